Background: an optimization exercise with open tools, aiming at small area. Do not read the settings as production practice.
Where RTL was checked, it was by simulation tests only, not by an equivalence proof against the original.
Order is by start time. A run may have started before the one above it ended, and the first run may already hold edits.
Some runs may be left out. An edit can pass the tests and still lose a function that they never use.
Function not checked in runs 3, 7 and 9: the RTL went through the layout flow alone.
Power figures rest on the tool's default switching activity, not on a simulated workload.

==> flow/design.v <==
module apb_slave_mem #(
  parameter int APB_AW      = 32,
  parameter int APB_DW      = 8,
  parameter int MEM_DEPTH   = 256,
  parameter int WAIT_CYCLES = 2
) (
  input  logic              PCLK,
  input  logic              PRESET,
  input  logic [APB_AW-1:0] PADDR,
  input  logic              PSEL,
  input  logic              PENABLE,
  input  logic              PWRITE,
  input  logic [APB_DW-1:0] PWDATA,
  output logic [APB_DW-1:0] PRDATA,
  output logic              PREADY,
  output logic              PSLVERR
);
  localparam int IDX_W = $clog2(MEM_DEPTH);
  localparam logic [APB_AW-1:0] DEPTH_A   = APB_AW'(MEM_DEPTH);
  localparam logic [3:0]        WAIT_INIT = 4'(WAIT_CYCLES);
  localparam logic [0:0] ST_IDLE   = 1'b0;
  localparam logic [0:0] ST_ACCESS = 1'b1;
  function automatic logic addr_err(input logic [APB_AW-1:0] a);
    addr_err = (a >= DEPTH_A);
  endfunction
  function automatic logic [IDX_W-1:0] idx_of(input logic [APB_AW-1:0] a);
    idx_of = a[IDX_W-1:0];
  endfunction
  logic [0:0]        state;
  logic [3:0]        cnt;
  logic [APB_AW-1:0] addr_q;
  logic              write_q;
  logic [APB_DW-1:0] wdata_q;
  logic [APB_DW-1:0] mem [MEM_DEPTH];
  logic              setup;
  logic              resp_now;
  logic              complete;
  logic              do_write;
  logic [APB_AW-1:0] rsp_addr;
  logic              rsp_write;
  logic              rsp_err;
  logic [APB_DW-1:0] rsp_rdata;
  always_comb begin
    setup     = (state == ST_IDLE) && PSEL && !PENABLE;
    rsp_addr  = setup ? PADDR  : addr_q;
    rsp_write = setup ? PWRITE : write_q;
    rsp_err   = addr_err(rsp_addr);
    rsp_rdata = rsp_err ? '0 : mem[idx_of(rsp_addr)];
    resp_now  = (setup && (WAIT_CYCLES == 0)) ||
                ((state == ST_ACCESS) && PSEL && !PREADY && (cnt == 4'd1));
    complete  = (state == ST_ACCESS) && PSEL && PREADY;
    do_write  = complete && write_q && !PSLVERR;
  end
  always_ff @(posedge PCLK or posedge PRESET) begin
    if (PRESET) begin
      state   <= ST_IDLE;
      cnt     <= 4'd0;
      PREADY  <= 1'b0;
      PSLVERR <= 1'b0;
      PRDATA  <= '0;
    end else begin
      case (state)
        ST_IDLE: begin
          if (setup) begin
            cnt   <= WAIT_INIT;
            state <= ST_ACCESS;
          end
        end
        default: begin
          if (!PSEL || PREADY) begin
            state   <= ST_IDLE;
            cnt     <= 4'd0;
            PREADY  <= 1'b0;
            PSLVERR <= 1'b0;
          end else if (cnt != 4'd0) begin
            cnt <= cnt - 4'd1;
          end
        end
      endcase
      if (resp_now) begin
        PREADY  <= 1'b1;
        PSLVERR <= rsp_err;
        if (!rsp_write) PRDATA <= rsp_rdata;
      end
    end
  end
  always_ff @(posedge PCLK) begin
    if (setup) begin
      addr_q  <= PADDR;
      write_q <= PWRITE;
      wdata_q <= PWDATA;
    end
  end
  always_ff @(posedge PCLK or posedge PRESET) begin
    if (PRESET) begin
      for (int i = 0; i < MEM_DEPTH; i++) mem[i] <= '0;
    end else if (do_write) begin
      mem[idx_of(addr_q)] <= wdata_q;
    end
  end
endmodule
==> flow/run.sh <==
#!/bin/bash
# synth_recipe.tcl (not shown) runs the flow's synth.tcl, then flattens the netlist and writes it again
# the make line also repeats each setting of config.mk as NAME=value (left out here)
make -C /OpenROAD-flow-scripts/flow DESIGN_CONFIG=/design/flow/config.mk WORK_HOME=/design/flow/orfs CLKGATE_MAP_FILE= SYNTH_SCRIPT=/design/flow/synth_recipe.tcl finish
==> flow/config.mk <==
export PLATFORM = sky130hd
export DESIGN_NAME = apb_slave_mem
export DESIGN_NICKNAME = apb_slave_mem
export VERILOG_FILES = /design/flow/design.v
export SDC_FILE = /design/flow/constraint.sdc
export NUM_CORES = 4
export LEC_CHECK = 0
export CAP_MARGIN = 40
export CORE_MARGIN = 2
export CORE_UTILIZATION = 30
export PLACE_DENSITY = 0.45
export SLEW_MARGIN = 40
==> flow/constraint.sdc <==
create_clock -name core_clock -period 10.0 [get_ports {PCLK}]
set_input_delay 2.0000 -clock core_clock [delete_from_list [all_inputs] [get_ports {PCLK}]]
set_output_delay 2.0000 -clock core_clock [all_outputs]
set_load 0.01 [all_outputs]
==> run summary, run 1 <==
layout cell share with drive strength beyond 1=0.446; Worst slew margin=0.282; P per Cell Area=179 nW/um^2; clock power share=0.470; fin worst setup slack=2500 ps; Post-Route Skew=51.5 ps; #FFs+latches synth=2104; Top Ports=55; CP endpoint kind=flop; Setup crit start=PSEL; area leader, netlist=dfrtp_1; final period utilization=0.750; hold_sp=addr_q[23]; Slowest Stage Delay on Critical Path=740 ps; Finished Layout Cells=12200; switching power=0.00626 W; Leak=52.4 nW; Seq/Total Area, Yosys=0.554; arrival time at the worst endpoint=8270 ps; first-pass GRT wire length=933000 um; Max Cap Viol=0; DR WL/cell=61.7 um; clk slew on worst S/H paths=60 ps; Iter 0 DRT Violations=13900; Slew Viols, Final=0; Slew @ Worst Pin=1070 ps; Hold WS=448 ps; cell mode on critical path=a32oi_1; Yosys warning count=2; top cells by count, synth=2067 x mux2_2, 2063 x dfrtp_1, 511 x a22oi_1; Max clock buf depth=4; CTS Hold Bufs=0; DP Area=107000 sq um; starting density of the core=0.301; initial antenna violation count=155; post-layout instance area=116000 sq um; core box area=315000 sq um; drt first pass iters=8; syn nets=7372; vias in the first global route=76400; CP max FO=84; worst vdd ir=0.107 mV; worst hold path class=reg -> reg; placed insts=11600; gpl congestion=1.07; syn_area_per_cell=12.9 sq um; detailed-route via count=83200; Synth Instances=7325; Post-CTS Resized=0; std cell rows=206; WL final=752000 um; Fin Setup TNS=0 ps; Crit path required time=10770 ps; cell internal pwr=0.0146 W; Crit Path Category=in -> reg; count leader, synth=mux2_2; Die X-Extent=566 um; Switching Fraction=0.300; global-route usage over all layers=0.457; RSZ-0062 raised after global routing=false; Final nets=7805; mapped cell area=94800 sq um; clock latency (worst-skew pair)=940 ps; via/cell ratio=6.83; R2R Setup Slk=3590 ps; FF-to-FF Start=state; largest net degree at the start of global routing=112; CTS tree=built; Hold Fails Final Rpt=0; IO buf count=54; Num CTS Buffers=264; Logic pwr share=0.116; Synth cell types=76; CTS sink count=2104; DIE AREA=320000 sq um; asr flop ratio synth=0.981; CTS Root Cell=clkbuf_16; fmax=133 MHz; Yosys top cell area share=0.545; status=complete, no violations; Area contributors post-synth=dfrtp_1 54%, mux2_2 25%, a22oi_1 4.0%; EDFF count, synth=8; final setup fails=0; Worst setup SP type=primary input; CP Cell Sequence=clkdlybuf4s50_1, or3b_4, inv_12, buf_4, mux2i_4, buf_12, nor2_1, a32oi_1, nand3_1, nor4_1, nand4_1, nor3_1, a32oi_1; post-CTS setup buffers=0; slowest stage cell, crit path=mux2i_4; Period minus WS final=7500 ps; Flop pwr share=0.413; Main synth FF type=dfrtp_1; htree depth=5; area delta synth->final=22.5%; gr ovfl total=0; Routed Antenna Nets=0; DRC Markers=0; chip height=566 um; layout filler cell count=30400; pre-CTS setup slack=2010 ps; post-DP HPWL=538000 um
layout make-up:
cell class	count	area, sq um	area share
diodes	74	185	0.00159
inverters	14	68.8	0.000592
clock inverters	64	661	0.00569
multi-input cells	4605	42200	0.363
repair buffers	769	7450	0.0642
clock buffers	394	7840	0.0675
flip-flops and latches	2104	52500	0.452
well taps	4160	5200	0.0448
worst max-delay path: cells and delay by family:
kind	cells	cell delay [ps]
and+or+nand+nor	6	2770
buffers and inverters	4	1750
AOI/OAI and AO/OA	2	870
muxes	1	740
per-layer routing:
metal / track usage / up-vias / routed length [um]
met5: 0 / - / 291
met4: 0.366 / 42 / 72300
met3: 0.174 / 1941 / 90800
met2: 0.624 / 7052 / 299000
met1: 0.573 / 45200 / 290000
li1: - / 29000 / -
power groups by stage:
stage / combinational [W] / clock (W) / sequential, W
2_1_floorplan: 0.000789 / 0 / 0.00879
3_3_place_gp: 0.00223 / 0 / 0.00876
3_5_place_dp: 0.00228 / 0 / 0.00877
4_1_cts: 0.00229 / 0.00982 / 0.00861
5_1_grt: 0.00233 / 0.0102 / 0.00861
6_report: 0.00242 / 0.00980 / 0.00861
placed cells by master (no fill, tap or decap), types with 49 or more instances in the layout:
cell	instances
a222oi_1	109
a22o_1	80
a22oi_1	501
a32oi_1	164
buf_4	558
clkbuf_1	63
clkbuf_16	271
clkbuf_8	62
clkdlybuf4s50_1	49
dfrtp_1	2063
diode_2	74
mux2_2	2052
nand2_1	189
nand3_1	173
nand4_1	98
nor2_1	245
nor2_2	83
nor2_4	106
o22ai_1	144
flip-flops by register name, summed over array words and instances, names as in the netlist:
register and cells:
PRDATA 8, PREADY 1, PSLVERR 1, addr_q 32, cnt 4, mem 2048, state 1, wdata_q 8
write_q 1
kinds of logic (layout without fill, tap and decap cells):
| group | count (synthesis) | in the layout | synth area share |
|---|---|---|---|
| AOI/OAI and AO/OA | 1323 | 1323 | 0.108 |
| xor gates and xnor gates | 5 | 5 | 0.000462 |
| adders and majority gates | 2 | 2 | 0.000264 |
| buffers and inverters | 616 | 1241 | 0.0255 |
| DFF | 2104 | 2104 | 0.554 |
| muxes | 2110 | 2110 | 0.251 |
| other | 0 | 74 | 0 |
| and+or+nand+nor | 1165 | 1165 | 0.0608 |
path summary, 6_finish.rpt:
check                              end  cells after the start
max in group asynchronous  mem[218][7]                      6
max reg2reg                  PRDATA[5]                     12
min reg2reg                 addr_q[23]                      2
min in group asynchronous  mem[168][7]                      2
min                         addr_q[23]                      2
max                          PRDATA[5]                     13
through the flow:
step	power, W	utilization
final	0.0208	0.369
after global routing	0.0211	0.369
after CTS	0.0207	0.367
after detailed placement	0.0110	0.340
after global placement	0.0110	0.332
after floorplan	0.00957	-
==> run 2, diff against run 1 <==
==> flow/design.v (replaced) <==
module apb_slave_mem (
  input  logic        PCLK,
  input  logic        PRESET,
  input  logic [31:0] PADDR,
  input  logic        PSEL,
  input  logic        PENABLE,
  input  logic        PWRITE,
  input  logic [7:0]  PWDATA,
  output logic [7:0]  PRDATA,
  output logic        PREADY,
  output logic        PSLVERR
);
  localparam int NG = 86;
  logic       acc1, acc2;           
  logic       setup;
  logic       write_q;
  logic [7:0] wdata_q;
  logic [6:0] g_q;
  logic [1:0] o_q;
  logic [1:0] ph;
  logic [1:0] clr;                  
  logic       clearing;
  logic       pend;
  logic [6:0] pend_g;
  logic [1:0] pend_o;
  logic [7:0] pend_d;
  assign setup    = !acc1 && !acc2 && !PREADY && PSEL && !PENABLE;
  assign clearing = (clr != 2'd0);
  logic [7:0] a_idx;
  logic [6:0] a_g;
  logic [1:0] a_o;
  assign a_idx = PADDR[7:0];
  always_comb begin
    a_g = 7'(a_idx / 8'd3);
    a_o = 2'(a_idx % 8'd3);
  end
  always_ff @(posedge PCLK or posedge PRESET) begin
    if (PRESET) begin
      acc1   <= 1'b0;
      acc2   <= 1'b0;
      PREADY <= 1'b0;
    end else begin
      acc1   <= setup;
      acc2   <= acc1 && PSEL;
      PREADY <= acc2 && PSEL;
    end
  end
  always_ff @(posedge PCLK) begin
    if (setup) begin
      PSLVERR <= |PADDR[31:8];
      write_q <= PWRITE;
      wdata_q <= PWDATA;
      g_q     <= a_g;
      o_q     <= a_o;
    end
  end
  always_ff @(posedge PCLK or posedge PRESET) begin
    if (PRESET) begin
      ph  <= 2'd0;
      clr <= 2'd3;
    end else begin
      ph  <= (ph == 2'd2) ? 2'd0 : ph + 2'd1;
      if (clearing) clr <= clr - 2'd1;
    end
  end
  logic complete_wr;
  logic aligned;      
  logic commit;
  assign complete_wr = PREADY && PSEL && write_q && !PSLVERR;
  assign aligned     = (pend_g == 7'(NG - 1)) ||
                       (pend_o == ((ph == 2'd2) ? 2'd0 : ph + 2'd1));
  assign commit      = pend && aligned;
  always_ff @(posedge PCLK or posedge PRESET) begin
    if (PRESET) begin
      pend <= 1'b0;
    end else begin
      if (complete_wr) pend <= 1'b1;
      else if (commit) pend <= 1'b0;
    end
  end
  always_ff @(posedge PCLK) begin
    if (complete_wr) begin
      pend_g <= g_q;
      pend_o <= o_q;
      pend_d <= wdata_q;
    end
  end
  logic [7:0] wbus;
  logic [7:0] tap [NG];
  assign wbus = clearing ? 8'd0 : pend_d;
  genvar g;
  generate
    for (g = 0; g < NG - 1; g++) begin : grp
      logic [7:0] s0, s1, s2;
      logic       we;
      assign we = clearing || (commit && pend_g == 7'(g));
      always_ff @(posedge PCLK) begin
        s0 <= we ? wbus : s2;
        s1 <= s0;
        s2 <= s1;
      end
      assign tap[g] = s0;
    end
    begin : last
      logic [7:0] s0;
      logic       we;
      assign we = clearing || (commit && pend_g == 7'(NG - 1));
      always_ff @(posedge PCLK) begin
        if (we) s0 <= wbus;
      end
      assign tap[NG-1] = s0;
    end
  endgenerate
  logic [6:0] r_g;
  logic [1:0] r_o;
  logic       r_err;
  logic       r_hit;
  logic       r_load;
  logic [7:0] r_data;
  always_comb begin
    r_g    = setup ? a_g : g_q;
    r_o    = setup ? a_o : o_q;
    r_err  = setup ? (|PADDR[31:8]) : PSLVERR;
    r_hit  = pend && (pend_g == r_g) && (pend_o == r_o);
    r_load = (setup || acc1 || acc2) && ((r_g == 7'(NG - 1)) || (r_o == ph));
    if (r_err || (clearing && !r_hit)) r_data = 8'd0;
    else if (r_hit)                    r_data = pend_d;
    else                               r_data = tap[r_g];
  end
  always_ff @(posedge PCLK) begin
    if (r_load) PRDATA <= r_data;
  end
endmodule
==> run summary, run 2 <==
status=complete, no violations; Post-Route Skew=86.3 ps; final period utilization=0.800; post-CTS setup buffers=0; Final nets=5623; Largest regs=grp.s0 x680, grp.s1 x680, grp.s2 x680; Synth cell types=107; RSZ-0062 raised after global routing=false; Period minus WS final=8000 ps; Max Cap Viol=0; CTS sink count=2100; P per Cell Area=237 nW/um^2; starting density of the core=0.302; Synth Instances=5552; final setup fails=0; vias in the first global route=42300; CP endpoint kind=flop; Fin Setup TNS=0 ps; largest net degree at the start of global routing=152; count leader, synth=dfxtp_1; worst vdd ir=0.170 mV; Max clock buf depth=3; CTS Hold Bufs=0; arrival time at the worst endpoint=8580 ps; std cell rows=165; layout filler cell count=20000; Slew Viols, Final=0; Leak=26.4 nW; DIE AREA=208000 sq um; Main synth FF type=dfxtp_1; fmax=125 MHz; asr flop ratio synth=0.00381; mapped cell area=61200 sq um; area leader, netlist=dfxtp_1; htree depth=4; most common cell after layout, fill and taps aside=dfxtp_1; post-DP HPWL=153000 um; Crit path required time=10580 ps; Post-CTS Resized=0; gpl congestion=0.941; #FFs+latches synth=2100; WL final=241000 um; clk slew on worst S/H paths=60 ps; Num CTS Buffers=208; CP max FO=19; Worst slew margin=0.372; top cells by count, synth=2050 x dfxtp_1, 732 x nand2_1, 593 x nand3_1; EDFF count, synth=42; CP Cell Sequence=clkdlybuf4s50_1, buf_4, and2b_1, a221o_1, o2bb2ai_1, or2_1, ha_1, buf_4, a221oi_1, and3_1, a21oi_1, inv_1, ha_1, nor3_1, a22o_2, nor3_1, or2_1, and3_1, a2111oi_0, a31oi_1, a221o_1; worst hold path class=reg -> reg; IO buf count=54; pre-CTS setup slack=1250 ps; final core area utilization=0.358; Die X-Extent=456 um; post-layout instance area=72400 sq um; Seq/Total Area, Yosys=0.695; Top Ports=55; chip height=456 um; global-route usage over all layers=0.225; via/cell ratio=5.14; Area contributors post-synth=dfxtp_1 67%, nand3_1 4.8%, a21oi_1 4.7%; Hold Fails Final Rpt=0; layout cell share with drive strength beyond 1=0.107; first-pass GRT wire length=336000 um; syn nets=5600; DRC Markers=0; DR WL/cell=28.5 um; Routed Antenna Nets=0; Crit Path Category=in -> reg; CTS tree=built; Yosys top cell area share=0.671; initial antenna violation count=17; Worst setup SP type=primary input; Iter 0 DRT Violations=4857; syn_area_per_cell=11.0 sq um; Worst path top cell family by delay=compound AO/OA/AOI/OAI gates; clock latency (worst-skew pair)=880 ps; Buf/Inv on CP=4; fin worst setup slack=2000 ps; DP Area=65200 sq um; Slowest Stage Delay on Critical Path=940 ps; area delta synth->final=18.4%; drt first pass iters=7; Slew @ Worst Pin=942 ps; core box area=203000 sq um; detailed-route via count=43300; CTS Root Cell=clkbuf_16; R2R Setup Slk=4450 ps; most frequent cells in the layout=2050 x dfxtp_1, 731 x nand2_1, 593 x nand3_1; slowest stage cell, crit path=clkdlybuf4s50_1; gr ovfl total=0; Yosys warning count=2
run 2: final timing paths:
| check | from | end | cells after the start |
|---|---|---|---|
| max reg2reg | PREADY | PRDATA[5] | 11 |
| max in group asynchronous | PRESET | clr[0] | 2 |
| min in group asynchronous | PRESET | pend | 2 |
| min | grp[44].s1[2] | grp[44].s2[2] | 0 |
| max | PADDR[4] | PRDATA[6] | 21 |
| min reg2reg | grp[44].s1[2] | grp[44].s2[2] | 0 |
run 2: cell families after synthesis:
logic type                 count (synthesis)  share of synthesized area
AOI/OAI and AO/OA                       1076                      0.114
DFF                                     2100                      0.695
and+or+nand+nor                         1781                      0.134
muxes                                    159                     0.0260
xor gates and xnor gates                  21                    0.00313
buffers and inverters                    412                     0.0276
adders and majority gates                  3                   0.000613
run 2: metal layers:
| layer | vias up | wire, um | global-route usage |
|---|---|---|---|
| li1 | 19400 | - | - |
| met1 | 21800 | 111000 | 0.322 |
| met2 | 1740 | 103000 | 0.335 |
| met3 | 408 | 17400 | 0.0442 |
| met4 | 0 | 8820 | 0.0801 |
| met5 | - | 0 | 0 |
run 2: final cells by class:
class | instances | area (sq um) | share of cell area
Multi-Input combinational cell | 3040 | 17500 | 0.241
Sequential cell | 2100 | 42500 | 0.587
Inverter | 15 | 63.8 | 0.000881
Clock inverter | 76 | 973 | 0.0134
Antenna cell | 6 | 15.0 | 0.000207
Timing Repair Buffer | 210 | 1880 | 0.0260
Tap cell | 2672 | 3340 | 0.0462
Clock buffer | 313 | 6190 | 0.0855
run 2: per-stage QoR:
| stage | std cells | hold WS, ps | power, W |
|---|---|---|---|
| floorplan | 5552 | 310 | 0.00891 |
| global placement | 8022 | 310 | 0.00929 |
| detailed placement | 8036 | 312 | 0.00929 |
| CTS | 8425 | 255 | 0.0172 |
| global route | 8427 | 272 | 0.0176 |
| finish | 8432 | 266 | 0.0171 |
run 2: report_power, final:
group	switching (W)	total, W	internal [W]
Clock	0.00343	0.00801	0.00458
Combinational	0.000516	0.000673	0.000156
Sequential	0.0000460	0.00846	0.00841
Total	0.00399	0.0171	0.0131
==> run 3, diff against run 2 <==
==> flow/design.v (replaced) <==
module apb_slave_mem (
  input  logic        PCLK,
  input  logic        PRESET,
  input  logic [31:0] PADDR,
  input  logic        PSEL,
  input  logic        PENABLE,
  input  logic        PWRITE,
  input  logic [7:0]  PWDATA,
  output logic [7:0]  PRDATA,
  output logic        PREADY,
  output logic        PSLVERR
);
  localparam int NG = 85;           
  logic       acc1, acc2;           
  logic       setup;
  logic       write_q;
  logic [7:0] wdata_q;
  logic [6:0] g_q;                  
  logic [1:0] o_q;
  logic [1:0] ph;
  logic       lp;
  logic [1:0] ph_n;
  logic       lp_n;
  logic [1:0] clr, clr_b;           
  logic       clearing, clearing_b;
  logic       pend, pend_b;         
  logic [6:0] pend_g, pend_g_b;     
  logic [1:0] pend_o, pend_o_b;     
  logic [7:0] pend_d;
  assign setup    = !acc1 && !acc2 && !PREADY && PSEL && !PENABLE;
  assign clearing   = (clr != 2'd0);
  assign clearing_b = (clr_b != 2'd0);
  logic [6:0] a_g;
  logic [1:0] a_o;
  always_comb begin
    a_g = 7'(PADDR[7:0] / 8'd3);
    a_o = 2'(PADDR[7:0] % 8'd3);
  end
  always_ff @(posedge PCLK or posedge PRESET) begin
    if (PRESET) begin
      acc1   <= 1'b0;
      acc2   <= 1'b0;
      PREADY <= 1'b0;
    end else begin
      acc1   <= setup;
      acc2   <= acc1 && PSEL;
      PREADY <= acc2 && PSEL;
    end
  end
  always_ff @(posedge PCLK) begin
    if (setup) begin
      PSLVERR <= |PADDR[31:8];
      write_q <= PWRITE;
      wdata_q <= PWDATA;
      g_q     <= a_g;
      o_q     <= a_o;
    end
  end
  assign ph_n = (ph == 2'd2) ? 2'd0 : ph + 2'd1;
  assign lp_n = lp ^ (ph == 2'd2);
  always_ff @(posedge PCLK or posedge PRESET) begin
    if (PRESET) begin
      ph  <= 2'd0;
      lp  <= 1'b0;
      clr <= 2'd3;
      clr_b <= 2'd3;
    end else begin
      ph  <= ph_n;
      lp  <= lp_n;
      if (clearing) clr <= clr - 2'd1;
      if (clearing_b) clr_b <= clr_b - 2'd1;
    end
  end
  logic complete_wr;
  logic commit, commit_b;
  logic last_hit;
  assign complete_wr = PREADY && PSEL && write_q && !PSLVERR;
  assign last_hit    = (pend_g == 7'd85);
  assign commit      = pend && (last_hit || pend_o == ph_n);
  assign commit_b    = pend_b && (pend_g_b == 7'd85 || pend_o_b == ph_n);
  always_ff @(posedge PCLK or posedge PRESET) begin
    if (PRESET) begin
      pend   <= 1'b0;
      pend_b <= 1'b0;
    end else begin
      if (complete_wr) pend <= 1'b1;
      else if (commit) pend <= 1'b0;
      if (complete_wr) pend_b <= 1'b1;
      else if (commit_b) pend_b <= 1'b0;
    end
  end
  always_ff @(posedge PCLK) begin
    if (complete_wr) begin
      pend_g <= g_q;
      pend_o <= o_q;
      pend_g_b <= g_q;
      pend_o_b <= o_q;
      pend_d <= wdata_q;
    end
  end
  logic [7:0] wval;                 
  logic [7:0] wbus;                 
  logic [7:0] tap [NG];
  logic [7:0] last;
  assign wval = clearing ? 8'd0 : pend_d;
  assign wbus = ~(wval ^ {8{lp_n}});
  logic [NG-1:0] we, nwe;
  always_comb begin
    for (int i = 0; i < NG; i++) begin
      we[i]  = clearing || (commit && pend_g == 7'(i));
      nwe[i] = !(clearing_b || (commit_b && pend_g_b == 7'(i)));
    end
  end
  genvar g;
  generate
    for (g = 0; g < NG; g++) begin : grp
      logic [7:0] s0, s1, s2;
      always_ff @(posedge PCLK) begin
        s0 <= ~((s2 | {8{we[g]}}) & (wbus | {8{nwe[g]}}));
        s1 <= s0;
        s2 <= s1;
      end
      assign tap[g] = s0;
    end
  endgenerate
  always_ff @(posedge PCLK) begin
    if (clearing || (commit && last_hit)) last <= wval;
  end
  logic [6:0]  r_g;
  logic [1:0]  r_o;
  logic        r_err;
  logic        r_hit;
  logic        r_last;
  logic        r_load;
  logic [NG-1:0] r_sel;
  logic [7:0]  r_mux;
  logic [7:0]  r_data;
  always_comb begin
    r_g    = setup ? a_g : g_q;
    r_o    = setup ? a_o : o_q;
    r_err  = setup ? (|PADDR[31:8]) : PSLVERR;
    r_last = (r_g == 7'd85);
    r_hit  = pend && (pend_g == r_g) && (pend_o == r_o);
    r_load = (setup || acc1 || acc2) && (r_last || (r_o == ph));
    for (int i = 0; i < NG; i++) r_sel[i] = (r_g == 7'(i));
    r_mux = 8'd0;
    for (int i = 0; i < NG; i++) r_mux = r_mux | (tap[i] & {8{r_sel[i]}});
    if (r_err || (clearing && !r_hit)) r_data = 8'd0;
    else if (r_hit)                    r_data = pend_d;
    else if (r_last)                   r_data = last;
    else                               r_data = r_mux ^ {8{lp}};
  end
  always_ff @(posedge PCLK) begin
    if (r_load) PRDATA <= r_data;
  end
endmodule
==> flow/flow/run.sh (new file) <==
#!/bin/bash
# The standard layout with two changes:
#  - synthesis maps logic with an area-oriented ABC script (flow/abc_area.script);
#    everything else in synthesis is synth_recipe.tcl unchanged
#  - the clock tree uses small clock buffers and no dummy loads
# ORFS keeps each tool's log under orfs/logs; make's output goes to flow.log.
set -o pipefail
HERE=$(pwd)
cat > mysynth.tcl <<EOT
proc abc {args} {
  set i [lsearch \$args -script]
  set args [lreplace \$args \$i [expr {\$i + 1}] -script $HERE/flow/abc_area.script]
  yosys abc {*}\$args
}
source $HERE/synth_recipe.tcl
EOT
sed "s|SYNTH_SCRIPT=[^ ]*|SYNTH_SCRIPT=$HERE/mysynth.tcl|" standard.sh > mystandard.sh
export CTS_ARGS="-sink_clustering_enable -repair_clock_nets -dont_use_dummy_load -buf_list {sky130_fd_sc_hd__clkbuf_4 sky130_fd_sc_hd__clkbuf_8} -sink_clustering_size 20 -sink_clustering_max_diameter 50"
bash mystandard.sh 2>&1 | tee flow.log
==> flow/flow/abc_area.script (new file) <==
strash
&get -n
&st
&syn2
&dch -f
&nf -p -R 1000
&put
topo
==> flow/standard.sh (new file) <==
#!/bin/bash
# synth_recipe.tcl (not shown) runs the flow's synth.tcl, then flattens the netlist and writes it again
# the make line also repeats each setting of config.mk as NAME=value (left out here)
make -C /OpenROAD-flow-scripts/flow DESIGN_CONFIG=/design/flow/config.mk WORK_HOME=/design/flow/orfs CLKGATE_MAP_FILE= SYNTH_SCRIPT=/design/flow/synth_recipe.tcl "${@:-finish}"
--- a/flow/config.mk
+++ b/flow/config.mk
@@ -8,5 +8,5 @@
 export CAP_MARGIN = 40
 export CORE_MARGIN = 2
-export CORE_UTILIZATION = 30
-export PLACE_DENSITY = 0.45
+export CORE_UTILIZATION = 60
+export PLACE_DENSITY = 0.7
 export SLEW_MARGIN = 40
removed: flow/run.sh
==> run summary, run 3 <==
status=complete, no violations; via/cell ratio=6.30; CTS Root Cell=clkbuf_8; gr ovfl total=0; final setup fails=0; Fin Setup TNS=0 ps; Seq/Total Area, Yosys=0.807; area leader, netlist=dfxtp_1; area delta synth->final=8.88%; CP endpoint kind=flop; gpl congestion=0.951; most common cell after layout, fill and taps aside=dfxtp_1; P per Cell Area=224 nW/um^2; Synth Instances=3715; CTS tree=built; first-pass GRT wire length=209000 um; Slowest Stage Delay on Critical Path=660 ps; WHS Endpoint=grp[26].s2[7]; Die X-Extent=301 um; DIE AREA=90400 sq um; Post-CTS Resized=0; drt first pass iters=9; global-route usage over all layers=0.315; starting density of the core=0.607; post-DP HPWL=92100 um; CTS sink count=2104; Top Ports=55; largest net degree at the start of global routing=61; RSZ-0062 raised after global routing=false; hold_sp=grp[26].s1[7]; Leak=21.6 nW; asr flop ratio synth=0.00570; layout filler cell count=6440; vias in the first global route=31400; Yosys top cell area share=0.777; cells on worst reg2reg path=17; Hold Fails Final Rpt=0; #FFs+latches synth=2104; Yosys warning count=2; DRC Markers=0; DR WL/cell=27.9 um; htree depth=4; Final nets=4026; R2R Setup Slk=3230 ps; Iter 0 DRT Violations=3721; FF-to-FF Start=acc1; EDFF count, synth=42; slowest stage cell, crit path=nor3_1; r2r endpoint=PRDATA[5]; Crit Path Category=in -> reg; mapped cell area=52800 sq um; Crit path required time=10550 ps; Area contributors post-synth=dfxtp_1 78%, o22ai_1 8.1%, edfxtp_1 2.4%; count leader, synth=dfxtp_1; syn_area_per_cell=14.2 sq um; clock latency (worst-skew pair)=890 ps; chip height=301 um; worst vdd ir=0.184 mV; Largest regs=grp.s0 x680, grp.s1 x680, grp.s2 x680; initial antenna violation count=3; Worst setup SP type=primary input; final period utilization=0.912; Hold Crit Depth=0; post-CTS setup buffers=0; Routed Antenna Nets=0; most frequent cells in the layout=2050 x dfxtp_1, 681 x o22ai_1, 135 x clkbuf_8; std cell rows=108; Worst slew margin=0.382; Slew Viols, Final=0; core box area=87000 sq um; clk slew on worst S/H paths=100 ps; Max Cap Viol=0; Main synth FF type=dfxtp_1; Post-Route Skew=101 ps; Synth cell types=38; Max clock buf depth=3; IO buf count=54; Slew @ Worst Pin=921 ps; detailed-route via count=32300; Num CTS Buffers=135; CP max FO=8; CTS Hold Bufs=0; layout cell share with drive strength beyond 1=0.0594; top cells by count, synth=2050 x dfxtp_1, 681 x o22ai_1, 119 x nor2_1; Period minus WS final=9120 ps; worst hold path class=reg -> reg; syn nets=3764; WL final=143000 um; Pwr Total=0.0129 W; arrival time at the worst endpoint=9670 ps; fmax=110 MHz
run 3: per-stage QoR:
stage / area (sq um) / hold slack [ps] / instances / worst slack (ps) / util
after CTS: 57400 / 266 / 5128 / 1140 / 0.660
after floorplan: 52800 / 310 / 3715 / 2820 / -
final: 57500 / 269 / 5134 / 876 / 0.660
after global placement: 55400 / 310 / 4989 / 391 / 0.637
after global routing: 57500 / 271 / 5131 / 445 / 0.660
after detailed placement: 55600 / 312 / 4993 / 312 / 0.638
run 3: worst max-delay path: cells and delay by family:
kind	cells	cell delay [ps]
and+or+nand+nor	15	3380
AOI/OAI and AO/OA	11	2440
buffers and inverters	3	860
xor gates and xnor gates	3	550
adders and majority gates	2	420
run 3: layer usage:
layer	wire length (um)	share of wire	global-route usage	up-vias
li1	-	-	-	14400
met1	60900	0.43	0.433	16000
met2	63300	0.44	0.478	1530
met3	12200	0.085	0.0680	396
met4	6920	0.048	0.147	4
met5	27	0.00019	0	-
run 3: final cells by class:
class                   instances  area [sq um]  share of cell area
clock buffers                 135          1860              0.0323
diodes                          4          10.0            0.000174
repair buffers                125          1140              0.0199
well taps                    1155          1450              0.0251
multi-input cells            1589         10300               0.180
inverters                      22          82.6             0.00144
flip-flops and latches       2104         42600               0.741
run 3: worst max-delay path by stage:
stage / from / to / slack [ps] / depth (start not counted)
after floorplan: PADDR[6] / PRDATA[7] / 2820 / 33
final: PADDR[7] / PRDATA[5] / 880 / 34
after detailed placement: PADDR[7] / PRDATA[5] / 310 / 36
after CTS: PADDR[7] / PRDATA[5] / 1140 / 36
after global routing: PADDR[7] / PRDATA[5] / 440 / 36
after global placement: PADDR[7] / PRDATA[5] / 390 / 34
run 3: cells by family after synthesis:
logic type,count (synthesis),share of synthesized area
buffers and inverters,22,0.00156
multiplexers,5,0.000996
XOR/XNOR,34,0.00564
AO/OA/AOI/OAI,1166,0.151
adder cells (fa/ha/maj),4,0.000948
flip-flops,2104,0.807
AND/OR/NAND/NOR,380,0.0329
run 3: power by group:
group	total (W)	switching [W]	internal (W)	leakage (nW)
clock network	0.00362	0.00240	0.00122	0.971
logic	0.000799	0.000541	0.000258	2.79
registers	0.00843	0.00000982	0.00842	17.8
total	0.0128	0.00295	0.00990	21.6
==> run 4, diff against run 3 <==
--- a/flow/design.v
+++ b/flow/design.v
@@ -22,13 +22,12 @@
   logic [1:0] ph_n;
   logic       lp_n;
-  logic [1:0] clr, clr_b;           
-  logic       clearing, clearing_b;
-  logic       pend, pend_b;         
-  logic [6:0] pend_g, pend_g_b;     
-  logic [1:0] pend_o, pend_o_b;     
+  logic [1:0] clr;                  
+  logic       clearing;
+  logic       pend;
+  logic [6:0] pend_g;
+  logic [1:0] pend_o;
   logic [7:0] pend_d;
   assign setup    = !acc1 && !acc2 && !PREADY && PSEL && !PENABLE;
-  assign clearing   = (clr != 2'd0);
-  assign clearing_b = (clr_b != 2'd0);
+  assign clearing = (clr != 2'd0);
   logic [6:0] a_g;
   logic [1:0] a_o;
@@ -64,28 +63,22 @@
       lp  <= 1'b0;
       clr <= 2'd3;
-      clr_b <= 2'd3;
     end else begin
       ph  <= ph_n;
       lp  <= lp_n;
       if (clearing) clr <= clr - 2'd1;
-      if (clearing_b) clr_b <= clr_b - 2'd1;
     end
   end
   logic complete_wr;
-  logic commit, commit_b;
+  logic commit;
   logic last_hit;
   assign complete_wr = PREADY && PSEL && write_q && !PSLVERR;
   assign last_hit    = (pend_g == 7'd85);
   assign commit      = pend && (last_hit || pend_o == ph_n);
-  assign commit_b    = pend_b && (pend_g_b == 7'd85 || pend_o_b == ph_n);
   always_ff @(posedge PCLK or posedge PRESET) begin
     if (PRESET) begin
-      pend   <= 1'b0;
-      pend_b <= 1'b0;
+      pend <= 1'b0;
     end else begin
       if (complete_wr) pend <= 1'b1;
       else if (commit) pend <= 1'b0;
-      if (complete_wr) pend_b <= 1'b1;
-      else if (commit_b) pend_b <= 1'b0;
     end
   end
@@ -94,6 +87,4 @@
       pend_g <= g_q;
       pend_o <= o_q;
-      pend_g_b <= g_q;
-      pend_o_b <= o_q;
       pend_d <= wdata_q;
     end
@@ -105,10 +96,8 @@
   assign wval = clearing ? 8'd0 : pend_d;
   assign wbus = ~(wval ^ {8{lp_n}});
-  logic [NG-1:0] we, nwe;
+  logic [NG-1:0] we;
   always_comb begin
-    for (int i = 0; i < NG; i++) begin
-      we[i]  = clearing || (commit && pend_g == 7'(i));
-      nwe[i] = !(clearing_b || (commit_b && pend_g_b == 7'(i)));
-    end
+    for (int i = 0; i < NG; i++)
+      we[i] = clearing || (commit && pend_g == 7'(i));
   end
   genvar g;
@@ -117,5 +106,5 @@
       logic [7:0] s0, s1, s2;
       always_ff @(posedge PCLK) begin
-        s0 <= ~((s2 | {8{we[g]}}) & (wbus | {8{nwe[g]}}));
+        s0 <= ~(we[g] ? wbus : s2);
         s1 <= s0;
         s2 <= s1;
==> flow/flow/run.sh (replaced) <==
#!/bin/bash
set -o pipefail
export CTS_ARGS="-sink_clustering_enable -repair_clock_nets -dont_use_dummy_load -buf_list {sky130_fd_sc_hd__clkbuf_4 sky130_fd_sc_hd__clkbuf_8} -sink_clustering_size 20 -sink_clustering_max_diameter 50"
bash standard.sh 2>&1 | tee flow.log
removed: flow/flow/abc_area.script
==> run summary, run 4 <==
Crit path required time=10590 ps; Synth Instances=4947; DR WL/cell=30.6 um; htree depth=4; post-layout instance area=62100 sq um; Max clock buf depth=3; fmax=127 MHz; pre-CTS setup slack=1370 ps; Top Ports=55; worst hold path class=reg -> reg; Yosys warning count=2; arrival time at the worst endpoint=8490 ps; Routed Antenna Nets=0; EDFF count, synth=42; status=complete, no violations; gpl congestion=1.03; P per Cell Area=222 nW/um^2; Num CTS Buffers=139; WHS Endpoint=grp[65].s2[6]; global-route usage over all layers=0.386; Worst slew margin=0.353; WL final=191000 um; Post-CTS Resized=0; Leak=22.9 nW; clk slew on worst S/H paths=110 ps; layout cell share with drive strength beyond 1=0.0808; Area contributors post-synth=dfxtp_1 71%, o21ai_0 6.2%, nand2_1 5.2%; syn_area_per_cell=11.7 sq um; layout filler cell count=7318; Worst setup SP type=primary input; CTS tree=built; via/cell ratio=6.07; final period utilization=0.789; largest net degree at the start of global routing=69; #FFs+latches synth=2101; CP max FO=22; Slew @ Worst Pin=968 ps; clock latency (worst-skew pair)=890 ps; CTS sink count=2101; std cell rows=113; Crit Path Category=in -> reg; core box area=95200 sq um; area delta synth->final=7.65%; starting density of the core=0.606; FF-to-FF Start=PREADY; Main synth FF type=dfxtp_1; drt first pass iters=8; hold_sp=grp[65].s1[6]; Yosys top cell area share=0.712; IO buf count=54; syn nets=4995; Final nets=5015; Period minus WS final=7890 ps; chip height=314 um; initial antenna violation count=9; mapped cell area=57700 sq um; count leader, synth=dfxtp_1; first-pass GRT wire length=266000 um; post-CTS setup buffers=0; gr ovfl total=0; worst vdd ir=0.168 mV; area leader, netlist=dfxtp_1; Post-Route Skew=99.4 ps; most common cell after layout, fill and taps aside=dfxtp_1; cells on worst reg2reg path=15; CTS Root Cell=clkbuf_8; fin worst setup slack=2110 ps; CP endpoint kind=flop; Seq/Total Area, Yosys=0.738; RSZ-0062 raised after global routing=false; Hold Crit Depth=0; Hold WS=277 ps; asr flop ratio synth=0.00428; R2R Setup Slk=4160 ps; Synth cell types=98; CTS Hold Bufs=0; DP Area=60100 sq um; Fin Setup TNS=0 ps; vias in the first global route=35000; Iter 0 DRT Violations=4865; r2r endpoint=PRDATA[1]; DRC Markers=0; final core area utilization=0.652; post-DP HPWL=131000 um; Max Cap Viol=0; Hold Fails Final Rpt=0; Die X-Extent=314 um; top cells by count, synth=2050 x dfxtp_1, 793 x nand2_1, 710 x o21ai_0; most frequent cells in the layout=2050 x dfxtp_1, 792 x nand2_1, 707 x o21ai_0; detailed-route via count=37800; Slew Viols, Final=0; DIE AREA=98600 sq um; final setup fails=0; Largest regs=grp.s0 x680, grp.s1 x680, grp.s2 x680
==> run 4: cell count changes in the layout (fill, tap and decap cells not counted), moves of 58 or more <==
cell | before | now
o21ai_0 | 10 | 707
nand2_1 | 103 | 792
o22ai_1 | 681 | 32
o21a_1 | 90 | 7
a222oi_1 | 114 | 28
nand3_1 | 39 | 97
==> run 4: layout make-up <==
type	instances	area, sq um	area share
Timing Repair Buffer	181	1560	0.0251
Sequential cell	2101	42500	0.685
Tap cell	1265	1580	0.0255
Antenna cell	4	10.0	0.000161
Multi-Input combinational cell	2524	14400	0.232
Clock buffer	139	1910	0.0308
Inverter	20	80.1	0.00129
==> run 4: worst max path at each step <==
stage | from | end | depth (start not counted)
after floorplan | PADDR[2] | PRDATA[3] | 23
after global placement | PADDR[7] | PRDATA[3] | 21
after detailed placement | PADDR[7] | PRDATA[3] | 21
after CTS | PADDR[7] | PRDATA[3] | 21
after global routing | PADDR[4] | PRDATA[3] | 21
final | PADDR[4] | PRDATA[3] | 21
==> run 4: kinds of logic (layout without fill, tap and decap cells) <==
logic type | count (synthesis) | count (layout) | share of synthesized area
multiplexers | 36 | 36 | 0.00699
AO/OA/AOI/OAI | 1294 | 1294 | 0.138
buffers and inverters | 322 | 340 | 0.0243
flip-flops | 2101 | 2101 | 0.738
other | 0 | 4 | 0
adder cells (fa/ha/maj) | 3 | 3 | 0.000651
XOR/XNOR | 25 | 25 | 0.00406
AND/OR/NAND/NOR | 1166 | 1166 | 0.0880
==> run 4: worst max-delay path, cell delays in order <==
cell and delay, ps:
clkdlybuf4s50_1 800, or3b_4 580, a221oi_2 330, a31oi_2 110
nand2_2 190, ha_1 410, nand3b_1 180, a21oi_1 50
mux2_2 270, ha_1 350, nand2b_1 280, nor4_1 510
or2_1 200, buf_4 280, nor2_1 70, buf_4 220
a222oi_1 390, a21oi_1 110, a311o_1 320, nor4_1 640
mux2i_1 160
==> run 4: per-layer routing <==
metal | routed length, um | global-route usage
met1 | 81100 | 0.556
met2 | 77300 | 0.539
met3 | 21800 | 0.101
met4 | 10200 | 0.189
met5 | 48 | 0
==> run 4: report_power, final <==
group	internal, W	total, W	leakage (nW)	switching, W
clock network	0.00125	0.00367	0.999	0.00241
registers	0.00842	0.00845	17.8	0.0000367
logic	0.000451	0.00166	4.09	0.00121
==> run 4: metrics by stage <==
stage                     total power [W]  std cells
after floorplan                   0.00938       4947
after global placement             0.0102       6083
after detailed placement           0.0102       6089
after CTS                          0.0137       6228
after global routing               0.0141       6231
final                              0.0138       6234
==> run 5, diff against run 4 <==
--- a/flow/design.v
+++ b/flow/design.v
@@ -15,5 +15,4 @@
   logic       setup;
   logic       write_q;
-  logic [7:0] wdata_q;
   logic [6:0] g_q;                  
   logic [1:0] o_q;
@@ -22,12 +21,13 @@
   logic [1:0] ph_n;
   logic       lp_n;
-  logic [1:0] clr;                  
-  logic       clearing;
-  logic       pend;
-  logic [6:0] pend_g;
-  logic [1:0] pend_o;
+  logic [1:0] clr, clr_b;           
+  logic       clearing, clearing_b;
+  logic       pend, pend_b;         
+  logic [6:0] pend_g, pend_g_b;     
+  logic [1:0] pend_o, pend_o_b;     
   logic [7:0] pend_d;
   assign setup    = !acc1 && !acc2 && !PREADY && PSEL && !PENABLE;
-  assign clearing = (clr != 2'd0);
+  assign clearing   = (clr != 2'd0);
+  assign clearing_b = (clr_b != 2'd0);
   logic [6:0] a_g;
   logic [1:0] a_o;
@@ -51,5 +51,4 @@
       PSLVERR <= |PADDR[31:8];
       write_q <= PWRITE;
-      wdata_q <= PWDATA;
       g_q     <= a_g;
       o_q     <= a_o;
@@ -63,22 +62,28 @@
       lp  <= 1'b0;
       clr <= 2'd3;
+      clr_b <= 2'd3;
     end else begin
       ph  <= ph_n;
       lp  <= lp_n;
       if (clearing) clr <= clr - 2'd1;
+      if (clearing_b) clr_b <= clr_b - 2'd1;
     end
   end
   logic complete_wr;
-  logic commit;
+  logic commit, commit_b;
   logic last_hit;
   assign complete_wr = PREADY && PSEL && write_q && !PSLVERR;
   assign last_hit    = (pend_g == 7'd85);
   assign commit      = pend && (last_hit || pend_o == ph_n);
+  assign commit_b    = pend_b && (pend_g_b == 7'd85 || pend_o_b == ph_n);
   always_ff @(posedge PCLK or posedge PRESET) begin
     if (PRESET) begin
-      pend <= 1'b0;
+      pend   <= 1'b0;
+      pend_b <= 1'b0;
     end else begin
       if (complete_wr) pend <= 1'b1;
       else if (commit) pend <= 1'b0;
+      if (complete_wr) pend_b <= 1'b1;
+      else if (commit_b) pend_b <= 1'b0;
     end
   end
@@ -87,5 +92,7 @@
       pend_g <= g_q;
       pend_o <= o_q;
-      pend_d <= wdata_q;
+      pend_g_b <= g_q;
+      pend_o_b <= o_q;
+      pend_d <= PRDATA;            
     end
   end
@@ -96,8 +103,10 @@
   assign wval = clearing ? 8'd0 : pend_d;
   assign wbus = ~(wval ^ {8{lp_n}});
-  logic [NG-1:0] we;
+  logic [NG-1:0] we, nwe;
   always_comb begin
-    for (int i = 0; i < NG; i++)
-      we[i] = clearing || (commit && pend_g == 7'(i));
+    for (int i = 0; i < NG; i++) begin
+      we[i]  = clearing || (commit && pend_g == 7'(i));
+      nwe[i] = !(clearing_b || (commit_b && pend_g_b == 7'(i)));
+    end
   end
   genvar g;
@@ -106,5 +115,5 @@
       logic [7:0] s0, s1, s2;
       always_ff @(posedge PCLK) begin
-        s0 <= ~(we[g] ? wbus : s2);
+        s0 <= ~((s2 | {8{we[g]}}) & (wbus | {8{nwe[g]}}));
         s1 <= s0;
         s2 <= s1;
@@ -131,5 +140,6 @@
     r_last = (r_g == 7'd85);
     r_hit  = pend && (pend_g == r_g) && (pend_o == r_o);
-    r_load = (setup || acc1 || acc2) && (r_last || (r_o == ph));
+    r_load = (setup ? !PWRITE : (!write_q && (acc1 || acc2))) &&
+             (r_last || (r_o == ph));
     for (int i = 0; i < NG; i++) r_sel[i] = (r_g == 7'(i));
     r_mux = 8'd0;
@@ -141,5 +151,6 @@
   end
   always_ff @(posedge PCLK) begin
-    if (r_load) PRDATA <= r_data;
+    if (setup && PWRITE) PRDATA <= PWDATA;
+    else if (r_load)     PRDATA <= r_data;
   end
 endmodule
==> flow/flow/run.sh (replaced) <==
#!/bin/bash
# The standard layout with two changes:
#  - synthesis maps logic with an area-oriented ABC script (flow/abc_area.script);
#    everything else in synthesis is synth_recipe.tcl unchanged
#  - ports are buffered with the smallest buffer
#  - the clock tree uses small clock buffers and no dummy loads
# ORFS keeps each tool's log under orfs/logs; make's output goes to flow.log.
set -o pipefail
HERE=$(pwd)
cat > mysynth.tcl <<EOT
proc abc {args} {
  set i [lsearch \$args -script]
  set args [lreplace \$args \$i [expr {\$i + 1}] -script $HERE/flow/abc_area.script]
  yosys abc {*}\$args
}
source $HERE/synth_recipe.tcl
EOT
sed "s|SYNTH_SCRIPT=[^ ]*|SYNTH_SCRIPT=$HERE/mysynth.tcl|" standard.sh > mystandard.sh
export BUFFER_PORTS_ARGS="-buffer_cell sky130_fd_sc_hd__buf_1"
export CTS_ARGS="-sink_clustering_enable -repair_clock_nets -dont_use_dummy_load -buf_list {sky130_fd_sc_hd__clkbuf_8 sky130_fd_sc_hd__clkbuf_16} -sink_clustering_size 32 -sink_clustering_max_diameter 45"
bash mystandard.sh 2>&1 | tee flow.log
==> flow/flow/abc_area.script (new file) <==
strash
&get -n
&st
&syn2
&dch -f
&nf -p -R 1000
&put
topo
--- a/flow/config.mk
+++ b/flow/config.mk
@@ -8,5 +8,5 @@
 export CAP_MARGIN = 40
 export CORE_MARGIN = 2
-export CORE_UTILIZATION = 60
-export PLACE_DENSITY = 0.7
+export CORE_UTILIZATION = 70
+export PLACE_DENSITY = 0.8
 export SLEW_MARGIN = 40
==> run summary, run 5 <==
status=complete, no violations; vias in the first global route=33100; Worst path top cell family by delay=simple AND/OR/NAND/NOR gates; worst vdd ir=0.173 mV; Final nets=3980; complex-gate fraction of the synthesized area=0.151; area delta synth->final=10.4%; fmax=108 MHz; layout cell share with drive strength beyond 1=0.0534; std cell rows=100; RSZ-0062 raised after global routing=false; Top Ports=55; Die X-Extent=278 um; count leader, synth=dfxtp_1; DP Area=54600 sq um; gpl congestion=0.950; XOR/XNOR Fraction of Synth Area=0.00616; Yosys warning count=2; CTS Hold Bufs=0; drt first pass iters=10; chip height=278 um; largest family of logic cells by synthesized area=compound AO/OA/AOI/OAI gates; DR WL/cell=29.9 um; final period utilization=0.928; Area contributors post-synth=dfxtp_1 78%, o22ai_1 8.1%, a222oi_1 2.4%; IO buf count=54; most frequent cells in the layout=2050 x dfxtp_1, 680 x o22ai_1, 136 x clkbuf_16; clk slew on worst S/H paths=80 ps; final setup fails=0; WL final=146000 um; Iter 0 DRT Violations=5126; arrival time at the worst endpoint=9740 ps; DIE AREA=77300 sq um; CTS tree=built; DRC Markers=0; via/cell ratio=6.82; post-layout instance area=58100 sq um; Routed Antenna Nets=0; CTS sink count=2096; Crit Path Category=in -> reg; Crit path required time=10460 ps; core box area=74400 sq um; syn_area_per_cell=14.2 sq um; Pwr Total=0.0141 W; Post-Route Skew=86.3 ps; worst hold path class=reg -> reg; Leak=21.9 nW; simple-gate area share of the yosys netlist=0.0331; mux cell area share after synthesis=0.00236; Yosys top cell area share=0.780; Worst slew margin=0.337; clock latency (worst-skew pair)=760 ps; CP endpoint kind=flop; top cells by count, synth=2050 x dfxtp_1, 680 x o22ai_1, 124 x a222oi_1; largest net degree at the start of global routing=66; number of inserted diodes=0; post-DP HPWL=89400 um; final core area utilization=0.780; Adder-Cell Fraction of Synth Area=0.000952; Slew @ Worst Pin=991 ps; EDFF count, synth=34; slowest stage cell, crit path=a211oi_1; syn nets=3750; mapped cell area=52600 sq um; CP max FO=8; CTS Root Cell=clkbuf_16; gr ovfl total=0; Seq/Total Area, Yosys=0.806; htree depth=4; Fin Setup TNS=0 ps; Max Cap Viol=0; first-pass GRT wire length=215000 um; Period minus WS final=9280 ps; Synth cell types=42; area leader, netlist=dfxtp_1; Worst setup SP type=primary input; starting density of the core=0.706; Buf/Inv on CP=1; detailed-route via count=33400; Slowest Stage Delay on Critical Path=680 ps; #FFs+latches synth=2096; post-CTS setup buffers=0; Hold Fails Final Rpt=0; P per Cell Area=243 nW/um^2; Post-CTS Resized=0; Main synth FF type=dfxtp_1; initial antenna violation count=4; Slew Viols, Final=0; Synth Instances=3701; most common cell after layout, fill and taps aside=dfxtp_1; global-route usage over all layers=0.374; Num CTS Buffers=136; Hold WS=269 ps; asr flop ratio synth=0.00573; Largest regs=grp.s0 x680, grp.s1 x680, grp.s2 x680; Max clock buf depth=3
[run 5: worst paths after layout]
path,from,slack [ps],endpoint,cells past startpoint
worst max register to register,acc1,3720,PRDATA[4],16
min in group asynchronous,PRESET,1290,acc2,2
max in group asynchronous,PRESET,8320,pend,2
worst min-delay path,grp[65].s1[4],270,grp[65].s2[4],0
worst min register to register,grp[65].s1[4],270,grp[65].s2[4],0
worst max-delay path,PADDR[7],720,PRDATA[4],29
[run 5: cell type report]
cell class	count	area, sq um
timing repair buffer	92	609
multi-input combinational	1594	10400
inverter	11	41.3
tap	969	1210
clock buffer	136	3400
sequential	2096	42400
fill	4194	16400
[run 5: routing by layer]
layer	global-route usage	routed length, um	vias up
li1	-	-	14400
met1	0.505	57200	16300
met2	0.556	63400	2185
met3	0.0976	17100	534
met4	0.206	8510	6
met5	0	40	-
[run 5: cells by family (layout without fill, tap and decap cells)]
family                     count (synthesis)  count (layout)
muxes                                     12              12
DFF                                     2096            2096
xor gates and xnor gates                  37              37
AOI/OAI and AO/OA                       1165            1165
buffers and inverters                     11             239
and+or+nand+nor                          376             376
adders and majority gates                  4               4
[run 5: per-stage QoR]
stage                     worst slack (ps)  instances
final                                  721       4898
after global placement                 864       4749
after CTS                             1120       4894
after floorplan                       2630       3701
after detailed placement               482       4758
after global routing                   487       4898
[run 5: report_power, final]
| part | internal, W | total [W] | switching (W) |
|---|---|---|---|
| Sequential | 0.00838 | 0.00839 | 0.0000110 |
| Combinational | 0.000217 | 0.000746 | 0.000530 |
| Clock | 0.00241 | 0.00497 | 0.00256 |
| Total | 0.0110 | 0.0141 | 0.00310 |
[run 5: worst reg2reg max path, stage by stage (launching register included)]
cell and delay (ps):
dfrtp_1 350, nor2_1 60, nand3_1 540, clkinv_1 670
a31oi_2 740, nor2_1 190, nand2_1 500, nor2_1 300
a222oi_1 490, and3_1 260, nand4_1 270, or4_1 650
nor4_1 330, xnor2_1 120, mux2_1 300, mux2i_1 130
o31ai_1 80
==> run 6, diff against run 5 <==
--- a/flow/flow/run.sh
+++ b/flow/flow/run.sh
@@ -18,4 +18,4 @@
 sed "s|SYNTH_SCRIPT=[^ ]*|SYNTH_SCRIPT=$HERE/mysynth.tcl|" standard.sh > mystandard.sh
 export BUFFER_PORTS_ARGS="-buffer_cell sky130_fd_sc_hd__buf_1"
-export CTS_ARGS="-sink_clustering_enable -repair_clock_nets -dont_use_dummy_load -buf_list {sky130_fd_sc_hd__clkbuf_8 sky130_fd_sc_hd__clkbuf_16} -sink_clustering_size 32 -sink_clustering_max_diameter 45"
+export CTS_ARGS="-sink_clustering_enable -repair_clock_nets -dont_use_dummy_load -buf_list {sky130_fd_sc_hd__clkbuf_4 sky130_fd_sc_hd__clkbuf_8} -sink_clustering_size 20 -sink_clustering_max_diameter 50"
 bash mystandard.sh 2>&1 | tee flow.log
==> run summary, run 6 <==
CTS Hold Bufs=0; slowest stage cell, crit path=a211oi_1; Crit path required time=10550 ps; most common cell after layout, fill and taps aside=dfxtp_1; Crit Path Category=in -> reg; worst vdd ir=0.183 mV; clock latency (worst-skew pair)=840 ps; asr flop ratio synth=0.00573; Hold Fails Final Rpt=0; layout cell share with drive strength beyond 1=0.0527; Yosys warning count=2; syn nets=3750; htree depth=4; Final nets=3976; top cells by count, synth=2050 x dfxtp_1, 680 x o22ai_1, 124 x a222oi_1; complex-gate fraction of the synthesized area=0.151; status=complete, no violations; Post-CTS Resized=0; Area contributors post-synth=dfxtp_1 78%, o22ai_1 8.1%, a222oi_1 2.4%; Slew Viols, Final=0; fmax=110 MHz; Hold WS=287 ps; gr ovfl total=0; Period minus WS final=9110 ps; global routing usage on met2=0.523; Worst path top cell family by delay=simple AND/OR/NAND/NOR gates; Leak=21.2 nW; Die X-Extent=278 um; Yosys top cell area share=0.780; RSZ-0062 raised after global routing=false; arrival time at the worst endpoint=9660 ps; post-DP HPWL=89400 um; post-CTS setup buffers=0; DRC Markers=0; WL final=140000 um; count leader, synth=dfxtp_1; final setup fails=0; Synth cell types=42; largest net degree at the start of global routing=66; Slew @ Worst Pin=958 ps; Largest regs=grp.s0 x680, grp.s1 x680, grp.s2 x680; via/cell ratio=6.69; CTS Root Cell=clkbuf_8; Slowest Stage Delay on Critical Path=680 ps; chip height=278 um; IO buf count=54; CP max FO=8; met3 usage=0.0923; std cell rows=100; CP endpoint kind=flop; Num CTS Buffers=134; Adder-Cell Fraction of Synth Area=0.000952; vias in the first global route=32000; Fin Setup TNS=0 ps; detailed-route via count=32800; met1 track demand over resource=0.499; Iter 0 DRT Violations=4698; Synth Instances=3701; Max Cap Viol=0; DIE AREA=77300 sq um; initial antenna violation count=2; mux cell area share after synthesis=0.00236; P per Cell Area=225 nW/um^2; largest family of logic cells by synthesized area=compound AO/OA/AOI/OAI gates; #FFs+latches synth=2096; Max clock buf depth=3; Main synth FF type=dfxtp_1; core box area=74400 sq um; first-pass GRT wire length=206000 um; Buf/Inv on CP=1; EDFF count, synth=34; most frequent cells in the layout=2050 x dfxtp_1, 680 x o22ai_1, 134 x clkbuf_8; DR WL/cell=28.6 um; Routed Antenna Nets=0; area leader, netlist=dfxtp_1; syn_area_per_cell=14.2 sq um; simple-gate area share of the yosys netlist=0.0331; layout filler cell count=4544; global-route usage over all layers=0.359; Seq/Total Area, Yosys=0.806; Worst setup SP type=primary input; mapped cell area=52600 sq um; final period utilization=0.911; drt first pass iters=9; worst hold path class=reg -> reg; area delta synth->final=7.40%; CTS sink count=2096; starting density of the core=0.706; Top Ports=55; clk slew on worst S/H paths=100 ps; CTS tree=built; Worst slew margin=0.360; gpl congestion=0.950; most used routing layer=met2; XOR/XNOR Fraction of Synth Area=0.00616; Post-Route Skew=96.6 ps
run 6: path summary, 6_finish.rpt:
check                        startpoint      endpoint  slack [ps]  depth (start not counted)
max                            PADDR[7]     PRDATA[4]         890                         30
min                        grp[8].s1[6]  grp[8].s2[6]         290                          0
max reg2reg                        acc1     PRDATA[4]        3800                         15
min reg2reg                grp[8].s1[6]  grp[8].s2[6]         290                          0
max in group asynchronous        PRESET          pend        8410                          2
min in group asynchronous        PRESET          acc1        1190                          2
run 6: power breakdown:
group	switching (W)	total, W	internal, W
clock	0.00235	0.00356	0.00121
sequential	0.0000108	0.00839	0.00838
combinational	0.000514	0.000733	0.000218
total	0.00287	0.0127	0.00981
run 6: area by class of cell:
class	instances	area [sq um]	share of cell area
antenna	2	5.00	0.0000886
clock buffer	134	1840	0.0327
inverter	11	41.3	0.000731
multi-input combinational	1594	10400	0.185
sequential	2096	42400	0.750
tap	969	1210	0.0215
timing repair buffer	90	571	0.0101
run 6: cells by family (layout without fill, tap and decap cells):
| group | Yosys count | in the layout |
|---|---|---|
| DFF | 2096 | 2096 |
| AOI/OAI and AO/OA | 1165 | 1165 |
| and+or+nand+nor | 376 | 376 |
| xor gates and xnor gates | 37 | 37 |
| muxes | 12 | 12 |
| buffers and inverters | 11 | 235 |
| adders and majority gates | 4 | 4 |
| other | 0 | 2 |
run 6: routing by layer:
layer	up-vias	routed length, um
met5	-	12
met4	2	7940
met3	446	15900
met2	1997	59400
met1	16000	56600
li1	14300	-
run 6: stage by stage:
stage                     instance area (sq um)   util  cells  setup slack, ps  power, W
after floorplan                           52600      -   3701             2630   0.00895
after global placement                    54400  0.730   4749              864   0.00925
after detailed placement                  54600  0.733   4758              482   0.00927
after global routing                      56500  0.759   4895              619    0.0130
final                                     56500  0.759   4896              888    0.0127
after CTS                                 56400  0.758   4892             1290    0.0126
==> run 7, diff against run 6 <==
--- a/flow/design.v
+++ b/flow/design.v
@@ -103,9 +103,19 @@
   assign wval = clearing ? 8'd0 : pend_d;
   assign wbus = ~(wval ^ {8{lp_n}});
+  logic [10:0] we_hi, we_hi_b;
+  logic [7:0]  we_lo, we_lo_b;
   logic [NG-1:0] we, nwe;
   always_comb begin
+    for (int k = 0; k < 11; k++) begin
+      we_hi[k]   = clearing   || (commit   && pend_g[6:3]   == 4'(k));
+      we_hi_b[k] = clearing_b || (commit_b && pend_g_b[6:3] == 4'(k));
+    end
+    for (int j = 0; j < 8; j++) begin
+      we_lo[j]   = clearing   || (pend_g[2:0]   == 3'(j));
+      we_lo_b[j] = clearing_b || (pend_g_b[2:0] == 3'(j));
+    end
     for (int i = 0; i < NG; i++) begin
-      we[i]  = clearing || (commit && pend_g == 7'(i));
-      nwe[i] = !(clearing_b || (commit_b && pend_g_b == 7'(i)));
+      we[i]  = we_hi[i / 8] && we_lo[i % 8];
+      nwe[i] = !(we_hi_b[i / 8] && we_lo_b[i % 8]);
     end
   end
@@ -142,5 +152,6 @@
     r_load = (setup ? !PWRITE : (!write_q && (acc1 || acc2))) &&
              (r_last || (r_o == ph));
-    for (int i = 0; i < NG; i++) r_sel[i] = (r_g == 7'(i));
+    for (int i = 0; i < NG; i++)
+      r_sel[i] = (r_g[6:3] == 4'(i / 8)) && (r_g[2:0] == 3'(i % 8));
     r_mux = 8'd0;
     for (int i = 0; i < NG; i++) r_mux = r_mux | (tap[i] & {8{r_sel[i]}});
--- a/flow/flow/run.sh
+++ b/flow/flow/run.sh
@@ -18,4 +18,4 @@
 sed "s|SYNTH_SCRIPT=[^ ]*|SYNTH_SCRIPT=$HERE/mysynth.tcl|" standard.sh > mystandard.sh
 export BUFFER_PORTS_ARGS="-buffer_cell sky130_fd_sc_hd__buf_1"
-export CTS_ARGS="-sink_clustering_enable -repair_clock_nets -dont_use_dummy_load -buf_list {sky130_fd_sc_hd__clkbuf_4 sky130_fd_sc_hd__clkbuf_8} -sink_clustering_size 20 -sink_clustering_max_diameter 50"
+export CTS_ARGS="-sink_clustering_enable -repair_clock_nets -dont_use_dummy_load -buf_list {sky130_fd_sc_hd__clkbuf_8} -sink_clustering_size 18 -sink_clustering_max_diameter 40"
 bash mystandard.sh 2>&1 | tee flow.log
--- a/flow/config.mk
+++ b/flow/config.mk
@@ -8,5 +8,5 @@
 export CAP_MARGIN = 40
 export CORE_MARGIN = 2
-export CORE_UTILIZATION = 70
-export PLACE_DENSITY = 0.8
+export CORE_UTILIZATION = 78
+export PLACE_DENSITY = 0.86
 export SLEW_MARGIN = 40
==> run summary, run 7 <==
Yosys top cell area share=0.781; first-pass GRT wire length=224000 um; IO buf count=54; gr ovfl total=0; CP endpoint kind=flop; cells on worst reg2reg path=18; Die X-Extent=264 um; RSZ-0062 raised after global routing=false; Slowest Stage Delay on Critical Path=580 ps; area delta synth->final=8.15%; CTS sink count=2096; initial antenna violation count=4; CTS tree=built; syn nets=3847; EDFF count, synth=34; Worst slew margin=0.337; Post-Route Skew=88.8 ps; Slew Viols, Final=0; final setup fails=0; CTS Root Cell=clkbuf_8; Top Ports=55; clk slew on worst S/H paths=100 ps; Seq/Total Area, Yosys=0.806; Leak=21.4 nW; fin worst setup slack=322 ps; cell mode on critical path=nor2_1; Iter 0 DRT Violations=5377; asr flop ratio synth=0.00573; mapped cell area=52600 sq um; DRC Markers=0; Synth cell types=38; slowest stage cell, crit path=nand2_1; htree depth=4; Fin Setup TNS=0 ps; std cell rows=95; Crit Path Category=in -> reg; post-CTS setup buffers=0; R2R Setup Slk=3940 ps; P per Cell Area=229 nW/um^2; pre-CTS setup slack=123 ps; gpl congestion=1.02; Synth Instances=3798; Largest regs=grp.s0 x680, grp.s1 x680, grp.s2 x680; Pwr Total=0.0130 W; Hold WS=289 ps; count leader, synth=dfxtp_1; post-DP HPWL=101000 um; worst vdd ir=0.220 mV; Max Cap Viol=0; worst hold path class=reg -> reg; Area contributors post-synth=dfxtp_1 78%, o22ai_1 8.2%, a22oi_1 2.7%; final period utilization=0.968; Final nets=4114; top cells by count, synth=2050 x dfxtp_1, 688 x o22ai_1, 238 x nor2_1; CTS Hold Bufs=0; Slew @ Worst Pin=995 ps; Period minus WS final=9680 ps; status=complete, no violations; Crit path required time=10490 ps; Hold Fails Final Rpt=0; DR WL/cell=31.4 um; global-route usage over all layers=0.440; WL final=155000 um; Routed Antenna Nets=0; most frequent cells in the layout=2050 x dfxtp_1, 688 x o22ai_1, 222 x nor2_1; Post-CTS Resized=0; starting density of the core=0.786; syn_area_per_cell=13.8 sq um; detailed-route via count=34600; Yosys warning count=2; fmax=103 MHz; area leader, netlist=dfxtp_1; CP max FO=15; Hold Crit Depth=0; Worst setup SP type=primary input; chip height=264 um; vias in the first global route=34200; Main synth FF type=dfxtp_1; Max clock buf depth=3; arrival time at the worst endpoint=10170 ps; largest net degree at the start of global routing=58; core box area=66900 sq um; DIE AREA=69500 sq um; drt first pass iters=7; clock latency (worst-skew pair)=850 ps; most common cell after layout, fill and taps aside=dfxtp_1; #FFs+latches synth=2096; final core area utilization=0.850; via/cell ratio=7.00; layout cell share with drive strength beyond 1=0.0647; Num CTS Buffers=150
## run 7: worst paths after layout
kind	start	to
max in group asynchronous	PRESET	clr_b[0]
worst max-delay path	PADDR[7]	PRDATA[3]
worst min-delay path	grp[27].s1[3]	grp[27].s2[3]
worst max register to register	PREADY	PRDATA[6]
worst min register to register	grp[27].s1[3]	grp[27].s2[3]
min in group asynchronous	PRESET	PREADY
## run 7: worst max-delay path: cells and delay by family
kind	cells	cell delay [ps]
buffers and inverters	4	700
AOI/OAI and AO/OA	12	3340
muxes	1	190
and+or+nand+nor	12	2750
xor gates and xnor gates	3	670
adders and majority gates	2	500
## run 7: cells by family after synthesis
| kind of cell | count (synthesis) | share of synthesized area |
|---|---|---|
| AO/OA/AOI/OAI | 1088 | 0.140 |
| XOR/XNOR | 33 | 0.00550 |
| adder cells (fa/ha/maj) | 4 | 0.000952 |
| buffers and inverters | 17 | 0.00121 |
| flip-flops | 2096 | 0.806 |
| multiplexers | 6 | 0.00114 |
| AND/OR/NAND/NOR | 554 | 0.0456 |
## run 7: report_power, final
group          switching [W]  leakage [nW]  internal [W]  total, W
clock                0.00242          1.08       0.00135   0.00377
combinational       0.000606          2.54      0.000233  0.000840
sequential         0.0000121          17.8       0.00838   0.00839
## run 7: routing by layer
layer / vias up / GRT usage / share of wire
met5: - / 0 / 0.00083
met4: 6 / 0.276 / 0.075
met3: 768 / 0.132 / 0.13
met2: 2658 / 0.644 / 0.43
met1: 16600 / 0.578 / 0.37
li1: 14500 / - / -
## run 7: through the flow
stage / cell area (sq um) / instances
2_1_floorplan: 52600 / 3798
6_report: 56900 / 4937
3_5_place_dp: 54700 / 4783
3_3_place_gp: 54400 / 4773
5_1_grt: 56900 / 4937
4_1_cts: 56800 / 4933
## run 7: layout make-up
class	count	area [sq um]
clock buffer	150	2060
multi-input combinational	1685	10500
antenna	1	2.50
sequential	2096	42400
tap	873	1090
inverter	17	63.8
fill	3218	10100
timing repair buffer	115	758
==> run 8, diff against run 7 <==
--- a/flow/design.v
+++ b/flow/design.v
@@ -103,19 +103,9 @@
   assign wval = clearing ? 8'd0 : pend_d;
   assign wbus = ~(wval ^ {8{lp_n}});
-  logic [10:0] we_hi, we_hi_b;
-  logic [7:0]  we_lo, we_lo_b;
   logic [NG-1:0] we, nwe;
   always_comb begin
-    for (int k = 0; k < 11; k++) begin
-      we_hi[k]   = clearing   || (commit   && pend_g[6:3]   == 4'(k));
-      we_hi_b[k] = clearing_b || (commit_b && pend_g_b[6:3] == 4'(k));
-    end
-    for (int j = 0; j < 8; j++) begin
-      we_lo[j]   = clearing   || (pend_g[2:0]   == 3'(j));
-      we_lo_b[j] = clearing_b || (pend_g_b[2:0] == 3'(j));
-    end
     for (int i = 0; i < NG; i++) begin
-      we[i]  = we_hi[i / 8] && we_lo[i % 8];
-      nwe[i] = !(we_hi_b[i / 8] && we_lo_b[i % 8]);
+      we[i]  = clearing || (commit && pend_g == 7'(i));
+      nwe[i] = !(clearing_b || (commit_b && pend_g_b == 7'(i)));
     end
   end
@@ -152,6 +142,5 @@
     r_load = (setup ? !PWRITE : (!write_q && (acc1 || acc2))) &&
              (r_last || (r_o == ph));
-    for (int i = 0; i < NG; i++)
-      r_sel[i] = (r_g[6:3] == 4'(i / 8)) && (r_g[2:0] == 3'(i % 8));
+    for (int i = 0; i < NG; i++) r_sel[i] = (r_g == 7'(i));
     r_mux = 8'd0;
     for (int i = 0; i < NG; i++) r_mux = r_mux | (tap[i] & {8{r_sel[i]}});
--- a/flow/flow/run.sh
+++ b/flow/flow/run.sh
@@ -18,4 +18,4 @@
 sed "s|SYNTH_SCRIPT=[^ ]*|SYNTH_SCRIPT=$HERE/mysynth.tcl|" standard.sh > mystandard.sh
 export BUFFER_PORTS_ARGS="-buffer_cell sky130_fd_sc_hd__buf_1"
-export CTS_ARGS="-sink_clustering_enable -repair_clock_nets -dont_use_dummy_load -buf_list {sky130_fd_sc_hd__clkbuf_8} -sink_clustering_size 18 -sink_clustering_max_diameter 40"
+export CTS_ARGS="-sink_clustering_enable -repair_clock_nets -dont_use_dummy_load -buf_list {sky130_fd_sc_hd__clkbuf_8} -sink_clustering_size 20 -sink_clustering_max_diameter 40"
 bash mystandard.sh 2>&1 | tee flow.log
--- a/flow/config.mk
+++ b/flow/config.mk
@@ -6,7 +6,7 @@
 export NUM_CORES = 4
 export LEC_CHECK = 0
-export CAP_MARGIN = 40
+export CAP_MARGIN = 20
 export CORE_MARGIN = 2
-export CORE_UTILIZATION = 78
-export PLACE_DENSITY = 0.86
-export SLEW_MARGIN = 40
+export CORE_UTILIZATION = 74
+export PLACE_DENSITY = 0.84
+export SLEW_MARGIN = 20
==> run summary, run 8 <==
DIE AREA=73200 sq um; post-CTS setup buffers=0; WL final=142000 um; #FFs+latches synth=2096; syn nets=3750; worst hold path class=reg -> reg; syn_area_per_cell=14.2 sq um; P per Cell Area=228 nW/um^2; CTS sink count=2096; Largest regs=grp.s0 x680, grp.s1 x680, grp.s2 x680; count leader, synth=dfxtp_1; core box area=70100 sq um; area delta synth->final=7.39%; Max clock buf depth=3; vias in the first global route=33000; CP max FO=8; post-DP HPWL=90200 um; Leak=21.3 nW; Yosys top cell area share=0.780; RSZ-0062 raised after global routing=false; Area contributors post-synth=dfxtp_1 78%, o22ai_1 8.1%, a222oi_1 2.4%; drt first pass iters=14; CP endpoint kind=flop; Num CTS Buffers=148; Iter 0 DRT Violations=4659; layout cell share with drive strength beyond 1=0.0508; worst vdd ir=0.166 mV; top cells by count, synth=2050 x dfxtp_1, 680 x o22ai_1, 124 x a222oi_1; Top Ports=55; simple-gate area share of the yosys netlist=0.0331; Slew @ Worst Pin=1210 ps; first-pass GRT wire length=209000 um; Post-CTS Resized=0; slowest stage cell, crit path=nor4_1; cell mode on critical path=nand2_1; starting density of the core=0.750; placed insts=4726; clock latency (worst-skew pair)=860 ps; Fin Setup TNS=0 ps; final setup fails=0; XOR/XNOR Fraction of Synth Area=0.00616; Adder-Cell Fraction of Synth Area=0.000952; via/cell ratio=6.88; Main synth FF type=dfxtp_1; fmax=107 MHz; complex-gate fraction of the synthesized area=0.151; largest family of logic cells by synthesized area=compound AO/OA/AOI/OAI gates; Crit path required time=10670 ps; Buf/Inv on CP=1; Synth Instances=3701; Worst slew margin=0.192; asr flop ratio synth=0.00573; Max Cap Viol=0; Yosys warning count=2; DP Area=54400 sq um; Slew Viols, Final=0; arrival time at the worst endpoint=10010 ps; CTS Hold Bufs=0; gr ovfl total=0; Final nets=3987; Worst setup SP type=primary input; EDFF count, synth=34; Slowest Stage Delay on Critical Path=720 ps; post-layout instance area=56500 sq um; Seq/Total Area, Yosys=0.806; chip height=271 um; final core area utilization=0.805; global-route usage over all layers=0.385; most frequent cells in the layout=2050 x dfxtp_1, 680 x o22ai_1, 148 x clkbuf_8; Finished Layout Cells=4879; Routed Antenna Nets=0; CTS tree=built; std cell rows=97; status=complete, no violations; Die X-Extent=271 um; clk slew on worst S/H paths=110 ps; DR WL/cell=29.2 um; Period minus WS final=9340 ps; gpl congestion=0.958; Worst path top cell family by delay=compound AO/OA/AOI/OAI gates; CTS Root Cell=clkbuf_8; final period utilization=0.934; Synth cell types=42; DRC Markers=0; Post-Route Skew=72.1 ps; mapped cell area=52600 sq um; htree depth=4; detailed-route via count=33600; initial antenna violation count=5; Crit Path Category=in -> reg; mux cell area share after synthesis=0.00236; area leader, netlist=dfxtp_1; largest net degree at the start of global routing=67; Hold Fails Final Rpt=0; most common cell after layout, fill and taps aside=dfxtp_1; IO buf count=54
## run 8: cell count changes after synthesis, moves of 51 or more
cell      delta
o21ai_0     +51
o21a_1      +84
a22oi_1     -91
nand2_1     -51
a222oi_1    +99
nor2_1     -126
## run 8: final timing paths
kind / from / end / slack (ps) / depth (start not counted)
max in group asynchronous: PRESET / ph[0] / 8470 / 2
max reg2reg: acc2 / PRDATA[6] / 3500 / 17
min: grp[22].s1[1] / grp[22].s2[1] / 280 / 0
min in group asynchronous: PRESET / lp / 1130 / 2
max: PADDR[7] / PRDATA[6] / 660 / 31
min reg2reg: grp[22].s1[1] / grp[22].s2[1] / 280 / 0
## run 8: metal layers
layer	vias up	track usage	part of all wire
li1	14300	-	-
met1	16400	0.512	0.38
met2	2305	0.571	0.43
met3	549	0.113	0.12
met4	8	0.209	0.059
met5	-	0.00395	0.00055
## run 8: power breakdown
group / internal (W) / total (W) / switching, W / leakage [nW]
Combinational: 0.000212 / 0.000747 / 0.000534 / 2.47
Clock: 0.00133 / 0.00372 / 0.00239 / 1.06
Sequential: 0.00838 / 0.00839 / 0.00000932 / 17.8
Total: 0.00992 / 0.0129 / 0.00293 / 21.3
## run 8: final cells by class
type                            count  area (sq um)
Inverter                           11          41.3
Fill cell                        3916         13700
Multi-Input combinational cell   1594         10400
Tap cell                          940          1180
Clock buffer                      148          2040
Sequential cell                  2096         42400
Timing Repair Buffer               87           465
Antenna cell                        3          7.51
## run 8: logic make-up after synthesis
group	count (synthesis)
AO/OA/AOI/OAI	1165
XOR/XNOR	37
adder cells (fa/ha/maj)	4
buffers and inverters	11
flip-flops	2096
multiplexers	12
AND/OR/NAND/NOR	376
## run 8: per-stage QoR
| stage | setup slack, ps | hold slack [ps] | power (W) |
|---|---|---|---|
| floorplan | 2630 | 310 | 0.00895 |
| global placement | 1060 | 310 | 0.00925 |
| detailed placement | 491 | 312 | 0.00927 |
| CTS | 1280 | 274 | 0.0128 |
| global route | 414 | 276 | 0.0132 |
| finish | 657 | 279 | 0.0129 |
## run 8: worst reg2reg max path: cells and delay by family, from the launching register on
| kind | cells | cell delay (ps) |
|---|---|---|
| DFF | 1 | 360 |
| xor gates and xnor gates | 1 | 200 |
| buffers and inverters | 1 | 520 |
| and+or+nand+nor | 9 | 3150 |
| AOI/OAI and AO/OA | 5 | 2020 |
| muxes | 1 | 100 |
==> run 9, diff against run 8 <==
--- a/flow/design.v
+++ b/flow/design.v
@@ -33,6 +33,20 @@
   logic [1:0] a_o;
   always_comb begin
-    a_g = 7'(PADDR[7:0] / 8'd3);
-    a_o = 2'(PADDR[7:0] % 8'd3);
+    if (PADDR[1:0] != 2'd3) begin
+      a_g = {1'b0, PADDR[7:2]};
+      a_o = PADDR[1:0];
+    end else if (PADDR[7:6] != 2'd3) begin
+      a_g = {3'b100, PADDR[5:2]};
+      a_o = PADDR[7:6];
+    end else if (PADDR[5:4] != 2'd3) begin
+      a_g = {5'b10100, PADDR[3:2]};
+      a_o = PADDR[5:4];
+    end else if (PADDR[3:2] != 2'd3) begin
+      a_g = 7'd84;
+      a_o = PADDR[3:2];
+    end else begin
+      a_g = 7'd85;
+      a_o = 2'd0;
+    end
   end
   always_ff @(posedge PCLK or posedge PRESET) begin
==> run summary, run 9 <==
largest net degree at the start of global routing=72; area delta synth->final=7.34%; Synth Instances=3721; Crit path required time=10550 ps; syn nets=3768; P per Cell Area=223 nW/um^2; core box area=70300 sq um; cell internal pwr=0.00984 W; Hold WS=251 ps; first-pass GRT wire length=208000 um; std cell rows=97; asr flop ratio synth=0.00573; Yosys top cell area share=0.779; Iter 0 DRT Violations=4449; initial antenna violation count=5; post-DP HPWL=89200 um; DP Area=54500 sq um; Area contributors post-synth=dfxtp_1 78%, o22ai_1 8.1%, a22oi_1 2.6%; Flop pwr share=0.666; XOR/XNOR Fraction of Synth Area=0.00516; Period minus WS final=7240 ps; Synth cell types=37; Met2 Routed Length=62800 um; Switching Fraction=0.218; CTS Root Cell=clkbuf_8; top layer reached by signal wires=met5; arrival time at the worst endpoint=7790 ps; Max clock buf depth=3; DIE AREA=73300 sq um; WL final=142000 um; worst vdd ir=0.183 mV; final setup fails=0; starting density of the core=0.749; Post-CTS Resized=0; clk slew on worst S/H paths=100 ps; Crit Path Category=in -> reg; Max Cap Viol=0; CTS sink count=2096; post-layout instance area=56500 sq um; Leak=21.2 nW; worst hold path class=reg -> reg; most common cell after layout, fill and taps aside=dfxtp_1; gpl congestion=0.981; complex-gate fraction of the synthesized area=0.157; EDFF count, synth=34; Final nets=4005; mux cell area share after synthesis=0; Finished Layout Cells=4898; CP endpoint kind=flop; Top Ports=55; Worst setup SP type=primary input; CTS tree=built; layout cell share with drive strength beyond 1=0.0503; simple-gate area share of the yosys netlist=0.0315; Slew Viols, Final=0; final core area utilization=0.804; #FFs+latches synth=2096; CTS Hold Bufs=0; CP max FO=21; status=complete, no violations; post-CTS setup buffers=0; Yosys warning count=2; Slew @ Worst Pin=1200 ps; Fin Setup TNS=0 ps; chip height=271 um; area leader, netlist=dfxtp_1; clock power share=0.296; fmax=138 MHz; global-route usage over all layers=0.383; largest family of logic cells by synthesized area=compound AO/OA/AOI/OAI gates; switching power=0.00274 W; mapped cell area=52700 sq um; Die X-Extent=271 um; clock latency (worst-skew pair)=870 ps; WL met1=55000 um; Hold Fails Final Rpt=0; Post-Route Skew=93.5 ps; most frequent cells in the layout=2050 x dfxtp_1, 681 x o22ai_1, 185 x a22oi_1; RSZ-0062 raised after global routing=false; syn_area_per_cell=14.2 sq um; Worst slew margin=0.196; htree depth=4; placed insts=4748; DRC Markers=0; vias in the first global route=33000; Main synth FF type=dfxtp_1; top cells by count, synth=2050 x dfxtp_1, 681 x o22ai_1, 185 x a22oi_1; Logic pwr share=0.038; IO buf count=54; Num CTS Buffers=148; Adder-Cell Fraction of Synth Area=0.000475; Seq/Total Area, Yosys=0.805; gr ovfl total=0; Largest regs=grp.s0 x680, grp.s1 x680, grp.s2 x680; detailed-route via count=33300; count leader, synth=dfxtp_1; DR WL/cell=28.9 um; drt first pass iters=8; Routed Antenna Nets=0; final period utilization=0.724; met3 wire length=15700 um; via/cell ratio=6.80
==> run 9: cell count changes after synthesis, sizes merged, moves of 16 or more <==
cell	delta
nand2	-26
a22oi	+87
a22o	+30
a221oi	+27
a222oi	-86
nand4	+16
==> run 9: cell type report <==
cell class / instances / area (sq um)
Multi-Input combinational cell: 1608 / 10400
Inverter: 17 / 63.8
Antenna cell: 2 / 5.00
Sequential cell: 2096 / 42400
Timing Repair Buffer: 87 / 450
Clock buffer: 148 / 2040
Tap cell: 940 / 1180
Fill cell: 3727 / 13800
==> run 9: critical path: stages <==
cell       delay (ps)
buf_1             110
nand3_1           500
clkinv_1          540
nand3_1           240
a21boi_0          400
a21oi_1           120
nand2_1           630
nor2_1            370
a22o_1            330
a221oi_1          290
nand4_1           260
nor3_1            940
nand4_1           210
nor3_1            240
xor2_1            200
o211ai_1          120
o2111ai_1         160
nand2_1            90
==> run 9: through the flow <==
step | total power (W) | setup slack (ps)
after floorplan | 0.00880 | 4120
after global placement | 0.00901 | 2410
after detailed placement | 0.00901 | 2290
after CTS | 0.0125 | 3120
after global routing | 0.0129 | 2530
final | 0.0126 | 2760
==> run 9: power groups by stage <==
stage                     clock network (W)  registers, W  logic, W
final                               0.00372       0.00838  0.000475
after global routing                0.00400       0.00839  0.000475
after CTS                           0.00371       0.00838  0.000439
after detailed placement                  0       0.00858  0.000436
after global placement                    0       0.00858  0.000428
after floorplan                           0       0.00857  0.000230
==> run 9: per-layer routing <==
layer  track usage  vias to the layer above
li1              -                    14400
met1         0.511                    16300
met2         0.585                     2085
met3        0.0938                      512
met4         0.204                        4
met5             0                        -
==> run 9: final timing paths <==
path                                from            end  slack (ps)  cells past startpoint
setup / recovery                    PSEL      PRDATA[7]        2760                     18
setup reg to reg                    acc2      PRDATA[7]        3540                     18
min in group asynchronous         PRESET             lp        1070                      2
hold / removal             grp[57].s1[0]  grp[57].s2[0]         250                      0
hold reg to reg            grp[57].s1[0]  grp[57].s2[0]         250                      0
max in group asynchronous         PRESET          ph[0]        8580                      2
==> run 9: cells by family after synthesis <==
| group | after synthesis |
|---|---|
| fa+ha+maj | 2 |
| simple gates | 349 |
| buf+inv | 17 |
| xor+xnor | 31 |
| compound gates | 1226 |
| flops | 2096 |

static timing again, ports no longer ideal:
The flow's constraints put no driver on any port. The routed layouts listed below were extracted and timed again, unchanged, in two steps. Step 1: set_driving_cell puts a clkbuf_16 on PCLK and a buf_2 on each other input, an assumption about the parent block. Step 2 adds t to the input delays and takes it off the output delays; t is the mean of the earliest and latest rising clock arrival at the registers after step 1. Input paths then give back, and output paths get back, about the clock's delay inside the block. Three values: ideal ports, drivers, drivers and shift; two values: the first two.
run | t (ns) | setup WS [ns] | hold WS [ns] | worst setup path at the end | slew at the worst register clock pin (ns)
run 1 | 1.014 | 2.500 / 2.573 / 1.559 | 0.448 / 0.448 / 0.448 | input to register | 0.07 / 0.07
run 2 | 0.929 | 1.999 / 2.014 / 1.084 | 0.266 / 0.266 / 0.266 | input to register | 0.07 / 0.07
run 3 | 0.897 | 0.876 / 0.915 / 0.018 | 0.269 / 0.269 / 0.269 | input to register | 0.12 / 0.12
run 4 | 0.911 | 2.106 / 2.147 / 1.236 | 0.277 / 0.277 / 0.277 | input to register | 0.12 / 0.12
run 5 | 0.798 | 0.721 / 0.770 / -0.028 | 0.269 / 0.269 / 0.269 | input to register | 0.11 / 0.11
run 6 | 0.865 | 0.888 / 0.932 / 0.067 | 0.287 / 0.287 / 0.287 | input to register | 0.12 / 0.12
run 7 | 0.877 | 0.322 / 0.365 / -0.513 | 0.289 / 0.289 / 0.289 | input to register | 0.11 / 0.11
run 8 | 0.894 | 0.657 / 0.704 / -0.190 | 0.279 / 0.279 / 0.279 | input to register | 0.12 / 0.12
run 9 | 0.889 | 2.757 / 2.784 / 1.894 | 0.251 / 0.251 / 0.251 | input to register | 0.12 / 0.12
With both steps, setup timing fails in run 5, run 7 and run 8, where it was met with ideal ports. For run 1, which loses most, drivers alone change the setup slack by +0.073 ns; drivers and shift together by -0.941 ns.
